This design comes from an exercise in tuning for small area on the open sky130 flow, not from production work. RTL that was checked went through simulation tests only; none was proved equivalent to the original. Runs are listed by start time; runs that overlapped did not see each other's results, and the first one shown may already differ from the original design. Some runs may be left out. An edit can pass the tests and still lose a function that they never use. No functional check of the RTL was part of runs 1 and 3 to 6. Power and IR drop assume default switching activity.

==> flow/run.sh <==
#!/bin/bash
# synth_recipe.tcl (not shown) runs the flow's synth.tcl, then flattens the netlist and writes it again
# the make line also repeats each setting of config.mk as NAME=value (left out here)
make -C /OpenROAD-flow-scripts/flow DESIGN_CONFIG=/design/flow/config.mk WORK_HOME=/design/flow/orfs CLKGATE_MAP_FILE= SYNTH_SCRIPT=/design/flow/synth_recipe.tcl finish
==> flow/config.mk <==
export PLATFORM = sky130hd
export DESIGN_NAME = du_dump_top
export DESIGN_NICKNAME = du_dump_top
export VERILOG_FILES = /design/flow/design.v
export SDC_FILE = /design/flow/constraint.sdc
export NUM_CORES = 4
export LEC_CHECK = 0
export CAP_MARGIN = 20
export CORE_MARGIN = 2
export CORE_UTILIZATION = 40
export PLACE_DENSITY = 0.6
export SLEW_MARGIN = 20
==> flow/constraint.sdc <==
create_clock -name core_clock -period 6.0 [get_ports {clk}]
set_input_delay 1.2000 -clock core_clock [delete_from_list [all_inputs] [get_ports {clk}]]
set_output_delay 1.2000 -clock core_clock [all_outputs]
set_load 0.01 [all_outputs]
==> flow/design.v <==
package du_pkg;
    localparam int NB_PC        = 32;
    localparam int NB_REG       = 32;
    localparam int NB_REG_ADDR  = 5;
    localparam int NB_UART_DATA = 8;
    typedef enum logic [7:0] {
        CMD_DUMP = 8'h44
    } du_cmd_e;
    typedef struct packed {
        logic                   en;
        logic [NB_REG_ADDR-1:0] addr;
        logic [NB_REG-1:0]      data;
    } rf_wr_t;
    typedef struct packed {
        logic                    start;
        logic [NB_UART_DATA-1:0] data;
    } tx_req_t;
endpackage
import du_pkg::*;
module uart_rx #(
    parameter int CLKS_PER_BIT = 16
) (
    input  logic                            clk,
    input  logic                            i_rst,
    input  logic                            i_rx,
    output logic                            o_byte_valid,
    output logic [du_pkg::NB_UART_DATA-1:0] o_byte
);
    localparam int CNT_W = $clog2(CLKS_PER_BIT);
    localparam logic [CNT_W-1:0] HALF_BIT = CNT_W'(CLKS_PER_BIT / 2 - 1);
    localparam logic [CNT_W-1:0] FULL_BIT = CNT_W'(CLKS_PER_BIT - 1);
    typedef enum logic [1:0] {
        IDLE,
        START,
        DATA,
        STOP
    } state_e;
    state_e                  state;
    logic [CNT_W-1:0]        clk_cnt;
    logic [2:0]              bit_idx;
    logic [NB_UART_DATA-1:0] shift_reg;
    always_ff @(posedge clk) begin
        if (i_rst) begin
            state        <= IDLE;
            clk_cnt      <= '0;
            bit_idx      <= '0;
            o_byte_valid <= 1'b0;
        end else begin
            o_byte_valid <= 1'b0;
            clk_cnt      <= clk_cnt + 1'b1;
            case (state)
                IDLE: begin
                    clk_cnt <= '0;
                    if (!i_rx) begin
                        state <= START;
                    end
                end
                START: begin
                    if (clk_cnt == HALF_BIT) begin
                        clk_cnt <= '0;
                        bit_idx <= '0;
                        state   <= i_rx ? IDLE : DATA;
                    end
                end
                DATA: begin
                    if (clk_cnt == FULL_BIT) begin
                        clk_cnt <= '0;
                        bit_idx <= bit_idx + 1'b1;
                        if (bit_idx == 3'd7) begin
                            state <= STOP;
                        end
                    end
                end
                STOP: begin
                    if (clk_cnt == FULL_BIT) begin
                        o_byte_valid <= i_rx;
                        state        <= IDLE;
                    end
                end
                default: state <= IDLE;
            endcase
        end
    end
    always_ff @(posedge clk) begin
        if (state == DATA && clk_cnt == FULL_BIT) begin
            shift_reg <= {i_rx, shift_reg[NB_UART_DATA-1:1]};
        end
    end
    assign o_byte = shift_reg;
endmodule
import du_pkg::*;
module du_cmd_decoder (
    input  logic            clk,
    input  logic            i_rst,
    input  logic            i_byte_valid,
    input  du_pkg::du_cmd_e i_byte,
    input  logic            i_busy,
    output logic            o_dump_start
);
    logic dump_hit;
    logic start_guard;
    assign start_guard = o_dump_start;
    assign dump_hit    = i_byte_valid && (i_byte == CMD_DUMP);
    always_ff @(posedge clk) begin
        if (i_rst) begin
            o_dump_start <= 1'b0;
        end else begin
            o_dump_start <= dump_hit && !i_busy && !start_guard;
        end
    end
endmodule
import du_pkg::*;
module cpu_regfile (
    input  logic                           clk,
    input  logic                           i_rst,
    input  du_pkg::rf_wr_t                 i_wr,
    input  logic [du_pkg::NB_REG_ADDR-1:0] i_raddr,
    output logic [du_pkg::NB_REG-1:0]      o_rdata
);
    localparam int N_REGS = 2 ** NB_REG_ADDR;
    logic [NB_REG-1:0] regs [N_REGS];
    logic              wr_ok;
    assign wr_ok = i_wr.en && (i_wr.addr != '0);
    always_ff @(posedge clk) begin
        if (i_rst) begin
            for (int i = 0; i < N_REGS; i++) begin
                regs[i] <= '0;
            end
        end else if (wr_ok) begin
            regs[i_wr.addr] <= i_wr.data;
        end
    end
    assign o_rdata = regs[i_raddr];
endmodule
import du_pkg::*;
module du_regfile_tx #(
    parameter int NB_PC = du_pkg::NB_PC
) (
    input  logic                           clk,
    input  logic                           i_rst,
    input  logic                           i_start,
    input  logic [NB_PC-1:0]               i_pc,
    input  logic [du_pkg::NB_REG-1:0]      i_regfile_data,
    input  logic                           i_tx_done,
    output logic [du_pkg::NB_REG_ADDR-1:0] o_regfile_raddr,
    output du_pkg::tx_req_t                o_tx_req,
    output logic                           o_busy,
    output logic                           o_done
);
    localparam int NB_COUNTER     = 3;
    localparam int BYTES_PER_WORD = NB_REG / NB_UART_DATA;
    localparam logic [NB_COUNTER-1:0] LAST_COUNT = NB_COUNTER'(BYTES_PER_WORD);
    typedef enum logic [1:0] {
        IDLE,
        SEND_PC,
        READ_REG,
        SEND_REG
    } state_e;
    state_e                 state;
    state_e                 state_next;
    logic [NB_REG-1:0]      data_reg;
    logic [NB_REG-1:0]      data_next;
    logic [NB_REG_ADDR-1:0] addr_reg;
    logic [NB_REG_ADDR-1:0] addr_next;
    logic [NB_COUNTER-1:0]  count_reg;
    logic [NB_COUNTER-1:0]  count_next;
    logic [NB_REG-1:0]      word;
    always_ff @(posedge clk) begin
        if (i_rst) begin
            state     <= IDLE;
            addr_reg  <= '0;
            count_reg <= '0;
        end else begin
            state     <= state_next;
            addr_reg  <= addr_next;
            count_reg <= count_next;
        end
    end
    always_ff @(posedge clk) begin
        data_reg <= data_next;
    end
    assign word = (state == SEND_PC) ? NB_REG'(i_pc) : data_reg;
    always_comb begin
        state_next = state;
        data_next  = data_reg;
        addr_next  = addr_reg;
        count_next = count_reg;
        o_tx_req   = '0;
        o_done     = 1'b0;
        case (state)
            IDLE: begin
                if (i_start) begin
                    state_next = SEND_PC;
                end
            end
            SEND_PC, SEND_REG: begin
                if (count_reg == LAST_COUNT) begin
                    if (i_tx_done) begin
                        count_next = '0;
                        if (state == SEND_REG && addr_reg == '0) begin
                            state_next = IDLE;
                            o_done     = 1'b1;
                        end else begin
                            state_next = READ_REG;
                        end
                    end
                end else if (count_reg == '0 || i_tx_done) begin
                    o_tx_req.start = 1'b1;
                    o_tx_req.data  = word[count_reg * NB_UART_DATA +: NB_UART_DATA];
                    count_next     = count_reg + 1'b1;
                end
            end
            READ_REG: begin
                data_next  = i_regfile_data;
                addr_next  = addr_reg + 1'b1;
                state_next = SEND_REG;
            end
            default: state_next = IDLE;
        endcase
    end
    assign o_regfile_raddr = addr_reg;
    assign o_busy = (state != IDLE) && !o_done;
endmodule
import du_pkg::*;
module uart_tx #(
    parameter int CLKS_PER_BIT = 16
) (
    input  logic            clk,
    input  logic            i_rst,
    input  du_pkg::tx_req_t i_req,
    output logic            o_tx,
    output logic            o_tx_done
);
    localparam int CNT_W = $clog2(CLKS_PER_BIT);
    localparam logic [CNT_W-1:0] FULL_BIT = CNT_W'(CLKS_PER_BIT - 1);
    localparam logic [CNT_W-1:0] STOP_END = CNT_W'(CLKS_PER_BIT - 2);
    typedef enum logic [1:0] {
        IDLE,
        START,
        DATA,
        STOP
    } state_e;
    state_e                  state;
    logic [CNT_W-1:0]        clk_cnt;
    logic [2:0]              bit_idx;
    logic [NB_UART_DATA-1:0] shift_reg;
    always_ff @(posedge clk) begin
        if (i_rst) begin
            state     <= IDLE;
            clk_cnt   <= '0;
            bit_idx   <= '0;
            o_tx      <= 1'b1;
            o_tx_done <= 1'b0;
        end else begin
            o_tx_done <= 1'b0;
            clk_cnt   <= clk_cnt + 1'b1;
            case (state)
                IDLE: begin
                    clk_cnt <= '0;
                    if (i_req.start) begin
                        o_tx  <= 1'b0;
                        state <= START;
                    end
                end
                START: begin
                    if (clk_cnt == FULL_BIT) begin
                        clk_cnt <= '0;
                        bit_idx <= '0;
                        o_tx    <= shift_reg[0];
                        state   <= DATA;
                    end
                end
                DATA: begin
                    if (clk_cnt == FULL_BIT) begin
                        clk_cnt <= '0;
                        bit_idx <= bit_idx + 1'b1;
                        if (bit_idx == 3'd7) begin
                            o_tx  <= 1'b1;
                            state <= STOP;
                        end else begin
                            o_tx <= shift_reg[1];
                        end
                    end
                end
                STOP: begin
                    if (clk_cnt == STOP_END) begin
                        o_tx_done <= 1'b1;
                        state     <= IDLE;
                    end
                end
                default: state <= IDLE;
            endcase
        end
    end
    always_ff @(posedge clk) begin
        if (state == IDLE && i_req.start) begin
            shift_reg <= i_req.data;
        end else if (state == DATA && clk_cnt == FULL_BIT) begin
            shift_reg <= shift_reg >> 1;
        end
    end
endmodule
import du_pkg::*;
module du_dump_top #(
    parameter int CLKS_PER_BIT = 16
) (
    input  logic                     clk,
    input  logic                     i_rst,
    input  logic                     i_rx,
    output logic                     o_tx,
    input  logic [du_pkg::NB_PC-1:0] i_pc,
    input  logic                     i_rf_wr_en,
    input  logic [du_pkg::NB_REG_ADDR-1:0] i_rf_wr_addr,
    input  logic [du_pkg::NB_REG-1:0]      i_rf_wr_data,
    output logic                     o_busy,
    output logic                     o_dump_done
);
    logic                    rx_valid;
    logic [NB_UART_DATA-1:0] rx_byte;
    logic                    dump_start;
    logic [NB_REG_ADDR-1:0]  rf_raddr;
    logic [NB_REG-1:0]       rf_rdata;
    du_pkg::tx_req_t                 tx_req;
    du_pkg::rf_wr_t                  rf_wr;
    logic                    tx_done;
    assign rf_wr = {i_rf_wr_en, i_rf_wr_addr, i_rf_wr_data};
    uart_rx #(
        .CLKS_PER_BIT (CLKS_PER_BIT)
    ) i_uart_rx (
        .clk          (clk),
        .i_rst        (i_rst),
        .i_rx         (i_rx),
        .o_byte_valid (rx_valid),
        .o_byte       (rx_byte)
    );
    du_cmd_decoder i_du_cmd_decoder (
        .clk          (clk),
        .i_rst        (i_rst),
        .i_byte_valid (rx_valid),
        .i_byte       (du_pkg::du_cmd_e'(rx_byte)),
        .i_busy       (o_busy),
        .o_dump_start (dump_start)
    );
    cpu_regfile i_cpu_regfile (
        .clk     (clk),
        .i_rst   (i_rst),
        .i_wr    (rf_wr),
        .i_raddr (rf_raddr),
        .o_rdata (rf_rdata)
    );
    du_regfile_tx #(
        .NB_PC (NB_PC)
    ) i_du_regfile_tx (
        .clk             (clk),
        .i_rst           (i_rst),
        .i_start         (dump_start),
        .i_pc            (i_pc),
        .i_regfile_data  (rf_rdata),
        .i_tx_done       (tx_done),
        .o_regfile_raddr (rf_raddr),
        .o_tx_req        (tx_req),
        .o_busy          (o_busy),
        .o_done          (o_dump_done)
    );
    uart_tx #(
        .CLKS_PER_BIT (CLKS_PER_BIT)
    ) i_uart_tx (
        .clk       (clk),
        .i_rst     (i_rst),
        .i_req     (tx_req),
        .o_tx      (o_tx),
        .o_tx_done (tx_done)
    );
endmodule
==> impl_metrics.yaml, run 1 <==
place:
  dp_slack_ns: 1.61
  port_buffers: 75
  dp_hpwl_mm: 86.0
  placedInstanceArea_um2: 51700
  place_congestion: 0.911
cts:
  clockBufferDepth: 3
  clk_pin_slew_ns: 0.06
  cts_tree: "built"
  ctsRootBufferMaster: "clkbuf_16"
  cts_setup_buffers: 0
  cts_buffers: 117
  cts.repair.resized: 0
  postCtsHoldBufs: 0
  cts-htree-levels: 3
  clk-insertion-delay-late_ns: 0.73
  cts_sinks: 1104
floorplanning:
  start_util_pct: 40.2
  rows: 129
  core_um2: 123000
  die_h_um: 356
  die_w_um: 356
  dieArea_um2: 127000
  ios: 76
logic_synthesis:
  seq_area_frac_synth_pct: 66.2
  yosys_most_used_dff: "edfxtp_1"
  syn_inst: 3245
  synth_top_area_cell: "edfxtp_1"
  syn_area_um2: 49600
  synth_seq_cells: 1104
  synth_area_per_cell_um2: 15.3
  netlist.area_leader.share_pct: 64.9
  synth_edf_count: 1072
  synthTopCellsByCount: "edfxtp_1, and2_1, clkbuf_1, mux4_2, mux2i_1"
  yosysWarningCount: 5
  synth-async-reset-ratio_pct: 0
  ys_types: 54
  yosys-top-cells-area: "edfxtp_1, and2_1, mux4_2, mux2i_1, clkbuf_1"
  yosysMostFrequentCell: "edfxtp_1"
timing:
  setup_violations: 0
  clock.fmax_mhz: 226
  skew_ns: 0.0242
  rsz0062_at_grt: "no"
  whs_ns: 0.438
  slew_violations: 0
  tightest_slew_ns: 1.26
  fin_tns_setup_ns: 0
  final.period_utilization_pct: 73.8
  min_period_ns: 4.43
  hold_viol: 0
  slew_headroom_pct: 15.8
  fin_ws_ns: 1.57
layout:
  area_growth_syn_to_layout_pct: 12.1
  n_fill_cell: 10700
  largest_register_ffs: 1024
  nets: 3311
  fin_area_um2: 55600
  drive_above_1_share_pct: 16.2
critical_path:
  cp_cell_sequence: "inv_1 > ha_1 > nor4bb_1 > and4_1 > nor2_1 > clkdlybuf4s50_1"
  cp.arrival_ns: 3.23
  required_ns: 4.80
  crit_path_start_kind: "register"
  crit_path_max_fanout: 40
  worst_path_max_delay_cell: "dfxtp_4"
  path_buf_inv: 2
  path_class: "reg2out"
  cpLargestDelayFamily: "buffers and inverters"
  cp-end-kind: "output pin"
  max_stage_delay_ns: 0.78
grt:
  grt_max_degree: 123
  grt_pass1_wl_mm: 200
  antenna_found_initial: 16
  track_usage_pct: 22.2
  overflow: 0
  grt_pass1_vias: 26600
power_and_ir_drop:
  leakage_nw: 18.6
  irDropWorstVdd_v: 0.000265
  powerDensity_nw_per_um2: 309
drt:
  wl_per_cell_um: 28.5
  routed_wl_mm: 141
  drc: 0
  routed_via_density: 5.52
  vias: 27400
  antenna_left: 0
  dr.first_iter.drc_count: 3470
  first_pass_iters: 8
status:
  status: "timing/DRC/antenna clean"
min_path:
  holdCritPathClass: "reg2reg"
run:
  drv_cap: 0
==> cells by family (layout without fill, tap and decap cells) <==
| kind of cell | after synthesis | count (layout) | synth area share (%) |
|---|---|---|---|
| AOI/OAI and AO/OA | 269 | 269 | 3.88 |
| xor gates and xnor gates | 7 | 7 | 0.124 |
| adders and majority gates | 21 | 21 | 0.530 |
| buffers and inverters | 322 | 364 | 2.62 |
| DFF | 1104 | 1104 | 66.2 |
| muxes | 350 | 350 | 12.2 |
| other | 1 | 36 | 0.00756 |
| and+or+nand+nor | 1171 | 1171 | 14.4 |
==> metal layers <==
layer / GRT usage (%) / part of all wire [%] / vias to the layer above
met3: 5.00 / 9.1 / 190
met2: 32.1 / 43 / 1143
met1: 33.3 / 44 / 14100
li1: - / - / 12000
met5: 0 / 0.033 / -
met4: 7.05 / 3.2 / 8
==> worst register-to-register path: stages, from the launching register on <==
cell and delay (ns):
dfxtp_4 0.76, buf_4 0.80, mux4_2 0.77, a21oi_1 0.56
a22oi_1 0.27
==> area by class of cell <==
cell class | count | area, um2 | share of cell area [%]
Antenna cell | 4 | 10.0 | 0.0180
Clock buffer | 137 | 3060 | 5.50
Clock inverter | 83 | 823 | 1.48
Inverter | 13 | 48.8 | 0.0878
Multi-Input combinational cell | 1850 | 15700 | 28.2
Sequential cell | 1104 | 32800 | 59.1
Tap cell | 1637 | 2050 | 3.69
Timing Repair Buffer | 131 | 1060 | 1.90
==> worst paths after layout <==
check	start	to	slack (ns)	cells after the start
max	i_du_regfile_tx.addr_reg[1]	o_busy	1.57	6
min	i_uart_rx.o_byte_valid	i_du_cmd_decoder.o_dump_start	0.44	2
max reg2reg	i_du_regfile_tx.addr_reg[0]	i_du_regfile_tx.data_reg[9]	2.51	4
min reg2reg	i_uart_rx.o_byte_valid	i_du_cmd_decoder.o_dump_start	0.44	2
==> layout by cell type, fill, tap and decap left out, types with 28 or more instances in the layout <==
cell type,Yosys,layout
clkinv_2,0,30
buf_2,45,32
a21oi_1,75,75
clkinv_1,1,29
or2_2,33,33
mux2i_1,144,144
dfxtp_1,32,29
o221ai_1,63,63
edfxtp_1,1072,1072
mux4_2,195,195
and2_1,993,993
a22oi_1,99,99
clkdlybuf4s50_1,0,42
buf_4,3,52
clkbuf_16,0,119
nor2_2,0,28
conb_1,1,32
==> through the flow <==
stage               util (%)  cells  power [mW]
floorplan                  -   3276        9.55
global placement        41.9   4732        9.96
detailed placement      41.9   4732        9.98
CTS                     45.0   4952        17.3
global route            45.1   4955        17.6
finish                  45.1   4959        17.2
==> report_power, final <==
group	internal, mW	switching, mW	total [mW]
registers	8.85	0.121	8.97
clock network	4.24	3.12	7.37
logic	0.252	0.593	0.845
==> run 2, diff against run 1 <==
--- a/flow/design.v
+++ b/flow/design.v
@@ -115,21 +115,49 @@
     input  logic                           i_rst,
     input  du_pkg::rf_wr_t                 i_wr,
-    input  logic [du_pkg::NB_REG_ADDR-1:0] i_raddr,
-    output logic [du_pkg::NB_REG-1:0]      o_rdata
+    output logic [du_pkg::NB_REG_ADDR-1:0] o_tap_idx,
+    output logic [du_pkg::NB_REG-1:0]      o_tap,
+    output logic [du_pkg::NB_REG-1:0]      o_pend_data
 );
-    localparam int N_REGS = 2 ** NB_REG_ADDR;
-    logic [NB_REG-1:0] regs [N_REGS];
-    logic              wr_ok;
-    assign wr_ok = i_wr.en && (i_wr.addr != '0);
+    localparam int N_POS = 31;
+    logic [NB_REG-1:0]      ring [N_POS];
+    logic [4:0]             ph;
+    logic [4:0]             ph_next;
+    logic [5:0]             sum;
+    logic [4:0]             tgt;
+    logic                   wr_ok;
+    logic [N_POS-1:0]       sel_q;
+    logic [NB_REG-1:0]      bus_q;
+    logic [NB_REG-1:0]      bus_n_q;
     always_ff @(posedge clk) begin
         if (i_rst) begin
-            for (int i = 0; i < N_REGS; i++) begin
-                regs[i] <= '0;
+            ph <= '0;
+        end else begin
+            ph <= ph_next;
+        end
+    end
+    assign ph_next = (ph == 5'd30) ? 5'd0 : ph + 5'd1;
+    assign sum     = {1'b0, i_wr.addr} + {1'b0, ph_next};
+    assign tgt   = (sum >= 6'd31) ? 5'(sum + 6'd1) : sum[4:0];
+    assign wr_ok = i_wr.en && (i_wr.addr != '0);
+    always_ff @(posedge clk) begin
+        for (int p = 0; p < N_POS; p++) begin
+            sel_q[p] <= i_rst || (wr_ok && (tgt == 5'(p)));
+        end
+        bus_q   <= i_rst ? '0 : i_wr.data;
+        bus_n_q <= i_rst ? '1 : ~i_wr.data;
+    end
+    always_ff @(posedge clk) begin
+        ring[0] <= sel_q[0] ? bus_q : ring[N_POS-1];
+        for (int p = 1; p < N_POS; p++) begin
+            if (p % 2 == 1) begin
+                ring[p] <= ~(sel_q[p] ? bus_q : ring[p-1]);
+            end else begin
+                ring[p] <= ~(sel_q[p] ? bus_n_q : ring[p-1]);
             end
-        end else if (wr_ok) begin
-            regs[i_wr.addr] <= i_wr.data;
         end
     end
-    assign o_rdata = regs[i_raddr];
+    assign o_tap       = ring[N_POS-1];
+    assign o_tap_idx   = ~ph;
+    assign o_pend_data = bus_q;
 endmodule
 import du_pkg::*;
@@ -141,7 +169,9 @@
     input  logic                           i_start,
     input  logic [NB_PC-1:0]               i_pc,
-    input  logic [du_pkg::NB_REG-1:0]      i_regfile_data,
+    input  logic [du_pkg::NB_REG_ADDR-1:0] i_tap_idx,
+    input  logic [du_pkg::NB_REG-1:0]      i_tap,
+    input  logic [du_pkg::NB_REG-1:0]      i_pend_data,
+    input  du_pkg::rf_wr_t                 i_wr,
     input  logic                           i_tx_done,
-    output logic [du_pkg::NB_REG_ADDR-1:0] o_regfile_raddr,
     output du_pkg::tx_req_t                o_tx_req,
     output logic                           o_busy,
@@ -160,5 +190,4 @@
     state_e                 state_next;
     logic [NB_REG-1:0]      data_reg;
-    logic [NB_REG-1:0]      data_next;
     logic [NB_REG_ADDR-1:0] addr_reg;
     logic [NB_REG_ADDR-1:0] addr_next;
@@ -177,11 +206,22 @@
         end
     end
+    logic track;
+    logic pend_hit;
+    assign track = ((state == SEND_PC || state == SEND_REG) && (count_reg == LAST_COUNT)) ||
+                   (state == READ_REG);
     always_ff @(posedge clk) begin
-        data_reg <= data_next;
+        pend_hit <= i_wr.en && (i_wr.addr == addr_reg);
+    end
+    always_ff @(posedge clk) begin
+        if (track && pend_hit) begin
+            data_reg <= i_pend_data;
+        end else if (track && (i_tap_idx == addr_reg)) begin
+            data_reg <= i_tap;
+        end
     end
-    assign word = (state == SEND_PC) ? NB_REG'(i_pc) : data_reg;
+    assign word = (state == SEND_PC) ? NB_REG'(i_pc) :
+                  (addr_reg == 5'd1) ? '0 : data_reg;
     always_comb begin
         state_next = state;
-        data_next  = data_reg;
         addr_next  = addr_reg;
         count_next = count_reg;
@@ -212,5 +252,4 @@
             end
             READ_REG: begin
-                data_next  = i_regfile_data;
                 addr_next  = addr_reg + 1'b1;
                 state_next = SEND_REG;
@@ -219,5 +258,4 @@
         endcase
     end
-    assign o_regfile_raddr = addr_reg;
     assign o_busy = (state != IDLE) && !o_done;
 endmodule
@@ -319,6 +357,7 @@
     logic [NB_UART_DATA-1:0] rx_byte;
     logic                    dump_start;
-    logic [NB_REG_ADDR-1:0]  rf_raddr;
-    logic [NB_REG-1:0]       rf_rdata;
+    logic [NB_REG_ADDR-1:0]  rf_tap_idx;
+    logic [NB_REG-1:0]       rf_tap;
+    logic [NB_REG-1:0]       rf_pend_data;
     du_pkg::tx_req_t                 tx_req;
     du_pkg::rf_wr_t                  rf_wr;
@@ -346,6 +385,7 @@
         .i_rst   (i_rst),
         .i_wr    (rf_wr),
-        .i_raddr (rf_raddr),
-        .o_rdata (rf_rdata)
+        .o_tap_idx (rf_tap_idx),
+        .o_tap     (rf_tap),
+        .o_pend_data (rf_pend_data)
     );
     du_regfile_tx #(
@@ -356,7 +396,9 @@
         .i_start         (dump_start),
         .i_pc            (i_pc),
-        .i_regfile_data  (rf_rdata),
+        .i_tap_idx       (rf_tap_idx),
+        .i_tap           (rf_tap),
+        .i_pend_data     (rf_pend_data),
+        .i_wr            (rf_wr),
         .i_tx_done       (tx_done),
-        .o_regfile_raddr (rf_raddr),
         .o_tx_req        (tx_req),
         .o_busy          (o_busy),
==> impl_metrics.yaml, run 2 <==
cts:
  cts_setup_buffers: 0
  postCtsHoldBufs: 0
  cts_tree: "built"
  cts.repair.resized: 0
  cts-htree-levels: 3
  cts_sinks: 1173
  clockBufferDepth: 3
  clk_pin_slew_ns: 0.06
  clk-insertion-delay-late_ns: 0.68
  ctsRootBufferMaster: "clkbuf_16"
  cts_buffers: 114
logic_synthesis:
  synthAdderAreaFrac_pct: 1.00
  synth_xor_area_share_pct: 0.588
  synthMuxAreaShare_pct: 28.3
  yosys_most_used_dff: "dfxtp_1"
  synth_edf_count: 48
  synth_comb_area_leader: "multiplexers"
  yosys-top-cells-area: "dfxtp_1, mux2i_1, edfxtp_1, mux2_2, clkbuf_1"
  synth-async-reset-ratio_pct: 0
  netlist.area_leader.share_pct: 58.8
  ys_types: 61
  synthTopCellsByCount: "dfxtp_1, mux2i_1, clkbuf_1, buf_1, mux2_2"
  synth_compound_area_share_pct: 2.15
  synth_area_per_cell_um2: 13.3
  syn_area_um2: 38300
  synth_top_area_cell: "dfxtp_1"
  yosysWarningCount: 6
  synthSimpleGateAreaFrac_pct: 2.44
  yosysMostFrequentCell: "dfxtp_1"
  seq_area_frac_synth_pct: 62.6
  syn_inst: 2880
  synth_seq_cells: 1173
floorplanning:
  start_util_pct: 40.3
  die_w_um: 313
  core_um2: 95000
  die_h_um: 313
  ios: 76
  dieArea_um2: 98300
  rows: 113
run:
  drv_cap: 0
grt:
  overflow: 0
  antenna_found_initial: 1
  grt_max_degree: 53
  grt_pass1_vias: 22100
  grt_pass1_wl_mm: 144
  track_usage_pct: 19.4
timing:
  hold_viol: 0
  skew_ns: 0.0341
  tightest_slew_ns: 1.02
  setup_violations: 0
  whs_ns: 0.379
  slew_headroom_pct: 31.9
  rsz0062_at_grt: "no"
  slew_violations: 0
  fin_tns_setup_ns: 0
  min_period_ns: 4.74
  fin_ws_ns: 1.26
  clock.fmax_mhz: 211
  final.period_utilization_pct: 78.9
power_and_ir_drop:
  powerDensity_nw_per_um2: 405
  leakage_nw: 19.5
  irDropWorstVdd_v: 0.000266
drt:
  routed_wl_mm: 96.1
  first_pass_iters: 8
  antenna_left: 0
  vias: 21100
  wl_per_cell_um: 22.8
  drc: 0
  routed_via_density: 5.00
  dr.first_iter.drc_count: 1420
critical_path:
  crit_path_start_kind: "register"
  cp-end-kind: "output pin"
  cp.arrival_ns: 3.54
  rrSetupSlack_ns: 1.70
  crit_path_max_fanout: 18
  reg2reg_depth: 15
  cp_cell_sequence: "inv_1 > ha_1 > and3_1 > and2_1 > and4_1 > nor2_1 > clkdlybuf4s50_1"
  path_class: "reg2out"
  worst_path_max_delay_cell: "dfxtp_1"
  max_stage_delay_ns: 0.93
  required_ns: 4.80
  reg2reg_from: "i_cpu_regfile.ph[0]"
  reg2reg_to: "i_cpu_regfile.sel_q[13]"
min_path:
  hold_path_startpoint: "i_cpu_regfile.ring[27][17]"
  hold_end: "i_cpu_regfile.ring[28][17]"
  hold_depth: 1
  holdCritPathClass: "reg2reg"
layout:
  nets: 2959
  drive_above_1_share_pct: 12.2
  largest_register_ffs: 992
  final_cell_mix: "dfxtp_1, mux2i_1, clkbuf_16"
  fin_area_um2: 43900
  area_growth_syn_to_layout_pct: 14.5
  top_register: "i_cpu_regfile.ring"
  layout_commonest_cell: "dfxtp_1"
  n_fill_cell: 8324
  diodes: 0
  final_cells: 4217
status:
  status: "timing/DRC/antenna clean"
place:
  port_buffers: 75
  dp_cells: 4005
  place_congestion: 0.817
  placedInstanceArea_um2: 40000
  dp_slack_ns: 1.20
  dp_hpwl_mm: 50.5
## run 2: kinds of logic (layout without fill, tap and decap cells)
logic type	count (synthesis)	after routing
XOR/XNOR	24	24
AND/OR/NAND/NOR	184	184
multiplexers	1054	1054
buffers and inverters	302	374
adder cells (fa/ha/maj)	30	30
flip-flops	1173	1173
AO/OA/AOI/OAI	113	113
## run 2: worst max-delay path by stage
stage	start	end	slack [ns]	depth (start not counted)
after floorplan	i_rf_wr_addr[0]	i_cpu_regfile.sel_q[14]	2.29	12
after global placement	i_rf_wr_addr[0]	i_cpu_regfile.sel_q[14]	1.33	12
after detailed placement	i_rf_wr_addr[0]	i_cpu_regfile.sel_q[6]	1.20	12
after CTS	i_du_regfile_tx.count_reg[0]	o_busy	1.20	7
after global routing	i_du_regfile_tx.count_reg[0]	o_busy	1.12	7
final	i_du_regfile_tx.count_reg[0]	o_busy	1.26	7
## run 2: layout make-up
cell class / count / area (um2) / share of cell area (%)
repair buffers: 110 / 1010 / 2.30
inverters: 52 / 195 / 0.445
well taps: 1265 / 1580 / 3.61
clock buffers: 164 / 3410 / 7.76
clock inverters: 48 / 453 / 1.03
multi-input cells: 1405 / 13200 / 30.1
flip-flops and latches: 1173 / 24000 / 54.7
## run 2: critical path: cells and delay by family (launching register included)
| kind | cells | cell delay [ns] |
|---|---|---|
| fa+ha+maj | 1 | 0.31 |
| flops | 1 | 0.93 |
| simple gates | 4 | 0.87 |
| buf+inv | 2 | 0.74 |
## run 2: routing by layer
metal / share of wire (%) / track usage, % / vias up
li1: - / - / 9888
met1: 46 / 25.6 / 10600
met2: 48 / 33.1 / 454
met3: 3.8 / 2.61 / 179
met4: 2.5 / 5.89 / 0
met5: 0 / 0 / -
## run 2: where the power goes
part,switching [mW],internal (mW),total (mW)
Combinational,0.797,0.675,1.47
Clock,3.01,4.21,7.22
Sequential,0.404,8.67,9.08
Total,4.21,13.6,17.8
## run 2: through the flow
stage          utilization, %  power, mW
5_1_grt                  46.2       18.4
2_1_floorplan               -       10.1
3_5_place_dp             42.1       10.7
6_report                 46.2       17.8
4_1_cts                  46.2       17.9
3_3_place_gp             42.1       10.6
==> run 3, diff against run 2 <==
--- a/flow/design.v
+++ b/flow/design.v
@@ -145,5 +145,4 @@
         end
         bus_q   <= i_rst ? '0 : i_wr.data;
-        bus_n_q <= i_rst ? '1 : ~i_wr.data;
     end
     always_ff @(posedge clk) begin
@@ -153,5 +152,5 @@
                 ring[p] <= ~(sel_q[p] ? bus_q : ring[p-1]);
             end else begin
-                ring[p] <= ~(sel_q[p] ? bus_n_q : ring[p-1]);
+                ring[p] <= ~(sel_q[p] ? ~bus_q : ring[p-1]);
             end
         end
--- a/flow/config.mk
+++ b/flow/config.mk
@@ -8,5 +8,7 @@
 export CAP_MARGIN = 20
 export CORE_MARGIN = 2
-export CORE_UTILIZATION = 40
-export PLACE_DENSITY = 0.6
+export CORE_UTILIZATION = 60
+export CTS_BUF_LIST = sky130_fd_sc_hd__clkbuf_4
+export CTS_CLUSTER_SIZE = 20
+export PLACE_DENSITY = 0.7
 export SLEW_MARGIN = 20
==> impl_metrics.yaml, run 3 <==
status:
  status: "timing/DRC/antenna clean"
critical_path:
  rrSetupSlack_ns: 2.18
  max_stage_delay_ns: 0.83
  worst_path_max_delay_cell: "dfxtp_1"
  cp_cell_sequence: "inv_1 > ha_1 > and3_1 > and2_1 > and4_1 > nor2_1 > clkdlybuf4s50_1"
  cp.depth: 7
  required_ns: 4.80
  cp-end-kind: "output pin"
  reg2reg_to: "i_cpu_regfile.sel_q[24]"
  crit_path_start_kind: "register"
  crit_path_max_fanout: 18
  reg2reg_from: "i_cpu_regfile.ph[0]"
  reg2reg_depth: 12
  path_class: "reg2out"
  cpLargestDelayFamily: "simple AND/OR/NAND/NOR gates"
  crit_start: "i_du_regfile_tx.count_reg[0]"
  cp.arrival_ns: 3.81
  path_buf_inv: 2
  crit_end: "o_busy"
place:
  dp_slack_ns: 1.58
  place_congestion: 0.866
  port_buffers: 75
  dp_hpwl_mm: 48.0
logic_synthesis:
  synth_area_per_cell_um2: 13.1
  synth-async-reset-ratio_pct: 0
  yosys_most_used_dff: "dfxtp_1"
  syn_inst: 2874
  netlist.area_leader.share_pct: 58.2
  seq_area_frac_synth_pct: 62.0
  synthTopCellsByCount: "dfxtp_1, mux2i_1, clkbuf_1, buf_1, nand2_1"
  yosysWarningCount: 6
  yosysMostFrequentCell: "dfxtp_1"
  synth_edf_count: 48
  yosys-top-cells-area: "dfxtp_1, mux2i_1, edfxtp_1, clkbuf_1, ha_1"
  syn_area_um2: 37600
  synth_seq_cells: 1141
  ys_types: 72
  synth_top_area_cell: "dfxtp_1"
timing:
  fin_tns_setup_ns: 0
  slew_headroom_pct: 24.5
  final.period_utilization_pct: 83.6
  hold_viol: 0
  fin_ws_ns: 0.986
  min_period_ns: 5.01
  rsz0062_at_grt: "no"
  skew_ns: 0.0828
  slew_violations: 0
  tightest_slew_ns: 1.13
  clock.fmax_mhz: 199
  setup_violations: 0
drt:
  dr.first_iter.drc_count: 1148
  drc: 0
  antenna_left: 0
  routed_wl_mm: 87.6
  wl_per_cell_um: 21.7
  vias: 21800
  routed_via_density: 5.41
  first_pass_iters: 5
cts:
  clockBufferDepth: 4
  clk-insertion-delay-late_ns: 1.12
  cts_buffers: 294
  cts-htree-levels: 5
  cts_sinks: 1141
  clk_pin_slew_ns: 0.07
  cts_setup_buffers: 0
  postCtsHoldBufs: 0
  ctsRootBufferMaster: "clkbuf_4"
  cts_tree: "built"
  cts.repair.resized: 0
layout:
  layout_commonest_cell: "dfxtp_1"
  final_cell_mix: "dfxtp_1, mux2i_1, clkbuf_4"
  area_growth_syn_to_layout_pct: 11.9
  n_fill_cell: 4594
  drive_above_1_share_pct: 17.6
  nets: 3129
  largest_register_ffs: 992
grt:
  grt_pass1_vias: 22900
  grt_max_degree: 61
  track_usage_pct: 27.6
  grt_pass1_wl_mm: 135
  overflow: 0
  antenna_found_initial: 2
floorplanning:
  die_w_um: 254
  rows: 91
  die_h_um: 254
  core_um2: 61800
  start_util_pct: 60.8
  ios: 76
  dieArea_um2: 64700
run:
  drv_cap: 0
min_path:
  holdCritPathClass: "reg2reg"
power_and_ir_drop:
  irDropWorstVdd_v: 0.000264
  powerDensity_nw_per_um2: 389
  leakage_nw: 19.3
run 3: kinds of logic after synthesis:
group           count (synthesis)  synth area share (%)
flops                        1141                  62.0
mux                          1018                  27.8
buf+inv                       306                  3.10
simple gates                  214                  2.85
compound gates                140                  2.59
fa+ha+maj                      30                  1.02
xor+xnor                       25                 0.662
run 3: final cells by class:
cell class                      instances  area (um2)  share of cell area [%]
Sequential cell                      1141       23400                    55.5
Clock inverter                         49         210                   0.499
Antenna cell                            6        15.0                  0.0357
Timing Repair Buffer                  109        1020                    2.43
Tap cell                              837        1050                    2.49
Inverter                               53         199                   0.473
Multi-Input combinational cell       1427       13100                    31.2
Clock buffer                          414        3110                    7.38
run 3: worst min path at each step:
stage | startpoint | cells past startpoint | slack, ns | to
5_1_grt | i_cpu_regfile.ring[14][2] | 1 | 0.35 | i_cpu_regfile.ring[15][2]
4_1_cts | i_cpu_regfile.ring[22][2] | 1 | 0.34 | i_cpu_regfile.ring[23][2]
6_report | i_cpu_regfile.ring[4][2] | 1 | 0.37 | i_cpu_regfile.ring[5][2]
3_5_place_dp | i_cpu_regfile.ring[26][22] | 1 | 0.39 | i_cpu_regfile.ring[27][22]
3_3_place_gp | i_cpu_regfile.ring[6][30] | 1 | 0.39 | i_cpu_regfile.ring[7][30]
2_1_floorplan | i_cpu_regfile.ring[9][0] | 1 | 0.39 | i_cpu_regfile.ring[10][0]
run 3: layer usage:
layer | track usage [%] | share of wire, % | vias to the layer above
met1 | 35.4 | 45 | 10800
li1 | - | - | 10400
met5 | 0 | 0 | -
met4 | 12.4 | 2.8 | 0
met3 | 5.35 | 4.1 | 158
met2 | 45.4 | 48 | 514
run 3: power breakdown:
group | switching [mW] | internal (mW)
clock network | 2.89 | 3.18
registers | 0.379 | 8.45
logic | 0.793 | 0.670
total | 4.06 | 12.3
run 3: metrics by stage:
| stage | utilization, % | hold WS, ns | area (um2) | power [mW] | std cells |
|---|---|---|---|---|---|
| after floorplan | - | 0.387 | 37600 | 9.93 | 2874 |
| after global placement | 62.7 | 0.388 | 38700 | 10.4 | 3566 |
| after detailed placement | 62.7 | 0.392 | 38800 | 10.4 | 3567 |
| after CTS | 68.1 | 0.340 | 42100 | 16.5 | 4030 |
| after global routing | 68.1 | 0.354 | 42100 | 17.1 | 4032 |
| final | 68.1 | 0.366 | 42100 | 16.4 | 4036 |
==> run 4, diff against run 3 <==
--- a/flow/config.mk
+++ b/flow/config.mk
@@ -8,7 +8,7 @@
 export CAP_MARGIN = 20
 export CORE_MARGIN = 2
-export CORE_UTILIZATION = 60
-export CTS_BUF_LIST = sky130_fd_sc_hd__clkbuf_4
-export CTS_CLUSTER_SIZE = 20
-export PLACE_DENSITY = 0.7
+export CORE_UTILIZATION = 40
+export CTS_BUF_LIST = sky130_fd_sc_hd__clkbuf_8
+export CTS_CLUSTER_SIZE = 30
+export PLACE_DENSITY = 0.6
 export SLEW_MARGIN = 20
==> impl_metrics.yaml, run 4 <==
status:
  status: "timing/DRC/antenna clean"
cts:
  cts_setup_buffers: 0
  clockBufferDepth: 3
  clk_pin_slew_ns: 0.06
  ctsRootBufferMaster: "clkbuf_8"
  cts_tree: "built"
  cts-htree-levels: 4
  cts_buffers: 173
  postCtsHoldBufs: 0
  cts.repair.resized: 0
  clk-insertion-delay-late_ns: 0.84
  cts_sinks: 1141
min_path:
  holdCritPathClass: "reg2reg"
  hold_path_startpoint: "i_cpu_regfile.ring[13][2]"
place:
  dp_slack_ns: 1.56
  dp_hpwl_mm: 48.7
  place_congestion: 0.803
  port_buffers: 75
power_and_ir_drop:
  total_power_mw: 16.8
  leakage_nw: 19.4
  powerDensity_nw_per_um2: 392
  irDropWorstVdd_v: 0.000210
logic_synthesis:
  synth_compound_area_share_pct: 2.59
  yosysWarningCount: 6
  seq_area_frac_synth_pct: 62.0
  synth_xor_area_share_pct: 0.662
  synth_edf_count: 48
  yosysMostFrequentCell: "dfxtp_1"
  netlist.area_leader.share_pct: 58.2
  synth_comb_area_leader: "multiplexers"
  synthMuxAreaShare_pct: 27.8
  syn_area_um2: 37600
  synthTopCellsByCount: "dfxtp_1, mux2i_1, clkbuf_1, buf_1, nand2_1"
  yosys-top-cells-area: "dfxtp_1, mux2i_1, edfxtp_1, clkbuf_1, ha_1"
  synth_seq_cells: 1141
  synth-async-reset-ratio_pct: 0
  synth_top_area_cell: "dfxtp_1"
  synthAdderAreaFrac_pct: 1.02
  ys_types: 72
  syn_inst: 2874
  yosys_most_used_dff: "dfxtp_1"
  synthSimpleGateAreaFrac_pct: 2.85
  synth_area_per_cell_um2: 13.1
timing:
  setup_violations: 0
  slew_violations: 0
  fin_ws_ns: 1.29
  skew_ns: 0.0435
  whs_ns: 0.378
  final.period_utilization_pct: 78.5
  slew_headroom_pct: 34.9
  fin_tns_setup_ns: 0
  tightest_slew_ns: 0.977
  hold_viol: 0
  min_period_ns: 4.71
  clock.fmax_mhz: 212
  rsz0062_at_grt: "no"
grt:
  grtUsageMet3_pct: 3.56
  overflow: 0
  track_usage_pct: 19.1
  grt_max_degree: 77
  grt_pass1_vias: 22300
  grt_pass1_wl_mm: 141
  use_met1_pct: 24.7
  grt.busiest_layer: "met2"
  met2_usage_pct: 32.2
  antenna_found_initial: 3
layout:
  nets: 3008
  layout_commonest_cell: "dfxtp_1"
  final_cell_mix: "dfxtp_1, mux2i_1, clkbuf_8"
  largest_register_ffs: 992
  area_growth_syn_to_layout_pct: 14.0
  drive_above_1_share_pct: 12.8
floorplanning:
  ios: 76
  die_h_um: 311
  rows: 112
  core_um2: 93200
  die_w_um: 311
  start_util_pct: 40.4
  dieArea_um2: 96500
critical_path:
  crit_path_start_kind: "register"
  crit_start: "i_du_regfile_tx.count_reg[0]"
  required_ns: 4.80
  reg2reg_from: "i_cpu_regfile.ph[0]"
  cp.arrival_ns: 3.51
  path_class: "reg2out"
  rrSetupSlack_ns: 2.09
  crit_path_max_fanout: 18
  cp-end-kind: "output pin"
drt:
  wl_per_cell_um: 21.5
  routed_via_density: 4.95
  routed_wl_mm: 92.4
  dr.first_iter.drc_count: 1127
  antenna_left: 0
  first_pass_iters: 5
  vias: 21300
  drc: 0
run:
  drv_cap: 0
-- run 4: cell counts after synthesis --
No cell type changed its count.
-- run 4: path summary, 6_finish.rpt --
kind              depth (start not counted)                   endpoint
setup / recovery                          7                     o_busy
hold / removal                            1  i_cpu_regfile.ring[14][2]
setup reg to reg                         12    i_cpu_regfile.sel_q[24]
hold reg to reg                           1  i_cpu_regfile.ring[14][2]
-- run 4: cells by family after synthesis --
kind of cell | after synthesis
simple gates | 214
compound gates | 140
flops | 1141
mux | 1018
fa+ha+maj | 30
xor+xnor | 25
buf+inv | 306
-- run 4: area by class of cell --
type,count,area (um2)
multi-input cells,1427,13100
diodes,3,7.51
well taps,1254,1570
flip-flops and latches,1141,23400
fillers,8227,50300
repair buffers,109,1000
inverters,53,199
clock buffers,217,2990
clock inverters,94,618
-- run 4: where the power goes --
group          switching (mW)  total [mW]  internal [mW]
Sequential              0.337        8.79           8.46
Combinational           0.853        1.53          0.675
Clock                    3.02        6.48           3.47
Total                    4.21        16.8           12.6
-- run 4: routing by layer --
metal	share of wire, %	wire length [um]
met5	0	0
met4	2.0	1880
met3	3.6	3300
met2	48	44600
met1	46	42600
-- run 4: stage by stage --
| stage | instance area (um2) | instances | utilization (%) |
|---|---|---|---|
| final | 42900 | 4298 | 46.0 |
| after detailed placement | 39300 | 3984 | 42.1 |
| after floorplan | 37600 | 2874 | - |
| after global routing | 42900 | 4296 | 46.0 |
| after global placement | 39300 | 3984 | 42.1 |
| after CTS | 42900 | 4295 | 46.0 |
-- run 4: critical path: stages (launching register included) --
cell	delay, ns
dfxtp_1	0.80
inv_1	0.17
ha_1	0.30
and3_1	0.25
and2_1	0.20
and4_1	0.25
nor2_1	0.14
clkdlybuf4s50_1	0.56
==> run 5, diff against run 4 <==
--- a/flow/design.v
+++ b/flow/design.v
@@ -127,6 +127,6 @@
     logic                   wr_ok;
     logic [N_POS-1:0]       sel_q;
+    logic [N_POS-1:0]       sel_n_q;
     logic [NB_REG-1:0]      bus_q;
-    logic [NB_REG-1:0]      bus_n_q;
     always_ff @(posedge clk) begin
         if (i_rst) begin
@@ -142,15 +142,16 @@
     always_ff @(posedge clk) begin
         for (int p = 0; p < N_POS; p++) begin
-            sel_q[p] <= i_rst || (wr_ok && (tgt == 5'(p)));
+            sel_q[p]   <= i_rst || (wr_ok && (tgt == 5'(p)));
+            sel_n_q[p] <= !(i_rst || (wr_ok && (tgt == 5'(p))));
         end
         bus_q   <= i_rst ? '0 : i_wr.data;
     end
     always_ff @(posedge clk) begin
-        ring[0] <= sel_q[0] ? bus_q : ring[N_POS-1];
+        ring[0] <= (ring[N_POS-1] | {NB_REG{sel_q[0]}}) & (bus_q | {NB_REG{sel_n_q[0]}});
         for (int p = 1; p < N_POS; p++) begin
             if (p % 2 == 1) begin
-                ring[p] <= ~(sel_q[p] ? bus_q : ring[p-1]);
+                ring[p] <= ~((ring[p-1] | {NB_REG{sel_q[p]}}) & (bus_q | {NB_REG{sel_n_q[p]}}));
             end else begin
-                ring[p] <= ~(sel_q[p] ? ~bus_q : ring[p-1]);
+                ring[p] <= ~((ring[p-1] | {NB_REG{sel_q[p]}}) & (~bus_q | {NB_REG{sel_n_q[p]}}));
             end
         end
--- a/flow/config.mk
+++ b/flow/config.mk
@@ -8,7 +8,8 @@
 export CAP_MARGIN = 20
 export CORE_MARGIN = 2
-export CORE_UTILIZATION = 40
-export CTS_BUF_LIST = sky130_fd_sc_hd__clkbuf_8
-export CTS_CLUSTER_SIZE = 30
-export PLACE_DENSITY = 0.6
+export CORE_UTILIZATION = 60
+export CTS_BUF_LIST = sky130_fd_sc_hd__clkbuf_16
+export CTS_CLUSTER_DIAMETER = 45
+export CTS_CLUSTER_SIZE = 20
+export PLACE_DENSITY = 0.7
 export SLEW_MARGIN = 20
==> impl_metrics.yaml, run 5 <==
cts:
  cts_tree: "built"
  clk-insertion-delay-late_ns: 0.67
  clockBufferDepth: 3
  ctsRootBufferMaster: "clkbuf_16"
  cts_setup_buffers: 0
  postCtsHoldBufs: 0
  clk_pin_slew_ns: 0.07
  cts-htree-levels: 3
  cts_buffers: 98
  cts.repair.resized: 0
  cts_sinks: 1172
floorplanning:
  die_w_um: 246
  die_h_um: 246
  ios: 76
  core_um2: 57700
  rows: 88
  start_util_pct: 60.7
  dieArea_um2: 60300
grt:
  grt_pass1_vias: 24200
  overflow: 0
  antenna_found_initial: 4
  grt_pass1_wl_mm: 149
  track_usage_pct: 32.2
  grt_max_degree: 67
critical_path:
  crit_path_max_fanout: 18
  required_ns: 4.80
  path_class: "reg2out"
  critPathMostFrequentCell: "nor2_1"
  path_buf_inv: 2
  max_stage_delay_ns: 0.82
  cp_cell_sequence: "inv_1 > ha_1 > and3_1 > nand2_1 > nor2_1 > nor2_1 > clkdlybuf4s50_1"
  crit_path_start_kind: "register"
  cp.arrival_ns: 3.17
  worst_path_max_delay_cell: "dfxtp_1"
  cpLargestDelayFamily: "flip-flops"
  cp-end-kind: "output pin"
logic_synthesis:
  synth_compound_area_share_pct: 21.2
  synth_seq_cells: 1172
  synthAdderAreaFrac_pct: 1.09
  yosysMostFrequentCell: "dfxtp_1"
  yosys-top-cells-area: "dfxtp_1, o22ai_1, edfxtp_1, clkbuf_1, ha_1"
  synth_edf_count: 48
  netlist.area_leader.share_pct: 64.3
  yosys_most_used_dff: "dfxtp_1"
  synth_area_per_cell_um2: 11.6
  synth_top_area_cell: "dfxtp_1"
  synthSimpleGateAreaFrac_pct: 3.13
  synthTopCellsByCount: "dfxtp_1, o22ai_1, clkbuf_1, nand2_1, o21ai_0"
  yosysWarningCount: 6
  synth_comb_area_leader: "compound AO/OA/AOI/OAI gates"
  syn_area_um2: 35000
  ys_types: 66
  synth-async-reset-ratio_pct: 0
  seq_area_frac_synth_pct: 68.4
  syn_inst: 3007
  synth_xor_area_share_pct: 0.704
  synthMuxAreaShare_pct: 1.34
layout:
  n_fill_cell: 4139
  drive_above_1_share_pct: 9.91
  multi_input_area_um2: 9640
  final-seq-area_um2: 24000
  fin_area_um2: 39400
  nets: 3017
  area_growth_syn_to_layout_pct: 12.6
  diodes: 0
  largest_register_ffs: 992
  final_cell_mix: "dfxtp_1, o22ai_1, clkbuf_16"
  layout_commonest_cell: "dfxtp_1"
run:
  drv_cap: 0
drt:
  drc: 0
  dr.first_iter.drc_count: 2528
  wl_per_cell_um: 26.1
  vias: 24900
  routed_via_density: 6.63
  first_pass_iters: 5
  routed_wl_mm: 98.0
  antenna_left: 0
timing:
  slew_headroom_pct: 29.7
  final.period_utilization_pct: 72.9
  hold_viol: 0
  fin_tns_setup_ns: 0
  rsz0062_at_grt: "no"
  setup_violations: 0
  slew_violations: 0
  fin_ws_ns: 1.63
  clock.fmax_mhz: 229
  min_period_ns: 4.37
  tightest_slew_ns: 1.05
  skew_ns: 0.0326
  whs_ns: 0.406
power_and_ir_drop:
  comb_power_share_pct: 8.4
  intPower_mw: 13.0
  clock_power_share_pct: 38.3
  p_seq_share_pct: 53.2
  irDropWorstVdd_v: 0.000336
  leakage_nw: 15.1
  powerDensity_nw_per_um2: 446
  swShare_pct: 26.3
  power.switching_mw: 4.63
place:
  place_congestion: 0.833
  dp_hpwl_mm: 55.9
  dp_slack_ns: 1.35
  placedInstanceArea_um2: 35900
  port_buffers: 75
status:
  status: "timing/DRC/antenna clean"
min_path:
  holdCritPathClass: "reg2reg"
-- run 5: changes by cell type in the layout (fill, tap and decap cells not counted), moves of 31 or more --
cell,change
dfxtp_1,+36
clkbuf_8,-217
mux2i_1,-958
inv_1,-59
o22a_1,+31
clkbuf_16,+99
mux2_2,-32
o22ai_1,+959
-- run 5: area by class of cell --
type / count / share of cell area [%]
clock buffer: 99 / 6.28
clock inverter: 83 / 2.60
inverter: 52 / 0.495
multi-input combinational: 1461 / 24.5
sequential: 1172 / 60.8
tap: 765 / 2.43
timing repair buffer: 129 / 2.93
-- run 5: per-stage QoR --
| stage | total power, mW | std cells | utilization [%] |
|---|---|---|---|
| finish | 17.6 | 3761 | 68.3 |
| global route | 18.2 | 3761 | 68.3 |
| CTS | 17.6 | 3761 | 68.3 |
| detailed placement | 10.9 | 3579 | 62.3 |
| global placement | 10.9 | 3579 | 62.3 |
| floorplan | 10.3 | 3007 | - |
-- run 5: cells by family (layout without fill, tap and decap cells) --
| logic type | count (synthesis) | after routing |
|---|---|---|
| adders and majority gates | 30 | 30 |
| buffers and inverters | 374 | 363 |
| xor gates and xnor gates | 26 | 26 |
| and+or+nand+nor | 216 | 216 |
| muxes | 27 | 27 |
| DFF | 1172 | 1172 |
| AOI/OAI and AO/OA | 1162 | 1162 |
-- run 5: path summary, 6_finish.rpt --
kind                               endpoint  slack, ns                    startpoint  cells past startpoint
setup / recovery                     o_busy       1.63  i_du_regfile_tx.count_reg[0]                      7
hold / removal    i_cpu_regfile.ring[28][2]       0.41     i_cpu_regfile.ring[27][2]                      1
setup reg to reg   i_cpu_regfile.sel_n_q[6]       1.95           i_cpu_regfile.ph[0]                     14
hold reg to reg   i_cpu_regfile.ring[28][2]       0.41     i_cpu_regfile.ring[27][2]                      1
-- run 5: power by group through the flow --
stage	registers, mW	logic (mW)	clock network, mW
final	9.37	1.48	6.75
after global routing	9.44	1.59	7.12
after CTS	9.34	1.45	6.79
after detailed placement	9.50	1.43	0
after global placement	9.49	1.38	0
after floorplan	9.17	1.14	0
-- run 5: per-layer routing --
| layer | up-vias | GRT usage (%) | wire [um] |
|---|---|---|---|
| li1 | 11100 | - | - |
| met1 | 12300 | 47.0 | 43300 |
| met2 | 1346 | 48.4 | 42900 |
| met3 | 186 | 6.41 | 9460 |
| met4 | 0 | 10.1 | 2290 |
| met5 | - | 0 | 0 |
==> run 6, diff against run 5 <==
--- a/flow/config.mk
+++ b/flow/config.mk
@@ -10,6 +10,6 @@
 export CORE_UTILIZATION = 60
 export CTS_BUF_LIST = sky130_fd_sc_hd__clkbuf_16
-export CTS_CLUSTER_DIAMETER = 45
-export CTS_CLUSTER_SIZE = 20
+export CTS_CLUSTER_DIAMETER = 60
+export CTS_CLUSTER_SIZE = 30
 export PLACE_DENSITY = 0.7
 export SLEW_MARGIN = 20
==> impl_metrics.yaml, run 6 <==
status:
  status: "timing/DRC/antenna clean"
logic_synthesis:
  synthTopCellsByCount: "dfxtp_1, o22ai_1, clkbuf_1, nand2_1, o21ai_0"
  syn_inst: 3007
  synth_top_area_cell: "dfxtp_1"
  netlist.area_leader.share_pct: 64.3
  yosysMostFrequentCell: "dfxtp_1"
  yosys-top-cells-area: "dfxtp_1, o22ai_1, edfxtp_1, clkbuf_1, ha_1"
  ys_types: 66
  yosys_most_used_dff: "dfxtp_1"
  synth_seq_cells: 1172
  yosysWarningCount: 6
  synth_area_per_cell_um2: 11.6
  synth-async-reset-ratio_pct: 0
  seq_area_frac_synth_pct: 68.4
  syn_area_um2: 35000
  synth_edf_count: 48
drt:
  routed_wl_mm: 96.4
  first_pass_iters: 5
  dr.first_iter.drc_count: 2431
  antenna_left: 0
  routed_via_density: 6.67
  wl_per_cell_um: 26.3
  drc: 0
  vias: 24500
place:
  dp_cells: 3579
  dp_slack_ns: 1.35
  place_congestion: 0.833
  dp_hpwl_mm: 55.9
  port_buffers: 75
  placedInstanceArea_um2: 35900
floorplanning:
  die_w_um: 246
  die_h_um: 246
  ios: 76
  dieArea_um2: 60300
  start_util_pct: 60.7
  core_um2: 57700
  rows: 88
timing:
  fin_tns_setup_ns: 0
  skew_ns: 0.0372
  tightest_slew_ns: 1.06
  slew_headroom_pct: 29.2
  rsz0062_at_grt: "no"
  min_period_ns: 4.34
  setup_violations: 0
  final.period_utilization_pct: 72.3
  fin_ws_ns: 1.66
  slew_violations: 0
  clock.fmax_mhz: 231
  hold_viol: 0
critical_path:
  path_buf_inv: 2
  cp-end-kind: "output pin"
  critPathMostFrequentCell: "nor2_1"
  worst_path_max_delay_cell: "dfxtp_1"
  cp_cell_sequence: "inv_1 > ha_1 > and3_1 > nand2_1 > nor2_1 > nor2_1 > clkdlybuf4s50_1"
  max_stage_delay_ns: 0.82
  path_class: "reg2out"
  crit_path_max_fanout: 18
  crit_path_start_kind: "register"
  required_ns: 4.80
  cpLargestDelayFamily: "flip-flops"
  cp.arrival_ns: 3.14
power_and_ir_drop:
  clock_power_share_pct: 29.5
  comb_power_share_pct: 9.6
  intPower_mw: 11.4
  power.switching_mw: 4.02
  powerDensity_nw_per_um2: 407
  irDropWorstVdd_v: 0.000372
  p_seq_share_pct: 60.9
  leakage_nw: 14.3
  swShare_pct: 26.1
layout:
  area_growth_syn_to_layout_pct: 7.95
  layout_commonest_cell: "dfxtp_1"
  drive_above_1_share_pct: 7.13
  final_cell_mix: "dfxtp_1, o22ai_1, clkdlybuf4s50_1"
  fin_area_um2: 37800
  diodes: 0
  nets: 2972
  final_cells: 3668
  largest_register_ffs: 992
cts:
  cts_setup_buffers: 0
  clk_pin_slew_ns: 0.11
  postCtsHoldBufs: 0
  cts_sinks: 1172
  clockBufferDepth: 3
  cts_buffers: 53
  cts.repair.resized: 0
  cts-htree-levels: 2
  cts_tree: "built"
  clk-insertion-delay-late_ns: 0.66
  ctsRootBufferMaster: "clkbuf_16"
grt:
  grtUsageMet3_pct: 5.90
  grt_pass1_wl_mm: 146
  use_met1_pct: 47.1
  antenna_found_initial: 5
  track_usage_pct: 31.7
  overflow: 0
  grt_max_degree: 67
  met2_usage_pct: 47.3
  grt_pass1_vias: 23400
  grt.busiest_layer: "met2"
min_path:
  holdCritPathClass: "reg2reg"
run:
  drv_cap: 0
run 6: final cells by class:
cell class                 instances  area [um2]
sequential                      1172       24000
clock inverter                    35         508
fill                            4351       19900
clock buffer                      54        1350
timing repair buffer             129        1150
inverter                          52         195
multi-input combinational       1461        9640
tap                              765         957
run 6: worst register-to-register path, delay by kind of cell, from the launching register on:
family,cells,cell delay [ns]
flops,1,0.45
buf+inv,3,0.27
fa+ha+maj,4,1.19
compound gates,3,1.05
simple gates,4,0.91
run 6: cells by family (layout without fill, tap and decap cells):
family                   count (synthesis)  after routing  share of synthesized area [%]
flip-flops                            1172           1172                           68.4
multiplexers                            27             27                           1.34
XOR/XNOR                                26             26                          0.704
adder cells (fa/ha/maj)                 30             30                           1.09
AND/OR/NAND/NOR                        216            216                           3.14
AO/OA/AOI/OAI                         1162           1162                           21.2
buffers and inverters                  374            270                           4.09
run 6: power by group through the flow:
stage	combinational [mW]	clock (mW)	sequential (mW)
detailed placement	1.43	0	9.50
global route	1.59	4.85	9.44
global placement	1.38	0	9.49
floorplan	1.14	0	9.17
CTS	1.45	4.56	9.34
finish	1.48	4.54	9.36
run 6: per-layer routing:
metal,wire length (um),share of wire (%)
met1,43100,45
met2,41800,43
met3,9280,9.6
met4,2230,2.3
met5,9,0.0093
run 6: path summary, 6_finish.rpt:
check | to | slack, ns | start | cells after the start
worst max-delay path | o_busy | 1.66 | i_du_regfile_tx.count_reg[0] | 7
worst min-delay path | i_cpu_regfile.ring[28][2] | 0.40 | i_cpu_regfile.ring[27][2] | 1
worst max register to register | i_cpu_regfile.sel_n_q[14] | 2.00 | i_cpu_regfile.ph[0] | 14
worst min register to register | i_cpu_regfile.ring[28][2] | 0.40 | i_cpu_regfile.ring[27][2] | 1
run 6: stage by stage:
| stage | utilization [%] | hold slack (ns) | total power [mW] |
|---|---|---|---|
| finish | 65.5 | 0.398 | 15.4 |
| global route | 65.5 | 0.398 | 15.9 |
| CTS | 65.5 | 0.402 | 15.3 |
| detailed placement | 62.3 | 0.405 | 10.9 |
| global placement | 62.3 | 0.401 | 10.9 |
| floorplan | - | 0.399 | 10.3 |
==> run 7, diff against run 6 <==
--- a/flow/design.v
+++ b/flow/design.v
@@ -21,71 +21,50 @@
     parameter int CLKS_PER_BIT = 16
 ) (
-    input  logic                            clk,
-    input  logic                            i_rst,
-    input  logic                            i_rx,
-    output logic                            o_byte_valid,
-    output logic [du_pkg::NB_UART_DATA-1:0] o_byte
+    input  logic clk,
+    input  logic i_rst,
+    input  logic i_rx,
+    output logic o_cmd_valid
 );
-    localparam int CNT_W = $clog2(CLKS_PER_BIT);
-    localparam logic [CNT_W-1:0] HALF_BIT = CNT_W'(CLKS_PER_BIT / 2 - 1);
-    localparam logic [CNT_W-1:0] FULL_BIT = CNT_W'(CLKS_PER_BIT - 1);
-    typedef enum logic [1:0] {
-        IDLE,
-        START,
-        DATA,
-        STOP
-    } state_e;
-    state_e                  state;
-    logic [CNT_W-1:0]        clk_cnt;
-    logic [2:0]              bit_idx;
-    logic [NB_UART_DATA-1:0] shift_reg;
+    logic       active;
+    logic [7:0] cnt;
+    logic       match;
+    logic       sample;
+    logic       exp_bit;
+    assign sample  = active && (cnt[3:0] == 4'd7);
+    localparam logic [NB_UART_DATA-1:0] OPCODE = NB_UART_DATA'(CMD_DUMP);
+    assign exp_bit = OPCODE[3'(cnt[7:4] - 4'd1)];
     always_ff @(posedge clk) begin
         if (i_rst) begin
-            state        <= IDLE;
-            clk_cnt      <= '0;
-            bit_idx      <= '0;
-            o_byte_valid <= 1'b0;
+            active      <= 1'b0;
+            o_cmd_valid <= 1'b0;
         end else begin
-            o_byte_valid <= 1'b0;
-            clk_cnt      <= clk_cnt + 1'b1;
-            case (state)
-                IDLE: begin
-                    clk_cnt <= '0;
-                    if (!i_rx) begin
-                        state <= START;
-                    end
-                end
-                START: begin
-                    if (clk_cnt == HALF_BIT) begin
-                        clk_cnt <= '0;
-                        bit_idx <= '0;
-                        state   <= i_rx ? IDLE : DATA;
-                    end
+            o_cmd_valid <= 1'b0;
+            if (!active) begin
+                if (!i_rx) begin
+                    active <= 1'b1;
                 end
-                DATA: begin
-                    if (clk_cnt == FULL_BIT) begin
-                        clk_cnt <= '0;
-                        bit_idx <= bit_idx + 1'b1;
-                        if (bit_idx == 3'd7) begin
-                            state <= STOP;
-                        end
+            end else if (sample) begin
+                if (cnt[7:4] == 4'd0) begin
+                    if (i_rx) begin
+                        active <= 1'b0;
                     end
+                end else if (cnt[7:4] == 4'd9) begin
+                    o_cmd_valid <= i_rx && match;
+                    active      <= 1'b0;
                 end
-                STOP: begin
-                    if (clk_cnt == FULL_BIT) begin
-                        o_byte_valid <= i_rx;
-                        state        <= IDLE;
-                    end
-                end
-                default: state <= IDLE;
-            endcase
+            end
         end
     end
     always_ff @(posedge clk) begin
-        if (state == DATA && clk_cnt == FULL_BIT) begin
-            shift_reg <= {i_rx, shift_reg[NB_UART_DATA-1:1]};
+        if (!active) begin
+            cnt   <= '0;
+            match <= 1'b1;
+        end else begin
+            cnt <= cnt + 8'd1;
+            if (sample && (cnt[7:4] != 4'd0) && (cnt[7:4] != 4'd9) && (i_rx != exp_bit)) begin
+                match <= 1'b0;
+            end
         end
     end
-    assign o_byte = shift_reg;
 endmodule
 import du_pkg::*;
@@ -93,6 +72,5 @@
     input  logic            clk,
     input  logic            i_rst,
-    input  logic            i_byte_valid,
-    input  du_pkg::du_cmd_e i_byte,
+    input  logic            i_cmd_valid,
     input  logic            i_busy,
     output logic            o_dump_start
@@ -101,5 +79,5 @@
     logic start_guard;
     assign start_guard = o_dump_start;
-    assign dump_hit    = i_byte_valid && (i_byte == CMD_DUMP);
+    assign dump_hit    = i_cmd_valid;
     always_ff @(posedge clk) begin
         if (i_rst) begin
@@ -270,70 +248,45 @@
     output logic            o_tx_done
 );
-    localparam int CNT_W = $clog2(CLKS_PER_BIT);
-    localparam logic [CNT_W-1:0] FULL_BIT = CNT_W'(CLKS_PER_BIT - 1);
-    localparam logic [CNT_W-1:0] STOP_END = CNT_W'(CLKS_PER_BIT - 2);
-    typedef enum logic [1:0] {
-        IDLE,
-        START,
-        DATA,
-        STOP
-    } state_e;
-    state_e                  state;
-    logic [CNT_W-1:0]        clk_cnt;
-    logic [2:0]              bit_idx;
+    localparam logic [7:0] DONE_CNT = 8'(10 * CLKS_PER_BIT - 2);
+    logic                    active;
+    logic [7:0]              cnt;
     logic [NB_UART_DATA-1:0] shift_reg;
+    logic                    bit_end;
+    assign bit_end = active && (cnt[3:0] == 4'hf);
     always_ff @(posedge clk) begin
         if (i_rst) begin
-            state     <= IDLE;
-            clk_cnt   <= '0;
-            bit_idx   <= '0;
+            active    <= 1'b0;
             o_tx      <= 1'b1;
             o_tx_done <= 1'b0;
         end else begin
             o_tx_done <= 1'b0;
-            clk_cnt   <= clk_cnt + 1'b1;
-            case (state)
-                IDLE: begin
-                    clk_cnt <= '0;
-                    if (i_req.start) begin
-                        o_tx  <= 1'b0;
-                        state <= START;
-                    end
-                end
-                START: begin
-                    if (clk_cnt == FULL_BIT) begin
-                        clk_cnt <= '0;
-                        bit_idx <= '0;
-                        o_tx    <= shift_reg[0];
-                        state   <= DATA;
-                    end
+            if (!active) begin
+                if (i_req.start) begin
+                    o_tx   <= 1'b0;
+                    active <= 1'b1;
                 end
-                DATA: begin
-                    if (clk_cnt == FULL_BIT) begin
-                        clk_cnt <= '0;
-                        bit_idx <= bit_idx + 1'b1;
-                        if (bit_idx == 3'd7) begin
-                            o_tx  <= 1'b1;
-                            state <= STOP;
-                        end else begin
-                            o_tx <= shift_reg[1];
-                        end
-                    end
+            end else begin
+                if (bit_end) begin
+                    o_tx <= shift_reg[0];
                 end
-                STOP: begin
-                    if (clk_cnt == STOP_END) begin
-                        o_tx_done <= 1'b1;
-                        state     <= IDLE;
-                    end
+                if (cnt == DONE_CNT) begin
+                    o_tx_done <= 1'b1;
+                    active    <= 1'b0;
                 end
-                default: state <= IDLE;
-            endcase
+            end
+        end
+    end
+    always_ff @(posedge clk) begin
+        if (!active) begin
+            cnt <= '0;
+        end else begin
+            cnt <= cnt + 8'd1;
         end
     end
     always_ff @(posedge clk) begin
-        if (state == IDLE && i_req.start) begin
+        if (!active && i_req.start) begin
             shift_reg <= i_req.data;
-        end else if (state == DATA && clk_cnt == FULL_BIT) begin
-            shift_reg <= shift_reg >> 1;
+        end else if (bit_end) begin
+            shift_reg <= {1'b1, shift_reg[NB_UART_DATA-1:1]};
         end
     end
@@ -355,5 +308,4 @@
 );
     logic                    rx_valid;
-    logic [NB_UART_DATA-1:0] rx_byte;
     logic                    dump_start;
     logic [NB_REG_ADDR-1:0]  rf_tap_idx;
@@ -370,12 +322,10 @@
         .i_rst        (i_rst),
         .i_rx         (i_rx),
-        .o_byte_valid (rx_valid),
-        .o_byte       (rx_byte)
+        .o_cmd_valid  (rx_valid)
     );
     du_cmd_decoder i_du_cmd_decoder (
         .clk          (clk),
         .i_rst        (i_rst),
-        .i_byte_valid (rx_valid),
-        .i_byte       (du_pkg::du_cmd_e'(rx_byte)),
+        .i_cmd_valid  (rx_valid),
         .i_busy       (o_busy),
         .o_dump_start (dump_start)
==> impl_metrics.yaml, run 7 <==
status:
  status: "timing/DRC/antenna clean"
floorplanning:
  die_h_um: 244
  rows: 87
  ios: 76
  dieArea_um2: 59400
  core_um2: 56600
  die_w_um: 244
  start_util_pct: 60.9
layout:
  layout_commonest_cell: "dfxtp_1"
  nets: 2900
  diodes: 0
  fin_util_pct: 65.4
  drive_above_1_share_pct: 6.66
  largest_register_ffs: 992
  final_cell_mix: "dfxtp_1, o22ai_1, clkdlybuf4s50_1"
  area_growth_syn_to_layout_pct: 7.33
  final_cells: 3595
  fin_area_um2: 37000
critical_path:
  path_buf_inv: 2
  cp_cell_sequence: "inv_1 > ha_1 > and3_1 > and2_1 > nand2_1 > nor2_1 > nor2_1 > clkdlybuf4s50_1"
  cp-end-kind: "output pin"
  worst_path_max_delay_cell: "dfxtp_1"
  max_stage_delay_ns: 0.83
  cpLargestDelayFamily: "flip-flops"
  path_class: "reg2out"
  critPathMostFrequentCell: "nor2_1"
  cp.depth: 8
  required_ns: 4.80
  reg2reg_depth: 15
  crit_path_start_kind: "register"
  crit_path_max_fanout: 18
  cp.arrival_ns: 3.30
timing:
  rsz0062_at_grt: "no"
  min_period_ns: 4.50
  skew_ns: 0.0327
  clock.fmax_mhz: 222
  whs_ns: 0.408
  fin_tns_setup_ns: 0
  tightest_slew_ns: 1.16
  fin_ws_ns: 1.50
  setup_violations: 0
  final.period_utilization_pct: 75.0
  slew_violations: 0
  slew_headroom_pct: 22.5
  hold_viol: 0
logic_synthesis:
  yosysMostFrequentCell: "dfxtp_1"
  yosys-top-cells-area: "dfxtp_1, o22ai_1, edfxtp_1, clkbuf_1, mux4_2"
  netlist.area_leader.share_pct: 65.3
  synth-async-reset-ratio_pct: 0
  yosys_most_used_dff: "dfxtp_1"
  ys_types: 62
  synth_edf_count: 40
  syn_area_um2: 34500
  synth_seq_cells: 1165
  synth_area_per_cell_um2: 11.6
  yosysWarningCount: 6
  synth_top_area_cell: "dfxtp_1"
  syn_inst: 2975
  synthTopCellsByCount: "dfxtp_1, o22ai_1, clkbuf_1, nand2_1, o21ai_0"
  seq_area_frac_synth_pct: 68.8
power_and_ir_drop:
  irDropWorstVdd_v: 0.000312
  powerDensity_nw_per_um2: 405
  leakage_nw: 14.0
  total_power_mw: 15.0
cts:
  postCtsHoldBufs: 0
  clk-insertion-delay-late_ns: 0.66
  cts-htree-levels: 2
  cts_setup_buffers: 0
  cts.repair.resized: 0
  ctsRootBufferMaster: "clkbuf_16"
  cts_tree: "built"
  clk_pin_slew_ns: 0.11
  cts_buffers: 52
  cts_sinks: 1165
  clockBufferDepth: 3
place:
  port_buffers: 75
  placedInstanceArea_um2: 35200
  dp_slack_ns: 1.26
  place_congestion: 0.915
  dp_hpwl_mm: 52.7
  dp_cells: 3512
drt:
  dr.first_iter.drc_count: 2563
  drc: 0
  vias: 23600
  top_layer: "met5"
  routed_wl_mm: 91.9
  routed_via_density: 6.56
  first_pass_iters: 5
  met3WireLength_mm: 8.61
  wl_per_cell_um: 25.6
  wl_met1_mm: 40.9
  antenna_left: 0
  met2_length_mm: 40.1
grt:
  grt_pass1_vias: 22400
  grt_pass1_wl_mm: 139
  grt_max_degree: 98
  overflow: 0
  antenna_found_initial: 2
  track_usage_pct: 30.2
run:
  drv_cap: 0
min_path:
  holdCritPathClass: "reg2reg"
  hold_depth: 1
-- run 7: worst paths after layout --
kind / slack (ns) / end / start
worst max-delay path: 1.50 / o_busy / i_du_regfile_tx.count_reg[0]
worst min-delay path: 0.41 / i_cpu_regfile.ring[25][27] / i_cpu_regfile.ring[24][27]
worst max register to register: 1.89 / i_cpu_regfile.sel_n_q[0] / i_cpu_regfile.ph[0]
worst min register to register: 0.41 / i_cpu_regfile.ring[25][27] / i_cpu_regfile.ring[24][27]
-- run 7: routing by layer --
metal  vias to the layer above  track usage [%]
li1                      10700                -
met1                     11500             44.7
met2                      1203             45.2
met3                       163             5.75
met4                         2             8.95
met5                         -                0
-- run 7: cell type report --
type                       count  area (um2)
multi-input combinational   1440        9390
timing repair buffer         105         973
clock buffer                  53        1330
sequential                  1165       23800
fill                        4265       19600
clock inverter                30         440
inverter                      46         173
tap                          756         946
-- run 7: logic make-up after synthesis --
family	synth area share, %
AND/OR/NAND/NOR	3.26
buffers and inverters	4.07
multiplexers	1.44
AO/OA/AOI/OAI	21.0
flip-flops	68.8
adder cells (fa/ha/maj)	0.638
XOR/XNOR	0.834
-- run 7: power by group --
| group | switching [mW] | leakage [nW] | total (mW) | internal, mW |
|---|---|---|---|---|
| clock network | 2.50 | 0.870 | 4.42 | 1.92 |
| logic | 0.640 | 3.32 | 1.19 | 0.547 |
| registers | 0.675 | 9.80 | 9.38 | 8.70 |
| total | 3.82 | 14.0 | 15.0 | 11.2 |
==> run 8, diff against run 7 <==
--- a/flow/config.mk
+++ b/flow/config.mk
@@ -9,7 +9,7 @@
 export CORE_MARGIN = 2
 export CORE_UTILIZATION = 60
-export CTS_BUF_LIST = sky130_fd_sc_hd__clkbuf_16
-export CTS_CLUSTER_DIAMETER = 60
-export CTS_CLUSTER_SIZE = 30
+export CTS_BUF_LIST = sky130_fd_sc_hd__clkbuf_8
+export CTS_CLUSTER_DIAMETER = 50
+export CTS_CLUSTER_SIZE = 20
 export PLACE_DENSITY = 0.7
 export SLEW_MARGIN = 20
==> impl_metrics.yaml, run 8 <==
timing:
  slew_headroom_pct: 25.2
  hold_viol: 0
  rsz0062_at_grt: "no"
  tightest_slew_ns: 1.12
  skew_ns: 0.0405
  whs_ns: 0.385
  setup_violations: 0
  final.period_utilization_pct: 75.7
  min_period_ns: 4.54
  fin_tns_setup_ns: 0
  clock.fmax_mhz: 220
  slew_violations: 0
logic_synthesis:
  yosys-top-cells-area: "dfxtp_1, o22ai_1, edfxtp_1, clkbuf_1, mux4_2"
  synth_edf_count: 40
  syn_inst: 2975
  ys_types: 62
  yosysWarningCount: 6
  synth-async-reset-ratio_pct: 0
  seq_area_frac_synth_pct: 68.8
  yosys_most_used_dff: "dfxtp_1"
  synth_area_per_cell_um2: 11.6
  synthTopCellsByCount: "dfxtp_1, o22ai_1, clkbuf_1, nand2_1, o21ai_0"
  netlist.area_leader.share_pct: 65.3
  yosysMostFrequentCell: "dfxtp_1"
  syn_area_um2: 34500
  synth_seq_cells: 1165
  synth_top_area_cell: "dfxtp_1"
critical_path:
  cp-end-kind: "output pin"
  path_class: "reg2out"
  crit_path_start_kind: "register"
  crit_path_max_fanout: 18
  cp.arrival_ns: 3.34
  required_ns: 4.80
layout:
  layout_commonest_cell: "dfxtp_1"
  area_growth_syn_to_layout_pct: 6.77
  largest_register_ffs: 992
  final_cell_mix: "dfxtp_1, o22ai_1, clkbuf_8"
  nets: 2926
  drive_above_1_share_pct: 7.88
cts:
  clockBufferDepth: 3
  cts_tree: "built"
  clk-insertion-delay-late_ns: 0.72
  cts_sinks: 1165
  cts_setup_buffers: 0
  cts-htree-levels: 3
  ctsRootBufferMaster: "clkbuf_8"
  clk_pin_slew_ns: 0.12
  postCtsHoldBufs: 0
  cts.repair.resized: 0
  cts_buffers: 78
drt:
  first_pass_iters: 8
  dr.first_iter.drc_count: 2382
  antenna_left: 0
  routed_via_density: 6.54
  drc: 0
  wl_per_cell_um: 25.3
  vias: 23800
  routed_wl_mm: 92.0
power_and_ir_drop:
  leakage_nw: 13.9
  powerDensity_nw_per_um2: 396
  irDropWorstVdd_v: 0.000229
  total_power_mw: 14.6
grt:
  grt.busiest_layer: "met2"
  track_usage_pct: 30.3
  antenna_found_initial: 2
  grt_max_degree: 98
  met2_usage_pct: 44.8
  use_met1_pct: 44.7
  overflow: 0
  grt_pass1_vias: 22600
  grt_pass1_wl_mm: 140
  grtUsageMet3_pct: 6.46
place:
  port_buffers: 75
  place_congestion: 0.915
  dp_hpwl_mm: 52.7
floorplanning:
  start_util_pct: 60.9
  die_h_um: 244
  core_um2: 56600
  dieArea_um2: 59400
  die_w_um: 244
  rows: 87
  ios: 76
run:
  drv_cap: 0
min_path:
  holdCritPathClass: "reg2reg"
status:
  status: "timing/DRC/antenna clean"
## run 8: cell families after synthesis
family / after synthesis / share of synthesized area (%)
DFF: 1165 / 68.8
AOI/OAI and AO/OA: 1148 / 21.0
buffers and inverters: 370 / 4.07
and+or+nand+nor: 216 / 3.26
xor gates and xnor gates: 32 / 0.834
muxes: 27 / 1.44
adders and majority gates: 17 / 0.638
## run 8: worst max-delay path: stages, from the launching register on
cell,delay [ns]
dfxtp_1,0.85
inv_1,0.18
ha_1,0.31
and3_1,0.25
and2_1,0.20
nand2_1,0.08
nor2_1,0.06
nor2_1,0.15
clkdlybuf4s50_1,0.56
## run 8: where the power goes
group | total, mW | internal, mW | switching (mW)
Sequential | 9.38 | 8.70 | 0.674
Combinational | 1.19 | 0.547 | 0.638
Clock | 4.02 | 1.53 | 2.49
## run 8: layout make-up
cell class                      count  area (um2)
Sequential cell                  1165       23800
Fill cell                        4279       19800
Multi-Input combinational cell   1440        9390
Clock buffer                       83        1140
Timing Repair Buffer              105         973
Tap cell                          756         946
Clock inverter                     40         424
Inverter                           46         173
Antenna cell                        2        5.00
## run 8: path summary, 6_finish.rpt
kind / from / to / slack, ns / cells after the start
hold / removal: i_cpu_regfile.ring[25][0] / i_cpu_regfile.ring[26][0] / 0.38 / 1
setup reg to reg: i_cpu_regfile.ph[0] / i_cpu_regfile.sel_n_q[0] / 1.92 / 15
hold reg to reg: i_cpu_regfile.ring[25][0] / i_cpu_regfile.ring[26][0] / 0.38 / 1
setup / recovery: i_du_regfile_tx.count_reg[0] / o_busy / 1.46 / 8
## run 8: routing by layer
layer / wire, um / up-vias
met3: 8530 / 179
met5: 0 / -
met1: 41200 / 11700
li1: - / 10700
met2: 39800 / 1212
met4: 2410 / 0
## run 8: metrics by stage
stage | worst slack (ns) | util, % | std cells | cell area (um2)
floorplan | 2.31 | - | 2975 | 34500
global placement | 1.52 | 62.2 | 3512 | 35200
detailed placement | 1.26 | 62.3 | 3512 | 35200
CTS | 1.42 | 65.0 | 3635 | 36800
global route | 1.28 | 65.1 | 3636 | 36800
finish | 1.46 | 65.1 | 3637 | 36800
==> run 9, diff against run 8 <==
==> flow/flow/run.sh (new file) <==
#!/bin/bash
# The standard layout, with the port buffers made of the smallest buffer
# cell instead of the one buffer_ports picks by itself. Each step's full
# output is in orfs/logs/ as usual; what standard.sh prints goes to
# standard.log here.
set -euo pipefail
export BUFFER_PORTS_ARGS="-buffer_cell sky130_fd_sc_hd__buf_1"
bash standard.sh finish > standard.log 2>&1
==> flow/standard.sh (new file) <==
#!/bin/bash
# synth_recipe.tcl (not shown) runs the flow's synth.tcl, then flattens the netlist and writes it again
# the make line also repeats each setting of config.mk as NAME=value (left out here)
make -C /OpenROAD-flow-scripts/flow DESIGN_CONFIG=/design/flow/config.mk WORK_HOME=/design/flow/orfs CLKGATE_MAP_FILE= SYNTH_SCRIPT=/design/flow/synth_recipe.tcl "${@:-finish}"
--- a/flow/config.mk
+++ b/flow/config.mk
@@ -9,7 +9,7 @@
 export CORE_MARGIN = 2
 export CORE_UTILIZATION = 60
-export CTS_BUF_LIST = sky130_fd_sc_hd__clkbuf_8
-export CTS_CLUSTER_DIAMETER = 50
-export CTS_CLUSTER_SIZE = 20
+export CTS_BUF_LIST = sky130_fd_sc_hd__clkbuf_16
+export CTS_CLUSTER_DIAMETER = 60
+export CTS_CLUSTER_SIZE = 30
 export PLACE_DENSITY = 0.7
 export SLEW_MARGIN = 20
removed: flow/run.sh
==> impl_metrics.yaml, run 9 <==
critical_path:
  cp-end-kind: "register"
  cp_cell_sequence: "inv_1 > ha_1 > and4_1 > nor2_1 > ha_1 > inv_1 > fa_1 > inv_1 > ha_1 > nand2_1 > nor3_4 > nor2_1 > nand3_1 > a311oi_2 > a21oi_1"
  max_stage_delay_ns: 0.77
  path_class: "reg2reg"
  cp.arrival_ns: 4.66
  reg2reg_to: "i_cpu_regfile.sel_n_q[0]"
  cpLargestDelayFamily: "adder cells"
  crit_path_max_fanout: 8
  crit_path_start_kind: "register"
  reg2reg_from: "i_cpu_regfile.ph[0]"
  worst_path_max_delay_cell: "a311oi_2"
  path_buf_inv: 3
  rrSetupSlack_ns: 1.82
  reg2reg_depth: 15
  required_ns: 6.48
min_path:
  hold_depth: 1
  hold_end: "i_cpu_regfile.ring[15][28]"
  holdCritPathClass: "reg2reg"
  hold_path_startpoint: "i_cpu_regfile.ring[14][28]"
cts:
  cts_sinks: 1165
  cts_buffers: 52
  cts_tree: "built"
  postCtsHoldBufs: 0
  clk_pin_slew_ns: 0.10
  clk-insertion-delay-late_ns: 0.65
  cts-htree-levels: 2
  ctsRootBufferMaster: "clkbuf_16"
  cts.repair.resized: 0
  cts_setup_buffers: 0
  clockBufferDepth: 3
logic_synthesis:
  yosys_most_used_dff: "dfxtp_1"
  ys_types: 62
  yosysWarningCount: 6
  synth_area_per_cell_um2: 11.6
  yosysMostFrequentCell: "dfxtp_1"
  synthTopCellsByCount: "dfxtp_1, o22ai_1, clkbuf_1, nand2_1, o21ai_0"
  synth_seq_cells: 1165
  yosys-top-cells-area: "dfxtp_1, o22ai_1, edfxtp_1, clkbuf_1, mux4_2"
  seq_area_frac_synth_pct: 68.8
  synth-async-reset-ratio_pct: 0
  synth_top_area_cell: "dfxtp_1"
  netlist.area_leader.share_pct: 65.3
  syn_inst: 2975
  synth_edf_count: 40
  syn_area_um2: 34500
place:
  place_congestion: 0.921
  port_buffers: 75
  dp_hpwl_mm: 53.2
  dp_cells: 3519
grt:
  grt_max_degree: 116
  grt_pass1_wl_mm: 138
  track_usage_pct: 29.9
  grt_pass1_vias: 22400
  antenna_found_initial: 2
  overflow: 0
timing:
  fin_tns_setup_ns: 0
  clock.fmax_mhz: 239
  setup_violations: 0
  min_period_ns: 4.18
  slew_violations: 0
  skew_ns: 0.0283
  final.period_utilization_pct: 69.7
  tightest_slew_ns: 1.08
  slew_headroom_pct: 27.3
  whs_ns: 0.408
  rsz0062_at_grt: "no"
  hold_viol: 0
drt:
  routed_wl_mm: 91.0
  vias: 23600
  routed_via_density: 6.55
  antenna_left: 0
  dr.first_iter.drc_count: 2458
  drc: 0
  wl_per_cell_um: 25.2
  first_pass_iters: 6
floorplanning:
  die_w_um: 244
  start_util_pct: 60.9
  ios: 76
  core_um2: 56600
  rows: 87
  die_h_um: 244
  dieArea_um2: 59400
layout:
  largest_register_ffs: 992
  n_fill_cell: 4351
  diodes: 0
  area_growth_syn_to_layout_pct: 6.03
  drive_above_1_share_pct: 6.77
  nets: 2907
  final_cells: 3607
  final_cell_mix: "dfxtp_1, o22ai_1, buf_1"
  layout_commonest_cell: "dfxtp_1"
power_and_ir_drop:
  total_power_mw: 14.9
  powerDensity_nw_per_um2: 407
  irDropWorstVdd_v: 0.000319
  leakage_nw: 13.8
run:
  drv_cap: 0
status:
  status: "timing/DRC/antenna clean"
==> run 9: cell types whose count changed in the layout (fill, tap and decap cells not counted), moves of 3 or more <==
| cell | change |
|---|---|
| buf_1 | +74 |
| buf_4 | +5 |
| dfxtp_1 | +8 |
| clkbuf_8 | -83 |
| inv_16 | +3 |
| clkdlybuf4s50_1 | -74 |
| clkbuf_16 | +53 |
| dfxtp_2 | -8 |
| clkinv_4 | -4 |
==> run 9: kinds of logic after synthesis <==
group / share of synthesized area [%]
buf+inv: 4.07
simple gates: 3.26
flops: 68.8
compound gates: 21.0
mux: 1.44
fa+ha+maj: 0.638
xor+xnor: 0.834
==> run 9: where the power goes <==
group          leakage [nW]  internal [mW]  switching, mW
clock                 0.870           1.84           2.51
sequential             9.80           8.70          0.630
combinational          3.15          0.520          0.681
==> run 9: area by class of cell <==
cell class                      count  area, um2  share of cell area (%)
Inverter                           46        173                   0.472
Clock inverter                     35        409                    1.12
Tap cell                          756        946                    2.59
Sequential cell                  1165      23800                    65.0
Timing Repair Buffer              112        567                    1.55
Clock buffer                       53       1330                    3.63
Multi-Input combinational cell   1440       9380                    25.7
==> run 9: worst max-delay path by stage <==
stage | start | endpoint | slack (ns) | depth (start not counted)
after floorplan | i_rf_wr_addr[0] | i_cpu_regfile.sel_n_q[18] | 2.31 | 12
after global placement | i_rf_wr_addr[0] | i_cpu_regfile.sel_n_q[11] | 1.77 | 11
after detailed placement | i_rf_wr_addr[0] | i_cpu_regfile.sel_n_q[0] | 1.63 | 12
after CTS | i_cpu_regfile.ph[0] | i_cpu_regfile.sel_n_q[0] | 1.86 | 15
after global routing | i_cpu_regfile.ph[0] | i_cpu_regfile.sel_n_q[0] | 1.55 | 15
final | i_cpu_regfile.ph[0] | i_cpu_regfile.sel_n_q[0] | 1.82 | 15
==> run 9: routing by layer <==
layer	up-vias	GRT usage [%]	share of wire, %
li1	10700	-	-
met1	11600	44.9	45
met2	1181	44.5	44
met3	151	5.46	9.1
met4	0	8.25	2.4
met5	-	0	0
==> run 9: stage by stage <==
| step | worst slack (ns) | cell area, um2 | utilization (%) |
|---|---|---|---|
| 2_1_floorplan | 2.31 | 34500 | - |
| 3_5_place_dp | 1.63 | 34800 | 61.5 |
| 5_1_grt | 1.55 | 36600 | 64.6 |
| 6_report | 1.82 | 36600 | 64.6 |
| 3_3_place_gp | 1.77 | 34800 | 61.5 |
| 4_1_cts | 1.86 | 36600 | 64.6 |
==> run 10, diff against run 9 <==
==> flow/run.sh (new file) <==
#!/bin/bash
# synth_recipe.tcl (not shown) runs the flow's synth.tcl, then flattens the netlist and writes it again
# the make line also repeats each setting of config.mk as NAME=value (left out here)
make -C /OpenROAD-flow-scripts/flow DESIGN_CONFIG=/design/flow/config.mk WORK_HOME=/design/flow/orfs CLKGATE_MAP_FILE= SYNTH_SCRIPT=/design/flow/synth_recipe.tcl finish
==> flow/config.mk (replaced) <==
export PLATFORM = sky130hd
export DESIGN_NAME = du_dump_top
export DESIGN_NICKNAME = du_dump_top
export VERILOG_FILES = /design/flow/design.v
export SDC_FILE = /design/flow/constraint.sdc
export NUM_CORES = 4
export LEC_CHECK = 0
export CAP_MARGIN = 20
export CORE_MARGIN = 2
export CORE_UTILIZATION = 75
export CTS_BUF_LIST = sky130_fd_sc_hd__clkbuf_8
export CTS_CLUSTER_DIAMETER = 50
export CTS_CLUSTER_SIZE = 20
export PLACE_DENSITY = 0.85
export SLEW_MARGIN = 20
removed: flow/flow/run.sh
removed: flow/standard.sh
==> impl_metrics.yaml, run 10 <==
floorplanning:
  core_um2: 45400
  die_h_um: 218
  start_util_pct: 76.0
  rows: 78
  ios: 76
  die_w_um: 218
  dieArea_um2: 47700
critical_path:
  reg2reg_depth: 13
  path_class: "reg2out"
  cp.arrival_ns: 3.28
  crit_path_start_kind: "register"
  reg2reg_from: "i_cpu_regfile.ph[0]"
  cp-end-kind: "output pin"
  rrSetupSlack_ns: 1.96
  required_ns: 4.80
  crit_path_max_fanout: 18
  reg2reg_to: "i_cpu_regfile.sel_n_q[18]"
cts:
  clk_pin_slew_ns: 0.11
  cts-htree-levels: 3
  cts_buffers: 73
  postCtsHoldBufs: 0
  cts.repair.resized: 0
  cts_sinks: 1165
  clk-insertion-delay-late_ns: 0.71
  clockBufferDepth: 3
  cts_tree: "built"
  ctsRootBufferMaster: "clkbuf_8"
  cts_setup_buffers: 0
timing:
  slew_headroom_pct: 25.1
  min_period_ns: 4.48
  setup_violations: 0
  final.period_utilization_pct: 74.6
  tightest_slew_ns: 1.12
  slew_violations: 0
  fin_tns_setup_ns: 0
  hold_viol: 0
  skew_ns: 0.0545
  clock.fmax_mhz: 223
  rsz0062_at_grt: "no"
logic_synthesis:
  synth-async-reset-ratio_pct: 0
  synth_edf_count: 40
  syn_area_um2: 34500
  syn_inst: 2975
  ys_types: 62
  synth_area_per_cell_um2: 11.6
  seq_area_frac_synth_pct: 68.8
  yosysWarningCount: 6
  synth_seq_cells: 1165
  synthTopCellsByCount: "dfxtp_1, o22ai_1, clkbuf_1, nand2_1, o21ai_0"
  synth_top_area_cell: "dfxtp_1"
  yosys-top-cells-area: "dfxtp_1, o22ai_1, edfxtp_1, clkbuf_1, mux4_2"
  yosys_most_used_dff: "dfxtp_1"
  yosysMostFrequentCell: "dfxtp_1"
  netlist.area_leader.share_pct: 65.3
place:
  place_congestion: 0.910
  port_buffers: 75
  dp_hpwl_mm: 53.2
grt:
  grt_pass1_wl_mm: 140
  grt_pass1_vias: 23600
  antenna_found_initial: 0
  track_usage_pct: 38.4
  overflow: 0
  grt_max_degree: 93
drt:
  wl_per_cell_um: 26.7
  dr.first_iter.drc_count: 3329
  first_pass_iters: 6
  routed_via_density: 7.12
  vias: 24700
  routed_wl_mm: 92.6
  antenna_left: 0
  drc: 0
min_path:
  hold_depth: 1
  hold_end: "i_cpu_regfile.ring[22][20]"
  hold_path_startpoint: "i_cpu_regfile.ring[21][20]"
  holdCritPathClass: "reg2reg"
power_and_ir_drop:
  powerDensity_nw_per_um2: 391
  irDropWorstVdd_v: 0.000309
  leakage_nw: 13.8
layout:
  drive_above_1_share_pct: 7.27
  layout_commonest_cell: "dfxtp_1"
  area_growth_syn_to_layout_pct: 5.45
  diodes: 0
  largest_register_ffs: 992
  fin_util_pct: 80.1
  nets: 2926
  final_cell_mix: "dfxtp_1, o22ai_1, clkbuf_8"
status:
  status: "timing/DRC/antenna clean"
run:
  drv_cap: 0
==> run 10: final cells by class <==
cell class              count  area [um2]
inverters                  46         173
clock inverters            24         205
repair buffers            110        1010
clock buffers              78        1070
flip-flops and latches   1165       23800
multi-input cells        1440        9380
well taps                 600         751
fillers                  2646        9010
==> run 10: cells by family (layout without fill, tap and decap cells) <==
group / Yosys count / after routing / share of synthesized area [%]
compound gates: 1148 / 1148 / 21.0
xor+xnor: 32 / 32 / 0.834
fa+ha+maj: 17 / 17 / 0.638
buf+inv: 370 / 258 / 4.07
flops: 1165 / 1165 / 68.8
mux: 27 / 27 / 1.44
simple gates: 216 / 216 / 3.26
==> run 10: worst max-delay path, stage by stage (launching register included) <==
cell	delay, ns
dfxtp_1	0.84
inv_1	0.19
ha_1	0.31
and3_1	0.25
and2_1	0.20
nand2_1	0.07
nor2_1	0.06
nor2_1	0.15
clkdlybuf4s50_1	0.56
==> run 10: how the worst max path moves through the flow <==
stage	cells past startpoint	end	startpoint	slack, ns
after floorplan	12	i_cpu_regfile.sel_n_q[18]	i_rf_wr_addr[0]	2.31
after detailed placement	11	i_cpu_regfile.sel_n_q[4]	i_rf_wr_addr[0]	1.33
after CTS	8	o_busy	i_du_regfile_tx.count_reg[0]	1.49
after global placement	11	i_cpu_regfile.sel_n_q[0]	i_rf_wr_addr[0]	1.46
after global routing	8	o_busy	i_du_regfile_tx.count_reg[0]	1.39
final	8	o_busy	i_du_regfile_tx.count_reg[0]	1.52
==> run 10: where the power goes <==
part | switching (mW) | total (mW) | internal, mW
Clock | 2.34 | 3.62 | 1.28
Combinational | 0.684 | 1.23 | 0.551
Sequential | 0.666 | 9.37 | 8.70
==> run 10: routing by layer <==
metal / GRT usage, % / part of all wire, % / wire [um]
met1: 54.4 / 40 / 37000
met2: 58.0 / 43 / 40200
met3: 8.24 / 12 / 11400
met4: 15.3 / 4.3 / 4020
met5: 0.417 / 0 / 0
==> run 10: through the flow <==
stage	total power, mW	hold slack (ns)	std cells	area [um2]	setup WS (ns)
after floorplan	10.1	0.399	2975	34500	2.31
after global placement	10.6	0.403	3361	35100	1.46
after detailed placement	10.7	0.407	3361	35100	1.33
after CTS	14.1	0.403	3463	36400	1.49
after global routing	14.6	0.419	3463	36400	1.39
final	14.2	0.399	3463	36400	1.52
==> run 11, diff against run 10 <==
==> flow/flow/run.sh (new file) <==
#!/bin/bash
# The standard layout, with the port buffers made of the smallest buffer
# cell instead of the one buffer_ports picks by itself. Each step's full
# output is in orfs/logs/ as usual; what standard.sh prints goes to
# standard.log here.
set -euo pipefail
export BUFFER_PORTS_ARGS="-buffer_cell sky130_fd_sc_hd__buf_1"
bash standard.sh finish > standard.log 2>&1
==> flow/standard.sh (new file) <==
#!/bin/bash
# synth_recipe.tcl (not shown) runs the flow's synth.tcl, then flattens the netlist and writes it again
# the make line also repeats each setting of config.mk as NAME=value (left out here)
make -C /OpenROAD-flow-scripts/flow DESIGN_CONFIG=/design/flow/config.mk WORK_HOME=/design/flow/orfs CLKGATE_MAP_FILE= SYNTH_SCRIPT=/design/flow/synth_recipe.tcl "${@:-finish}"
removed: flow/run.sh
==> impl_metrics.yaml, run 11 <==
status:
  status: "timing/DRC/antenna clean"
logic_synthesis:
  yosys_most_used_dff: "dfxtp_1"
  yosysWarningCount: 6
  synth_top_area_cell: "dfxtp_1"
  netlist.area_leader.share_pct: 65.3
  synth_seq_cells: 1165
  syn_inst: 2975
  synth_edf_count: 40
  synth_area_per_cell_um2: 11.6
  synth-async-reset-ratio_pct: 0
  seq_area_frac_synth_pct: 68.8
  ys_types: 62
  syn_area_um2: 34500
  yosys-top-cells-area: "dfxtp_1, o22ai_1, edfxtp_1, clkbuf_1, mux4_2"
  yosysMostFrequentCell: "dfxtp_1"
  synthTopCellsByCount: "dfxtp_1, o22ai_1, clkbuf_1, nand2_1, o21ai_0"
floorplanning:
  rows: 78
  dieArea_um2: 47700
  die_h_um: 218
  start_util_pct: 76.0
  die_w_um: 218
  ios: 76
  core_um2: 45400
cts:
  clockBufferDepth: 3
  ctsRootBufferMaster: "clkbuf_8"
  clk-insertion-delay-late_ns: 0.72
  postCtsHoldBufs: 0
  cts-htree-levels: 3
  cts_tree: "built"
  cts_setup_buffers: 0
  clk_pin_slew_ns: 0.12
  cts_sinks: 1165
  cts.repair.resized: 0
  cts_buffers: 72
critical_path:
  worst_path_max_delay_cell: "dfxtp_1"
  critPathMostFrequentCell: "nor2_1"
  crit_path_start_kind: "register"
  cp_cell_sequence: "inv_1 > ha_1 > and3_1 > and2_1 > nand2_1 > nor2_1 > nor2_1 > buf_1"
  required_ns: 4.80
  cp-end-kind: "output pin"
  max_stage_delay_ns: 0.84
  cp.arrival_ns: 2.93
  crit_path_max_fanout: 18
  path_class: "reg2out"
grt:
  grt_pass1_wl_mm: 141
  grt_pass1_vias: 23900
  antenna_found_initial: 1
  grt_max_degree: 66
  track_usage_pct: 38.5
  overflow: 0
layout:
  largest_register_ffs: 992
  final_cells: 3464
  layout_commonest_cell: "dfxtp_1"
  fin_area_um2: 35900
  drive_above_1_share_pct: 7.37
  nets: 2928
  fin_util_pct: 79.2
  area_growth_syn_to_layout_pct: 4.19
  final_cell_mix: "dfxtp_1, o22ai_1, clkbuf_8"
timing:
  fin_ws_ns: 1.87
  rsz0062_at_grt: "no"
  min_period_ns: 4.13
  hold_viol: 0
  skew_ns: 0.0606
  slew_headroom_pct: 31.2
  slew_violations: 0
  whs_ns: 0.390
  tightest_slew_ns: 1.03
  final.period_utilization_pct: 68.9
  clock.fmax_mhz: 242
  fin_tns_setup_ns: 0
  setup_violations: 0
place:
  dp_slack_ns: 1.67
  placedInstanceArea_um2: 34600
  dp_hpwl_mm: 53.3
  dp_cells: 3364
  port_buffers: 75
  place_congestion: 0.938
drt:
  antenna_left: 0
  routed_via_density: 7.21
  vias: 25000
  dr.first_iter.drc_count: 3558
  first_pass_iters: 8
  wl_per_cell_um: 26.8
  routed_wl_mm: 92.7
  drc: 0
power_and_ir_drop:
  powerDensity_nw_per_um2: 396
  leakage_nw: 13.6
  irDropWorstVdd_v: 0.000341
  total_power_mw: 14.2
min_path:
  holdCritPathClass: "reg2reg"
run:
  drv_cap: 0
==> run 11: cell counts after synthesis <==
No cell type changed its count.
==> run 11: cells by family (layout without fill, tap and decap cells) <==
logic type                 after synthesis  count (layout)  synth area share [%]
xor gates and xnor gates                32              32                 0.834
buffers and inverters                  370             258                  4.07
DFF                                   1165            1165                  68.8
other                                    0               1                     0
AOI/OAI and AO/OA                     1148            1148                  21.0
adders and majority gates               17              17                 0.638
muxes                                   27              27                  1.44
and+or+nand+nor                        216             216                  3.26
==> run 11: final cells by class <==
cell class | count | area, um2
multi-input combinational | 1440 | 9390
sequential | 1165 | 23800
timing repair buffer | 113 | 571
clock inverter | 21 | 200
fill | 2612 | 9450
inverter | 46 | 173
tap | 600 | 751
antenna | 1 | 2.50
clock buffer | 78 | 1070
==> run 11: worst paths after layout <==
path / startpoint / endpoint / slack (ns) / cells after the start
max reg2reg: i_cpu_regfile.ph[0] / i_cpu_regfile.sel_n_q[4] / 1.89 / 14
min reg2reg: i_cpu_regfile.ring[23][1] / i_cpu_regfile.ring[24][1] / 0.39 / 1
max: i_du_regfile_tx.count_reg[0] / o_busy / 1.87 / 8
min: i_cpu_regfile.ring[23][1] / i_cpu_regfile.ring[24][1] / 0.39 / 1
==> run 11: critical path, delay by kind of cell, from the launching register on <==
kind,cells,cell delay (ns)
flops,1,0.84
buf+inv,2,0.36
fa+ha+maj,1,0.33
simple gates,5,0.73
==> run 11: routing by layer <==
| layer | track usage (%) | vias to the layer above | share of wire [%] |
|---|---|---|---|
| met1 | 53.7 | 11900 | 39 |
| met2 | 58.2 | 1966 | 44 |
| met4 | 16.1 | 2 | 3.9 |
| li1 | - | 10700 | - |
| met5 | 0 | - | 0.0076 |
| met3 | 8.77 | 334 | 13 |
==> run 11: power breakdown <==
group / leakage [nW] / internal [mW] / switching (mW) / total (mW)
clock network: 0.668 / 1.31 / 2.33 / 3.64
registers: 9.80 / 8.70 / 0.656 / 9.36
logic: 3.16 / 0.521 / 0.696 / 1.22
total: 13.6 / 10.5 / 3.69 / 14.2
==> run 12, diff against run 11 <==
--- a/flow/config.mk
+++ b/flow/config.mk
@@ -8,8 +8,8 @@
 export CAP_MARGIN = 20
 export CORE_MARGIN = 2
-export CORE_UTILIZATION = 75
+export CORE_UTILIZATION = 80
 export CTS_BUF_LIST = sky130_fd_sc_hd__clkbuf_8
-export CTS_CLUSTER_DIAMETER = 50
-export CTS_CLUSTER_SIZE = 20
-export PLACE_DENSITY = 0.85
+export CTS_CLUSTER_DIAMETER = 45
+export CTS_CLUSTER_SIZE = 18
+export PLACE_DENSITY = 0.9
 export SLEW_MARGIN = 20
==> impl_metrics.yaml, run 12 <==
status:
  status: "timing/DRC/antenna clean"
cts:
  postCtsHoldBufs: 0
  clk-insertion-delay-late_ns: 0.72
  clk_pin_slew_ns: 0.11
  cts-htree-levels: 3
  ctsRootBufferMaster: "clkbuf_8"
  cts_setup_buffers: 0
  cts_sinks: 1165
  cts_tree: "built"
  cts.repair.resized: 0
  clockBufferDepth: 3
  cts_buffers: 86
logic_synthesis:
  yosys_most_used_dff: "dfxtp_1"
  synth-async-reset-ratio_pct: 0
  netlist.area_leader.share_pct: 65.3
  synth_xor_area_share_pct: 0.834
  synth_area_per_cell_um2: 11.6
  synth_compound_area_share_pct: 21.0
  synth_comb_area_leader: "compound AO/OA/AOI/OAI gates"
  synthTopCellsByCount: "dfxtp_1, o22ai_1, clkbuf_1, nand2_1, o21ai_0"
  syn_area_um2: 34500
  synth_seq_cells: 1165
  syn_inst: 2975
  synthAdderAreaFrac_pct: 0.638
  synth_edf_count: 40
  ys_types: 62
  seq_area_frac_synth_pct: 68.8
  synthMuxAreaShare_pct: 1.44
  synth_top_area_cell: "dfxtp_1"
  yosysMostFrequentCell: "dfxtp_1"
  yosys-top-cells-area: "dfxtp_1, o22ai_1, edfxtp_1, clkbuf_1, mux4_2"
  synthSimpleGateAreaFrac_pct: 3.26
  yosysWarningCount: 6
layout:
  final_cell_mix: "dfxtp_1, o22ai_1, clkbuf_8"
  drive_above_1_share_pct: 8.37
  largest_register_ffs: 992
  nets: 2932
  layout_commonest_cell: "dfxtp_1"
  fin_area_um2: 36200
  area_growth_syn_to_layout_pct: 4.89
  fin_util_pct: 84.5
drt:
  wl_per_cell_um: 28.3
  dr.first_iter.drc_count: 4355
  drc: 0
  routed_via_density: 7.52
  antenna_left: 0
  vias: 25900
  first_pass_iters: 7
  routed_wl_mm: 97.4
place:
  place_congestion: 0.924
  dp_hpwl_mm: 53.3
  dp_slack_ns: 1.67
  port_buffers: 75
  placedInstanceArea_um2: 34500
min_path:
  hold_depth: 1
  holdCritPathClass: "reg2reg"
grt:
  overflow: 0
  grt_max_degree: 67
  track_usage_pct: 42.8
  antenna_found_initial: 3
  grt_pass1_vias: 25100
  grt_pass1_wl_mm: 146
floorplanning:
  dieArea_um2: 44800
  core_um2: 42800
  die_h_um: 212
  rows: 76
  start_util_pct: 80.6
  die_w_um: 212
  ios: 76
timing:
  final.period_utilization_pct: 69.5
  slew_headroom_pct: 24.0
  slew_violations: 0
  rsz0062_at_grt: "no"
  skew_ns: 0.0478
  fin_ws_ns: 1.83
  min_period_ns: 4.17
  fin_tns_setup_ns: 0
  tightest_slew_ns: 1.14
  clock.fmax_mhz: 240
  setup_violations: 0
  hold_viol: 0
run:
  drv_cap: 0
critical_path:
  reg2reg_depth: 15
  path_class: "reg2reg"
  cp.arrival_ns: 4.71
  crit_path_max_fanout: 8
  required_ns: 6.54
  crit_path_start_kind: "register"
  cp-end-kind: "register"
power_and_ir_drop:
  powerDensity_nw_per_um2: 407
  leakage_nw: 13.8
  total_power_mw: 14.7
  irDropWorstVdd_v: 0.000255
## run 12: cell count changes in the layout (fill, tap and decap cells not counted), moves of 4 or more
cell / before / now
buf_4: 38 / 27
clkbuf_8: 78 / 92
clkinv_4: 2 / 6
clkinvlp_4: 3 / 7
dfxtp_1: 1087 / 1080
dfxtp_2: 38 / 45
inv_1: 50 / 55
inv_6: 5 / 10
## run 12: cell type report
cell class	count	area, um2
Fill cell	2051	6620
Clock inverter	47	370
Sequential cell	1165	23800
Timing Repair Buffer	103	515
Inverter	46	173
Clock buffer	92	1270
Multi-Input combinational cell	1440	9390
Tap cell	546	683
Antenna cell	1	2.50
## run 12: worst max-delay path: stages, from the launching register on
cell and delay (ns):
dfxtp_1 0.47, inv_1 0.08, ha_1 0.23, and4_1 0.27, nor2_1 0.11, ha_1 0.20
inv_1 0.07, fa_1 0.56, inv_1 0.17, ha_1 0.34, nand2_1 0.18, nor3_4 0.39
xnor2_1 0.27, nand4_1 0.19, a21oi_2 0.38, a21oi_1 0.13
## run 12: where the power goes
part           total [mW]  internal [mW]  switching (mW)  leakage, nW
logic                1.20          0.516           0.681         3.11
registers            9.44           8.70           0.736         9.80
clock network        4.10           1.53            2.57        0.865
## run 12: kinds of logic (layout without fill, tap and decap cells)
family,Yosys count,count (layout)
AO/OA/AOI/OAI,1148,1148
XOR/XNOR,32,32
AND/OR/NAND/NOR,216,216
flip-flops,1165,1165
buffers and inverters,370,288
adder cells (fa/ha/maj),17,17
other,0,1
multiplexers,27,27
## run 12: worst paths after layout
kind / from / to / slack [ns]
setup reg to reg: i_cpu_regfile.ph[0] / i_cpu_regfile.sel_n_q[30] / 1.83
hold reg to reg: i_cpu_regfile.ring[0][0] / i_cpu_regfile.ring[1][0] / 0.40
hold / removal: i_cpu_regfile.ring[0][0] / i_cpu_regfile.ring[1][0] / 0.40
setup / recovery: i_cpu_regfile.ph[0] / i_cpu_regfile.sel_n_q[30] / 1.83
## run 12: routing by layer
layer	routed length, um	track usage (%)	vias to the layer above
li1	-	-	10700
met1	35500	57.0	12100
met2	42100	63.8	2434
met3	14000	12.1	528
met4	5760	23.5	4
met5	36	0	-
## run 12: per-stage QoR
stage                     hold slack [ns]  instances
final                               0.398       3440
after global routing                0.412       3440
after global placement              0.403       3299
after detailed placement            0.407       3300
after CTS                           0.394       3439
after floorplan                     0.399       2975
==> run 13, diff against run 12 <==
==> flow/config.mk (replaced) <==
export PLATFORM = sky130hd
export DESIGN_NAME = du_dump_top
export DESIGN_NICKNAME = du_dump_top
export VERILOG_FILES = /design/flow/design.v
export SDC_FILE = /design/flow/constraint.sdc
export NUM_CORES = 4
export LEC_CHECK = 0
export CAP_MARGIN = 20
export CORE_MARGIN = 2
export CORE_UTILIZATION = 75
export CTS_BUF_LIST = sky130_fd_sc_hd__clkbuf_16
export CTS_CLUSTER_DIAMETER = 50
export CTS_CLUSTER_SIZE = 30
export PLACE_DENSITY = 0.85
export SLEW_MARGIN = 20
==> impl_metrics.yaml, run 13 <==
status:
  status: "timing/DRC/antenna clean"
drt:
  vias: 25200
  drc: 0
  routed_via_density: 7.27
  antenna_left: 0
  wl_per_cell_um: 27.8
  first_pass_iters: 6
  dr.first_iter.drc_count: 3467
  routed_wl_mm: 96.3
power_and_ir_drop:
  irDropWorstVdd_v: 0.000382
  leakage_nw: 14.0
  powerDensity_nw_per_um2: 420
run:
  drv_cap: 0
logic_synthesis:
  ys_types: 62
  yosys-top-cells-area: "dfxtp_1, o22ai_1, edfxtp_1, clkbuf_1, mux4_2"
  synth_seq_cells: 1165
  yosysMostFrequentCell: "dfxtp_1"
  syn_inst: 2975
  yosysWarningCount: 6
  synthTopCellsByCount: "dfxtp_1, o22ai_1, clkbuf_1, nand2_1, o21ai_0"
  synth_edf_count: 40
  yosys_most_used_dff: "dfxtp_1"
  netlist.area_leader.share_pct: 65.3
  synth_area_per_cell_um2: 11.6
  syn_area_um2: 34500
  synth-async-reset-ratio_pct: 0
  seq_area_frac_synth_pct: 68.8
  synth_top_area_cell: "dfxtp_1"
layout:
  layout_commonest_cell: "dfxtp_1"
  n_fill_cell: 2452
  nets: 2914
  drive_above_1_share_pct: 7.53
  final_cell_mix: "dfxtp_1, o22ai_1, buf_1"
  final-seq-area_um2: 23800
  diodes: 0
  final_cells: 3468
  multi_input_area_um2: 9390
  area_growth_syn_to_layout_pct: 6.59
  largest_register_ffs: 992
timing:
  tightest_slew_ns: 1.09
  slew_violations: 0
  hold_viol: 0
  skew_ns: 0.0353
  clock.fmax_mhz: 240
  fin_tns_setup_ns: 0
  final.period_utilization_pct: 69.4
  rsz0062_at_grt: "no"
  min_period_ns: 4.16
  setup_violations: 0
  slew_headroom_pct: 27.5
grt:
  grt_pass1_vias: 24700
  overflow: 0
  grt_max_degree: 66
  antenna_found_initial: 1
  track_usage_pct: 39.9
  grt_pass1_wl_mm: 146
critical_path:
  reg2reg_to: "i_cpu_regfile.sel_n_q[4]"
  path_buf_inv: 2
  crit_path_max_fanout: 18
  reg2reg_depth: 14
  worst_path_max_delay_cell: "dfxtp_1"
  cp-end-kind: "output pin"
  cp_cell_sequence: "inv_1 > ha_1 > and3_1 > and2_1 > nand2_1 > nor2_1 > nor2_1 > buf_1"
  rrSetupSlack_ns: 1.89
  critPathMostFrequentCell: "nor2_1"
  required_ns: 4.80
  path_class: "reg2out"
  crit_path_start_kind: "register"
  reg2reg_from: "i_cpu_regfile.ph[0]"
  cp.arrival_ns: 2.96
  max_stage_delay_ns: 0.85
  cpLargestDelayFamily: "flip-flops"
place:
  port_buffers: 75
  dp_hpwl_mm: 53.3
  place_congestion: 0.938
  dp_cells: 3364
floorplanning:
  die_h_um: 218
  dieArea_um2: 47700
  start_util_pct: 76.0
  rows: 78
  die_w_um: 218
  core_um2: 45400
  ios: 76
min_path:
  holdCritPathClass: "reg2reg"
  hold_end: "i_cpu_regfile.ring[16][10]"
  hold_depth: 1
  hold_path_startpoint: "i_cpu_regfile.ring[15][10]"
cts:
  cts_sinks: 1165
  cts_setup_buffers: 0
  cts_tree: "built"
  clk_pin_slew_ns: 0.10
  cts-htree-levels: 2
  clockBufferDepth: 3
  cts.repair.resized: 0
  cts_buffers: 58
  postCtsHoldBufs: 0
  ctsRootBufferMaster: "clkbuf_16"
  clk-insertion-delay-late_ns: 0.67
==> run 13: cell counts after synthesis <==
No cell type changed its count.
==> run 13: area by class of cell <==
cell class	instances	area share (%)
clock inverters	42	1.51
multi-input cells	1440	25.6
inverters	46	0.470
well taps	600	2.04
flip-flops and latches	1165	64.7
clock buffers	62	4.22
repair buffers	113	1.55
==> run 13: power by group <==
part	total, mW	switching, mW	internal (mW)
clock network	4.85	2.76	2.09
registers	9.38	0.673	8.70
logic	1.23	0.712	0.522
==> run 13: worst max path at each step <==
| stage | endpoint | depth (start not counted) | slack [ns] | from |
|---|---|---|---|---|
| 6_report | o_busy | 8 | 1.84 | i_du_regfile_tx.count_reg[0] |
| 5_1_grt | i_cpu_regfile.sel_n_q[4] | 14 | 1.64 | i_cpu_regfile.ph[0] |
| 4_1_cts | o_busy | 8 | 1.83 | i_du_regfile_tx.count_reg[0] |
| 3_5_place_dp | i_cpu_regfile.sel_n_q[4] | 11 | 1.67 | i_rf_wr_addr[0] |
| 3_3_place_gp | i_cpu_regfile.sel_n_q[8] | 11 | 1.64 | i_rf_wr_addr[0] |
| 2_1_floorplan | i_cpu_regfile.sel_n_q[18] | 12 | 2.31 | i_rf_wr_addr[0] |
==> run 13: logic make-up after synthesis <==
group	after synthesis	synth area share [%]
buffers and inverters	370	4.07
muxes	27	1.44
adders and majority gates	17	0.638
and+or+nand+nor	216	3.26
AOI/OAI and AO/OA	1148	21.0
xor gates and xnor gates	32	0.834
DFF	1165	68.8
==> run 13: per-layer routing <==
layer  wire (um)  vias to the layer above  GRT usage (%)
met1       37200                    12100           55.2
met2       42500                     2023           59.8
met3       12500                      359           9.81
met5           0                        -              0
met4        4170                        0           18.1
li1            -                    10700              -
==> run 13: worst register-to-register path, cell delays in order (launching register included) <==
cell and delay [ns]:
dfxtp_1 0.45, inv_1 0.08, ha_1 0.22, and4_1 0.26
nor2_1 0.12, ha_1 0.20, inv_1 0.06, fa_1 0.56
inv_1 0.16, ha_1 0.32, nand2_1 0.18, nor3_4 0.40
a31oi_1 0.18, a311oi_2 0.63, a21oi_1 0.16
==> run 13: per-stage QoR <==
stage	hold slack, ns	cell area (um2)	util [%]	setup WS, ns	power [mW]
2_1_floorplan	0.399	34500	-	2.31	10.1
3_3_place_gp	0.404	34600	76.3	1.64	10.6
3_5_place_dp	0.405	34600	76.3	1.67	10.6
4_1_cts	0.410	36800	81.0	1.83	15.4
5_1_grt	0.413	36800	81.0	1.64	15.9
6_report	0.408	36800	81.0	1.84	15.5
==> run 14, diff against run 13 <==
--- a/flow/config.mk
+++ b/flow/config.mk
@@ -9,7 +9,7 @@
 export CORE_MARGIN = 2
 export CORE_UTILIZATION = 75
-export CTS_BUF_LIST = sky130_fd_sc_hd__clkbuf_16
-export CTS_CLUSTER_DIAMETER = 50
-export CTS_CLUSTER_SIZE = 30
+export CTS_BUF_LIST = sky130_fd_sc_hd__clkbuf_4 sky130_fd_sc_hd__clkbuf_8
+export CTS_CLUSTER_DIAMETER = 40
+export CTS_CLUSTER_SIZE = 16
 export PLACE_DENSITY = 0.85
 export SLEW_MARGIN = 20
==> impl_metrics.yaml, run 14 <==
status:
  status: "timing/DRC/antenna clean"
power_and_ir_drop:
  p_seq_share_pct: 58.6
  irDropWorstVdd_v: 0.000468
  intPower_mw: 11.7
  comb_power_share_pct: 7.8
  clock_power_share_pct: 33.6
  powerDensity_nw_per_um2: 430
  leakage_nw: 14.2
  total_power_mw: 16.0
  swShare_pct: 26.7
  power.switching_mw: 4.28
layout:
  layout_commonest_cell: "dfxtp_1"
  area_growth_syn_to_layout_pct: 7.97
  drive_above_1_share_pct: 10.7
  n_fill_cell: 2344
  largest_register_ffs: 992
  nets: 2966
  final_cell_mix: "dfxtp_1, o22ai_1, clkbuf_8"
drt:
  dr.first_iter.drc_count: 3846
  drc: 0
  vias: 25700
  wl_per_cell_um: 27.4
  routed_via_density: 7.21
  first_pass_iters: 8
  routed_wl_mm: 97.8
  antenna_left: 0
cts:
  clockBufferDepth: 3
  clk-insertion-delay-late_ns: 0.76
  cts_tree: "built"
  postCtsHoldBufs: 0
  cts_setup_buffers: 0
  cts.repair.resized: 0
  clk_pin_slew_ns: 0.09
  cts_buffers: 110
  ctsRootBufferMaster: "clkbuf_8"
  cts-htree-levels: 3
  cts_sinks: 1165
logic_synthesis:
  netlist.area_leader.share_pct: 65.3
  synth_comb_area_leader: "compound AO/OA/AOI/OAI gates"
  seq_area_frac_synth_pct: 68.8
  synth_top_area_cell: "dfxtp_1"
  synth-async-reset-ratio_pct: 0
  synth_compound_area_share_pct: 21.0
  synth_xor_area_share_pct: 0.834
  yosysWarningCount: 6
  syn_area_um2: 34500
  yosys-top-cells-area: "dfxtp_1, o22ai_1, edfxtp_1, clkbuf_1, mux4_2"
  ys_types: 62
  syn_inst: 2975
  synthAdderAreaFrac_pct: 0.638
  synthSimpleGateAreaFrac_pct: 3.26
  synthMuxAreaShare_pct: 1.44
  synth_edf_count: 40
  yosys_most_used_dff: "dfxtp_1"
  synthTopCellsByCount: "dfxtp_1, o22ai_1, clkbuf_1, nand2_1, o21ai_0"
  synth_area_per_cell_um2: 11.6
  yosysMostFrequentCell: "dfxtp_1"
  synth_seq_cells: 1165
timing:
  fin_tns_setup_ns: 0
  tightest_slew_ns: 1.05
  skew_ns: 0.0404
  final.period_utilization_pct: 69.5
  setup_violations: 0
  rsz0062_at_grt: "no"
  slew_violations: 0
  hold_viol: 0
  whs_ns: 0.400
  min_period_ns: 4.17
  slew_headroom_pct: 30.2
  clock.fmax_mhz: 240
critical_path:
  path_buf_inv: 2
  crit_start: "i_du_regfile_tx.count_reg[0]"
  cp.arrival_ns: 2.97
  max_stage_delay_ns: 0.82
  crit_path_max_fanout: 18
  required_ns: 4.80
  reg2reg_from: "i_cpu_regfile.ph[0]"
  cp-end-kind: "output pin"
  path_class: "reg2out"
  crit_path_start_kind: "register"
  cpLargestDelayFamily: "flip-flops"
  worst_path_max_delay_cell: "dfxtp_1"
  cp_cell_sequence: "inv_1 > ha_1 > and3_1 > and2_1 > nand2_1 > nor2_1 > nor2_1 > buf_1"
  critPathMostFrequentCell: "nor2_1"
floorplanning:
  rows: 78
  dieArea_um2: 47700
  die_w_um: 218
  die_h_um: 218
  core_um2: 45400
  ios: 76
  start_util_pct: 76.0
grt:
  grt_pass1_wl_mm: 148
  overflow: 0
  antenna_found_initial: 2
  track_usage_pct: 40.6
  grt_pass1_vias: 25200
  grt_max_degree: 66
min_path:
  holdCritPathClass: "reg2reg"
  hold_path_startpoint: "i_cpu_regfile.ring[20][23]"
run:
  drv_cap: 0
place:
  place_congestion: 0.938
  dp_hpwl_mm: 53.3
  port_buffers: 75
run 14: cells by family after synthesis:
kind of cell    after synthesis
xor+xnor                     32
simple gates                216
compound gates             1148
flops                      1165
fa+ha+maj                    17
mux                          27
buf+inv                     370
run 14: worst reg2reg max path, cell delays in order, from the launching register on:
cell,delay (ns)
dfxtp_1,0.45
inv_1,0.09
ha_1,0.22
and4_1,0.26
nor2_1,0.12
ha_1,0.20
inv_1,0.06
fa_1,0.56
inv_1,0.16
ha_1,0.31
nand2_1,0.17
nor3_4,0.39
a31oi_1,0.18
a311oi_2,0.69
a21oi_1,0.17
run 14: through the flow:
stage / setup WS (ns) / util (%) / instance area, um2 / std cells
after floorplan: 2.31 / - / 34500 / 2975
after global placement: 1.64 / 76.3 / 34600 / 3364
after detailed placement: 1.67 / 76.3 / 34600 / 3364
after CTS: 1.82 / 82.0 / 37200 / 3565
after global routing: 1.59 / 82.1 / 37200 / 3565
final: 1.83 / 82.1 / 37200 / 3566
run 14: final cells by class:
cell class              instances  area, um2  share of cell area [%]
flip-flops and latches       1165      23800                    63.8
multi-input cells            1440       9390                    25.2
clock buffers                 128       1730                    4.65
clock inverters                73        848                    2.28
well taps                     600        751                    2.02
repair buffers                113        571                    1.53
inverters                      46        173                   0.464
diodes                          1       2.50                 0.00672
run 14: final timing paths:
path                                 to  slack (ns)  cells past startpoint
max                              o_busy        1.83                      8
min          i_cpu_regfile.ring[21][23]        0.40                      1
max reg2reg    i_cpu_regfile.sel_n_q[4]        1.84                     14
min reg2reg  i_cpu_regfile.ring[21][23]        0.40                      1
run 14: power groups by stage:
| stage | clock [mW] | combinational (mW) | sequential (mW) |
|---|---|---|---|
| 2_1_floorplan | 0 | 1.04 | 9.07 |
| 3_3_place_gp | 0 | 1.11 | 9.45 |
| 6_report | 5.39 | 1.24 | 9.38 |
| 3_5_place_dp | 0 | 1.17 | 9.48 |
| 5_1_grt | 5.68 | 1.32 | 9.43 |
| 4_1_cts | 5.36 | 1.20 | 9.34 |
run 14: routing by layer:
metal / global-route usage (%) / share of wire [%] / up-vias / routed length (um)
met3: 10.7 / 13 / 422 / 13200
li1: - / - / 10900 / -
met2: 61.6 / 44 / 2183 / 42800
met4: 18.8 / 4.7 / 2 / 4620
met1: 54.8 / 38 / 12300 / 37300
met5: 0 / 0.013 / - / 13

port drivers added, routing unchanged:
In the flow no input, the clock included, has a driving cell. The finished layouts below were timed again as built, in two steps.
Step 1: set_driving_cell puts a clkbuf_16 on clk and a buf_2 on each other input, an assumption about the parent block.
Step 2 moves the port delays by t, midway between the first and last clock arrival at a register: inputs arrive t later, outputs are due t later. That takes back most of the time a late clock gives input paths.
a / b / c = ideal ports / drivers / drivers and shift; a / b = the first two.
| run | shift t [ns] | slack for setup (ns) | worst setup path after step 2 | pins driven straight from the clock port |
|---|---|---|---|---|
| run 1 | 0.790 | 1.575 / 1.497 / 1.459 | input to register | 1 |
| run 2 | 0.723 | 1.265 / 1.200 / 1.114 | input to register | 1 |
| run 3 | 1.143 | 0.986 / 0.924 / 1.512 | input to register | 1 |
| run 4 | 0.885 | 1.291 / 1.228 / 1.470 | input to register | 1 |
| run 5 | 0.724 | 1.627 / 1.559 / 1.246 | input to register | 1 |
| run 6 | 0.715 | 1.662 / 1.594 / 1.305 | input to register | 1 |
| run 7 | 0.708 | 1.502 / 1.438 / 1.272 | input to register | 1 |
| run 8 | 0.762 | 1.461 / 1.398 / 1.275 | input to register | 1 |
| run 9 | 0.696 | 1.817 / 1.817 / 1.548 | input to register | 1 |
| run 10 | 0.738 | 1.524 / 1.468 / 1.295 | input to register | 1 |
| run 11 | 0.746 | 1.869 / 1.813 / 1.612 | input to register | 1 |
| run 12 | 0.758 | 1.833 / 1.797 / 1.524 | input to register | 1 |
| run 13 | 0.720 | 1.836 / 1.775 / 1.632 | input to register | 1 |
| run 14 | 0.792 | 1.830 / 1.775 / 1.585 | input to register | 1 |
After both steps every run listed still meets setup and hold. The setup slack of run 5, which loses most, moves by -0.068 ns with the drivers and by -0.381 ns with both steps.
